Background: an optimization exercise with open tools, aiming at small area. Do not read the settings as production practice. In this exercise RTL edits were held to simulation tests only and were not proved equivalent to the original. Order is by start time. A run may have started before the one above it ended, and the first run may already hold edits. The series may have gaps, and a smaller design here may also do less where the tests do not look. Power is estimated from default activity; no workload was simulated.

<file path="design/flow/run.sh">
#!/bin/bash
# synth_recipe.tcl (not shown) runs the flow's synth.tcl, then flattens the netlist and writes it again
# the make line also repeats each setting of config.mk as NAME=value (left out here)
make -C /OpenROAD-flow-scripts/flow DESIGN_CONFIG=/design/flow/config.mk WORK_HOME=/design/flow/orfs CLKGATE_MAP_FILE= SYNTH_SCRIPT=/design/flow/synth_recipe.tcl finish
</file>
<file path="design/flow/config.mk">
export PLATFORM = sky130hd
export DESIGN_NAME = armDatapath
export DESIGN_NICKNAME = armDatapath
export VERILOG_FILES = /design/flow/design.v
export SDC_FILE = /design/flow/constraint.sdc
export NUM_CORES = 4
export LEC_CHECK = 0
export CAP_MARGIN = 20
export CORE_MARGIN = 2
export CORE_UTILIZATION = 40
export SLEW_MARGIN = 20
</file>
<file path="design/flow/constraint.sdc">
create_clock -name core_clock -period 9.0 [get_ports {clk}]
set_input_delay 1.8000 -clock core_clock [delete_from_list [all_inputs] [get_ports {clk}]]
set_output_delay 1.8000 -clock core_clock [all_outputs]
set_load 0.01 [all_outputs]
</file>
<file path="design/flow/design.v">
`timescale 1ns/100ps
package armPkg;
  localparam int dataWidth    = 32;
  localparam int regAddrWidth = 4;
  localparam int numRegs      = 16;   
  localparam int flagWidth    = 4;
  typedef logic [dataWidth-1:0]    dataT;      
  typedef logic [regAddrWidth-1:0] regAddrT;
  typedef logic [flagWidth-1:0]    flagsT;     
  typedef enum logic [1:0] {
    aluAdd = 2'b00,
    aluSub = 2'b01,
    aluAnd = 2'b10,
    aluOrr = 2'b11
  } aluOpT;
  typedef enum logic {
    immByte = 1'b0,   
    immWord = 1'b1    
  } immSrcT;
  typedef enum logic [1:0] {
    fwdReg    = 2'b00,   
    fwdResult = 2'b01,   
    fwdAluOut = 2'b10    
  } fwdSelT;
endpackage
`timescale 1ns/100ps
module regFile (
  input  logic    clk,
  input  armPkg::regAddrT ra1,
  input  armPkg::regAddrT ra2,
  input  logic    we,
  input  armPkg::regAddrT wa,
  input  armPkg::dataT    wd,
  output armPkg::dataT    rd1,
  output armPkg::dataT    rd2
);
  armPkg::dataT regs [armPkg::numRegs];   
  always_ff @(posedge clk) begin
    if (we) begin
      regs[wa] <= wd;
    end
  end
  assign rd1 = (we && (ra1 == wa)) ? wd : regs[ra1];
  assign rd2 = (we && (ra2 == wa)) ? wd : regs[ra2];
endmodule
`timescale 1ns/100ps
module decodeStage (
  input  logic    clk,
  input  logic    rstN,
  input  armPkg::dataT    instrF,
  input  logic    stallD,
  input  logic    flushD,
  input  logic    regSrcD,
  input  armPkg::immSrcT  immSrcD,
  output armPkg::dataT    instrD,
  output armPkg::regAddrT ra1D,
  output armPkg::regAddrT ra2D,
  output armPkg::regAddrT waD,
  output armPkg::dataT    extImmD
);
  always_ff @(posedge clk or negedge rstN) begin
    if (!rstN) begin
      instrD <= '0;
    end else if (flushD) begin
      instrD <= '0;                 
    end else if (!stallD) begin
      instrD <= instrF;
    end
  end
  assign ra1D = instrD[19:16];                               
  assign ra2D = regSrcD ? instrD[15:12] : instrD[3:0];       
  assign waD  = instrD[15:12];                               
  always_comb begin
    case (immSrcD)
      armPkg::immByte: extImmD = {{(armPkg::dataWidth-8){1'b0}}, instrD[7:0]};
      armPkg::immWord: extImmD = {{(armPkg::dataWidth-12){1'b0}}, instrD[11:0]};
      default: extImmD = '0;
    endcase
  end
endmodule
`timescale 1ns/100ps
module executePath (
  input  logic    clk,
  input  logic    rstN,
  input  armPkg::regAddrT ra1D,
  input  armPkg::regAddrT ra2D,
  input  armPkg::dataT    extImmD,
  input  logic    aluSrcE,
  input  armPkg::aluOpT   aluControlE,
  input  armPkg::fwdSelT  forwardAE,
  input  armPkg::fwdSelT  forwardBE,
  input  logic    regWriteEn,
  input  armPkg::regAddrT writeAddr,
  input  armPkg::dataT    resultW,
  output armPkg::dataT    aluOutM,
  output armPkg::dataT    writeDataM,
  output armPkg::dataT    aluOutW,
  output armPkg::flagsT   aluFlagsE
);
  armPkg::dataT rd1D, rd2D;
  armPkg::dataT rd1E, rd2E, extImmE;
  armPkg::dataT srcAE, srcBE, writeDataE;
  armPkg::dataT aluResult;
  logic [armPkg::dataWidth:0] sumE;   
  logic carryE, ovfE;
  function automatic [armPkg::dataWidth-1:0] bypass(input [1:0] sel, input [armPkg::dataWidth-1:0] regVal,
                                                     input [armPkg::dataWidth-1:0] resW, input [armPkg::dataWidth-1:0] outM);
    case (sel)
      armPkg::fwdResult: bypass = resW;
      armPkg::fwdAluOut: bypass = outM;   
      default:   bypass = regVal;
    endcase
  endfunction
  regFile regs0 (
    .clk(clk), .ra1(ra1D), .ra2(ra2D),
    .we(regWriteEn), .wa(writeAddr), .wd(resultW),
    .rd1(rd1D), .rd2(rd2D)
  );
  always_ff @(posedge clk or negedge rstN) begin
    if (!rstN) begin
      rd1E    <= '0;
      rd2E    <= '0;
      extImmE <= '0;
    end else begin
      rd1E    <= rd1D;
      rd2E    <= rd2D;
      extImmE <= extImmD;
    end
  end
  assign srcAE      = bypass(forwardAE, rd1E, resultW, aluOutM);
  assign writeDataE = bypass(forwardBE, rd2E, resultW, aluOutM);   
  assign srcBE      = aluSrcE ? extImmE : writeDataE;
  always_comb begin
    sumE      = '0;
    aluResult = '0;
    carryE    = 1'b0;
    ovfE      = 1'b0;
    case (aluControlE)
      armPkg::aluAdd: begin
        sumE      = {1'b0, srcAE} + {1'b0, srcBE};
        aluResult = sumE[armPkg::dataWidth-1:0];
        carryE    = sumE[armPkg::dataWidth];
        ovfE      = (srcAE[armPkg::dataWidth-1] == srcBE[armPkg::dataWidth-1]) &&
                    (aluResult[armPkg::dataWidth-1] != srcAE[armPkg::dataWidth-1]);
      end
      armPkg::aluSub: begin
        sumE      = {1'b0, srcAE} + {1'b0, ~srcBE} + 1'b1;
        aluResult = sumE[armPkg::dataWidth-1:0];
        carryE    = sumE[armPkg::dataWidth];
        ovfE      = (srcAE[armPkg::dataWidth-1] != srcBE[armPkg::dataWidth-1]) &&
                    (aluResult[armPkg::dataWidth-1] != srcAE[armPkg::dataWidth-1]);
      end
      armPkg::aluAnd:  aluResult = srcAE & srcBE;
      default: aluResult = srcAE | srcBE;   
    endcase
  end
  assign aluFlagsE = {aluResult[armPkg::dataWidth-1], aluResult == '0, carryE, ovfE};   
  always_ff @(posedge clk or negedge rstN) begin
    if (!rstN) begin
      aluOutM    <= '0;
      writeDataM <= '0;
      aluOutW    <= '0;
    end else begin
      aluOutM    <= aluResult;
      writeDataM <= writeDataE;
      aluOutW    <= aluOutM;
    end
  end
endmodule
`timescale 1ns/100ps
module hazardCompare (
  input  logic    clk,
  input  logic    rstN,
  input  armPkg::regAddrT ra1D,
  input  armPkg::regAddrT ra2D,
  input  armPkg::regAddrT waD,
  output armPkg::regAddrT waW,
  output logic    match1EM,
  output logic    match1EW,
  output logic    match2EM,
  output logic    match2EW,
  output logic    match12DE
);
  armPkg::regAddrT ra1E, ra2E;
  armPkg::regAddrT waE, waM;
  always_ff @(posedge clk or negedge rstN) begin
    if (!rstN) begin
      ra1E <= '0;
      ra2E <= '0;
      waE  <= '0;
      waM  <= '0;
      waW  <= '0;
    end else begin
      ra1E <= ra1D;
      ra2E <= ra2D;
      waE  <= waD;
      waM  <= waE;
      waW  <= waM;
    end
  end
  assign match1EM = (waM == ra1E);
  assign match1EW = (waW == ra1E);
  assign match2EM = (waM == ra2E);
  assign match2EW = (waW == ra2E);
  assign match12DE = (ra1D == waE) || (ra2D == waE);
endmodule
`timescale 1ns/100ps
module writebackStage (
  input  logic    clk,
  input  logic    rstN,
  input  armPkg::dataT    readDataM,
  input  armPkg::dataT    aluOutW,
  input  armPkg::regAddrT waW,
  input  logic    memToRegW,
  input  logic    regWriteW,
  output armPkg::dataT    resultW,
  output logic    regWriteEn,
  output armPkg::regAddrT writeAddr
);
  armPkg::dataT readDataW;
  always_ff @(posedge clk or negedge rstN) begin
    if (!rstN) begin
      readDataW <= '0;
    end else begin
      readDataW <= readDataM;
    end
  end
  assign resultW = memToRegW ? readDataW : aluOutW;   
  assign regWriteEn = regWriteW;
  assign writeAddr  = waW;
endmodule
`timescale 1ns/100ps
module armDatapath (
  input  logic    clk,
  input  logic    rstN,
  input  armPkg::dataT    instrF,
  input  logic    regSrcD,       
  input  armPkg::immSrcT  immSrcD,
  input  logic    aluSrcE,
  input  armPkg::aluOpT   aluControlE,
  input  armPkg::fwdSelT  forwardAE,
  input  armPkg::fwdSelT  forwardBE,
  input  logic    memToRegW,
  input  logic    regWriteW,
  input  logic    stallD,
  input  logic    flushD,
  input  armPkg::dataT    readDataM,
  output armPkg::dataT    instrD,
  output armPkg::dataT    aluOutM,
  output armPkg::dataT    writeDataM,
  output armPkg::flagsT   aluFlagsE,
  output logic    match1EM,
  output logic    match1EW,
  output logic    match2EM,
  output logic    match2EW,
  output logic    match12DE
);
  armPkg::regAddrT ra1D, ra2D, waD;
  armPkg::dataT    extImmD;
  armPkg::dataT    aluOutW;
  armPkg::regAddrT waW;
  armPkg::dataT    resultW;
  logic    regWriteEn;
  armPkg::regAddrT writeAddr;
  decodeStage decode0 (
    .clk(clk), .rstN(rstN),
    .instrF(instrF), .stallD(stallD), .flushD(flushD),
    .regSrcD(regSrcD), .immSrcD(immSrcD),
    .instrD(instrD), .ra1D(ra1D), .ra2D(ra2D), .waD(waD), .extImmD(extImmD)
  );
  executePath execute0 (
    .clk(clk), .rstN(rstN),
    .ra1D(ra1D), .ra2D(ra2D), .extImmD(extImmD),
    .aluSrcE(aluSrcE), .aluControlE(aluControlE),
    .forwardAE(forwardAE), .forwardBE(forwardBE),
    .regWriteEn(regWriteEn), .writeAddr(writeAddr), .resultW(resultW),
    .aluOutM(aluOutM), .writeDataM(writeDataM), .aluOutW(aluOutW), .aluFlagsE(aluFlagsE)
  );
  hazardCompare hazard0 (
    .clk(clk), .rstN(rstN),
    .ra1D(ra1D), .ra2D(ra2D), .waD(waD), .waW(waW),
    .match1EM(match1EM), .match1EW(match1EW),
    .match2EM(match2EM), .match2EW(match2EW), .match12DE(match12DE)
  );
  writebackStage writeback0 (
    .clk(clk), .rstN(rstN),
    .readDataM(readDataM), .aluOutW(aluOutW), .waW(waW),
    .memToRegW(memToRegW), .regWriteW(regWriteW),
    .resultW(resultW), .regWriteEn(regWriteEn), .writeAddr(writeAddr)
  );
endmodule
</file>
==> impl_results.md, run 1 <==
* Data required time of the worst path at 7.20 ns
* Global-route wire length before repair at 190,000 µm
* Routed via count at a little under 30,000
* Worst skew pair latency at 0.65 ns
* Detailed Route WL at 129,000 µm
* Number of setup violations in the final report at 0
* Number of global-route vias before repair at 29,200
* Slowest stage delay, CP at 0.54 ns
* Most frequent cells in the layout: 619 x nand2_1, 512 x edfxtp_1, 408 x buf_4
* Mapped cell area at 0.0391 mm²
* Nets@finish at 3,939
* CP max-delay cell: clkdlybuf4s50_1
* Mean Syn Cell Area at 11.8 µm²
* Layout Area Growth over Synthesis at 21.8%
* Clk slew on worst S/H paths at 0.06 ns
* Family with the most delay on the worst path: simple AND/OR/NAND/NOR gates
* Status: timing/DRC/antenna clean
* Via density per instance at 5.82
* Post-synth EDFFs at 512
* Initial antenna violation count at 5
* Core area at 0.0969 mm²
* Tcrit/Tclk final at just under 100%
* Pin count of the biggest net entering global routing at 160
* Warnings from Yosys at 5
* CP dominant cell by count: buf_4
* Die area at 0.100 mm²
* Crit path DAT at between 6 and 7 ns
* Top-area cell type share of the netlist area at 39.3%
* Relative slew slack at 31.8%
* Synth cell types at 83
* Total Power at 11,100 µW
* Share of layout cells above drive strength 1 at between 20% and 30%
* WL/cell at 25.4 µm
* Port bufs at ~180
* Area after DPL at between 0.04 and 0.05 mm²
* VDD IR max at 154 µV
* Ys async rst share at 33.3%
* Area leader, netlist: edfxtp_1
* Setup TNS Final at 0 ns
* DP Cell Count at ~5,000
* Die Wd at 317 µm
* Max Root-Sink Buffers at 3
* Final hold vios at 0
* Inserted Clock Buffers at 79
* Die Y at ~320 µm
* Hold Crit Class: register to register
* F_max at 114 MHz
* WP buf/inv at 5
* # H-tree levels at 3
* Design area at 0.0476 mm²
* TritonRoute pass-1 iters at 5
* Crit-path cells: clkdlybuf4s50_1 > ha_4 > buf_4 > o21ai_1 > ha_1 > or4_4 > or3_1 > a211oi_2 > nor3_2 > buf_4 > a2111oi_2 > buf_4 > nor2_1 > xnor2_1 > a2111o_1 > or4_4 > nor4_4 > nor4b_4 > buf_2
* PD cells at 232 mW/mm²
* Sequential fraction of the synthesis area at 55.7%
* Worst setup path class: input port to output pin
* Syn Inst Count at ~3,300
* Crit path time final at between 8 and 9 ns
* Yosys reg bits at 768
* CP Capture Type: output pin
* Clk Tree Root Cell: clkbuf_16
* Post-synthesis net count at between 3,000 and 4,000
* Max-cap check violation count at 0
* Drt drc at 0
* Initial Utilization at 40.4%
* Top FF cell, synth: edfxtp_1
* DR iter-0 viols at 3,384
* Synth top area cells: edfxtp_1 39%, dfrtp_1 16%, mux4_2 9.4%
* Tightest Pin Transition at just over 1 ns
* Commonest non-fill, non-tap cell in the layout: nand2_1
* GRT Residual Overflow at 0
* Finished Layout Cells at 5,093
* CTS tree: built
* Slew Viols, Final at 0
* Final Wtd Congestion at ~0.97
* Setup Skew at 0.0316 ns
* Hold_buf cts at 0
* Ports at 184
* P_leak at 0.0186 µW
* Critical Path Start Type: input port
* Final HPWL DP at 80,200 µm
* Max Fanout on Critical Path at 6
* Std-Cell Rows at 114
* Post-route ant nets at 0
* Global Route Usage Sum at between 20% and 30%
* Clock tree sinks at approximately 770
path summary, 6_finish.rpt:
check	startpoint	end	slack (ns)	depth (start not counted)
max	forwardAE[1]	aluFlagsE[2]	0.21	19
min reg2reg	decode0.instrD[4]	execute0.extImmE[4]	0.40	0
min in group asynchronous	rstN	hazard0.ra2E[1]	1.12	1
min	decode0.instrD[4]	execute0.extImmE[4]	0.40	0
max reg2reg	writeback0.readDataW[0]	execute0.aluOutM[26]	4.12	22
max in group asynchronous	rstN	writeback0.readDataW[31]	6.32	2
Yosys cell counts (42+ instances only):
master    number
a21oi_1       97
a22oi_1       65
a311oi_1      68
a31oi_1       42
clkbuf_1     198
dfrtp_1      256
edfxtp_1     512
ha_1         106
inv_1        134
mux2_2       101
mux2i_1       47
mux4_2       163
nand2_1      619
nand3_1      268
nor2_1       143
o21ai_0       72
report_power, final:
group,internal [µW],leakage [µW],switching (µW),total [µW]
logic,1530,0.00960,1850,3380
clock network,1820,0.00122,1400,3220
registers,4220,0.00779,229,4450
total,7570,0.0186,3480,11100
cells by family after synthesis:
| kind of cell | count (synthesis) | synth area share, % |
|---|---|---|
| adder cells (fa/ha/maj) | 108 | 3.49 |
| multiplexers | 313 | 13.5 |
| AO/OA/AOI/OAI | 498 | 8.84 |
| buffers and inverters | 389 | 3.86 |
| flip-flops | 768 | 55.7 |
| AND/OR/NAND/NOR | 1185 | 13.2 |
| XOR/XNOR | 61 | 1.37 |
registers in the layout, indices dropped and copies added (netlist names):
register              cells
decode0.instrD           32
execute0.writeDataM      32
execute0.rd1E            32
execute0.extImmE         12
hazard0.ra2E              4
execute0.aluOutM         32
hazard0.waM               4
execute0.aluOutW         32
execute0.regs0.regs     512
hazard0.waW               4
hazard0.waE               4
execute0.rd2E            32
hazard0.ra1E              4
writeback0.readDataW     32
timing repair:
action,in CTS,in global routing
gates resized for setup,18,38
setup endpoints to repair,2,4
setup buffers,0,1
hold endpoints to repair,0,0
pin swaps,2,5
worst register-to-register path: cells and delay by family (launching register included):
kind            cells  cell delay (ns)
flops               1             0.44
simple gates        1             0.06
buf+inv             6             0.83
compound gates     11             2.65
mux                 1             0.31
fa+ha+maj           2             0.42
xor+xnor            1             0.12
layer usage:
layer | vias to the layer above | GRT usage, % | part of all wire [%]
met5 | - | 0 | 0
met3 | 292 | 4.75 | 8.5
met4 | 0 | 10.7 | 4.7
met2 | 1424 | 39.5 | 45
met1 | 14900 | 35.7 | 42
li1 | 13100 | - | -
cell type report:
type | count | area (µm²)
fill | 8594 | 49200
multi-input combinational | 2165 | 16200
clock buffer | 111 | 2230
tap | 1276 | 1600
sequential | 768 | 21800
clock inverter | 34 | 275
antenna | 1 | 2.50
timing repair buffer | 600 | 5030
inverter | 138 | 528
metrics by stage:
step	hold slack, ns	utilization, %	worst slack (ns)
floorplan	0.375	-	0.209
global placement	0.393	46.4	-0.841
detailed placement	0.390	46.4	-0.859
CTS	0.404	49.0	0.0163
global route	0.428	49.2	-0.00362
finish	0.402	49.2	0.212
==> run 2, diff against run 1 <==
==> design/flow/design.v (replaced) <==
`timescale 1ns/100ps
package armPkg;
  localparam int dataWidth    = 32;
  localparam int regAddrWidth = 4;
  localparam int numRegs      = 16;   
  localparam int flagWidth    = 4;
  typedef logic [dataWidth-1:0]    dataT;      
  typedef logic [regAddrWidth-1:0] regAddrT;
  typedef logic [flagWidth-1:0]    flagsT;     
  typedef enum logic [1:0] {
    aluAdd = 2'b00,
    aluSub = 2'b01,
    aluAnd = 2'b10,
    aluOrr = 2'b11
  } aluOpT;
  typedef enum logic {
    immByte = 1'b0,   
    immWord = 1'b1    
  } immSrcT;
  typedef enum logic [1:0] {
    fwdReg    = 2'b00,   
    fwdResult = 2'b01,   
    fwdAluOut = 2'b10    
  } fwdSelT;
endpackage
`timescale 1ns/100ps
`timescale 1ns/100ps
`timescale 1ns/100ps
`timescale 1ns/100ps
`timescale 1ns/100ps
`timescale 1ns/100ps
module armDatapath (
  input  logic    clk,
  input  logic    rstN,
  input  armPkg::dataT    instrF,
  input  logic    regSrcD,       
  input  armPkg::immSrcT  immSrcD,
  input  logic    aluSrcE,
  input  armPkg::aluOpT   aluControlE,
  input  armPkg::fwdSelT  forwardAE,
  input  armPkg::fwdSelT  forwardBE,
  input  logic    memToRegW,
  input  logic    regWriteW,
  input  logic    stallD,
  input  logic    flushD,
  input  armPkg::dataT    readDataM,
  output armPkg::dataT    instrD,
  output armPkg::dataT    aluOutM,
  output armPkg::dataT    writeDataM,
  output armPkg::flagsT   aluFlagsE,
  output logic    match1EM,
  output logic    match1EW,
  output logic    match2EM,
  output logic    match2EW,
  output logic    match12DE
);
  logic v1;
  always_ff @(posedge clk or negedge rstN) begin
    if (!rstN) v1 <= 1'b0;
    else       v1 <= 1'b1;
  end
  always_ff @(posedge clk or negedge rstN) begin
    if (!rstN)          instrD <= '0;
    else if (flushD)    instrD <= '0;
    else if (!stallD)   instrD <= instrF;
  end
  logic [3:0] ra1D, ra2D, waD;
  assign ra1D = instrD[19:16];
  assign ra2D = regSrcD ? instrD[15:12] : instrD[3:0];
  assign waD  = instrD[15:12];
  logic [3:0] ra1E, ra2E, waE, waM, waW;
  always_ff @(posedge clk or negedge rstN) begin
    if (!rstN) begin
      ra1E <= '0; ra2E <= '0; waE <= '0; waM <= '0; waW <= '0;
    end else begin
      ra1E <= ra1D; ra2E <= ra2D; waE <= waD; waM <= waE; waW <= waM;
    end
  end
  assign match1EM  = (waM == ra1E);
  assign match1EW  = (waW == ra1E);
  assign match2EM  = (waM == ra2E);
  assign match2EW  = (waW == ra2E);
  assign match12DE = (ra1D == waE) || (ra2D == waE);
  logic [11:0] immE;
  always_ff @(posedge clk) begin
    immE[7:0]  <= instrD[7:0];
    immE[11:8] <= immSrcD ? instrD[11:8] : 4'b0;
  end
  logic [31:0] aluOutW, readDataW, resultW;
  always_ff @(posedge clk) begin
    aluOutW   <= aluOutM;
    readDataW <= readDataM;
  end
  logic selRdW, selAluW;
  assign selRdW  = memToRegW & v1;
  assign selAluW = ~memToRegW & v1;
  assign resultW = ({32{selRdW}} & readDataW) | ({32{selAluW}} & aluOutW);
  logic [31:0] regs [16];
  always_ff @(posedge clk) begin
    for (int i = 0; i < 16; i++)
      if (regWriteW && waW == 4'(i)) regs[i] <= resultW;
  end
  logic [15:0] selA, selB;
  logic selAR, selAM, selBR, selBM, regA, regB;
  assign regA  = v1 & (forwardAE[0] ~^ forwardAE[1]);
  assign regB  = v1 & (forwardBE[0] ~^ forwardBE[1]);
  assign selAR = forwardAE == 2'b01;
  assign selAM = forwardAE == 2'b10;
  assign selBR = forwardBE == 2'b01;
  assign selBM = forwardBE == 2'b10;
  always_comb begin
    for (int i = 0; i < 16; i++) begin
      selA[i] = regA & (ra1E == 4'(i));
      selB[i] = regB & (ra2E == 4'(i));
    end
  end
  logic [31:0] srcAE, writeDataE, srcBE;
  always_comb begin
    srcAE      = ({32{selAR}} & resultW) | ({32{selAM}} & aluOutM);
    writeDataE = ({32{selBR}} & resultW) | ({32{selBM}} & aluOutM);
    for (int i = 0; i < 16; i++) begin
      srcAE      = srcAE      | ({32{selA[i]}} & regs[i]);
      writeDataE = writeDataE | ({32{selB[i]}} & regs[i]);
    end
  end
  assign srcBE = aluSrcE ? {20'b0, immE & {12{v1}}} : writeDataE;
  logic        subE;
  logic [31:0] bE, aluResult;
  logic [32:0] sumE;
  logic        carryE, ovfE;
  assign subE = (aluControlE == 2'b01);
  assign bE   = srcBE ^ {32{subE}};
  assign sumE = {1'b0, srcAE} + {1'b0, bE} + {32'b0, subE};
  always_comb begin
    case (aluControlE)
      2'b10:   aluResult = srcAE & srcBE;
      2'b11:   aluResult = srcAE | srcBE;
      default: aluResult = sumE[31:0];
    endcase
  end
  assign carryE = ~aluControlE[1] & sumE[32];
  assign ovfE   = ~aluControlE[1] & (srcAE[31] == bE[31]) & (sumE[31] != srcAE[31]);
  assign aluFlagsE = {aluResult[31], aluResult == 32'b0, carryE, ovfE};
  always_ff @(posedge clk or negedge rstN) begin
    if (!rstN) begin
      aluOutM    <= '0;
      writeDataM <= '0;
    end else begin
      aluOutM    <= aluResult;
      writeDataM <= writeDataE;
    end
  end
endmodule
==> impl_results.md, run 2 <==
* P_leak at between 0.015 and 0.02 µW
* Synth cell types at 78
* F_max at 105 MHz
* Inserted Clock Buffers at 77
* Post-synth EDFFs at 512
* Largest Register: regs
* Port bufs at 183
* Crit path time final at 9.56 ns
* PD cells at about 220 mW/mm²
* Commonest non-fill, non-tap cell in the layout: buf_4
* Sequential fraction of the synthesis area at 63.1%
* Yosys reg bits at 705
* Top FF cell, synth: edfxtp_1
* Area leader, netlist: edfxtp_1
* Total Power at 9400 µW
* Max Root-Sink Buffers at 3
* Global-route wire length before repair at just over 200,000 µm
* Initial antenna violation count at 1
* Drt drc at 0
* Area after DPL at 0.0391 mm²
* Share of layout cells above drive strength 1 at 29.7%
* Clock tree sinks at 705
* Relative slew slack at 25.0%
* Die Y at 284 µm
* Warnings from Yosys at 2
* Post-route ant nets at 0
* CTS tree: built
* Final hold vios at 0
* Final Wtd Congestion at 1.03
* Detailed Route WL at 148,000 µm
* Worst setup path class: input port to output pin
* GRT Residual Overflow at 0
* Top-area cell type share of the netlist area at 48.9%
* Global Route Usage Sum at 35.8%
* Syn Inst Count at 2,463
* Number of setup violations in the final report at 2
* Most frequent cells in the layout: 597 x buf_4, 512 x edfxtp_1, 392 x a22oi_1
* Initial Utilization at 40.5%
* Worst skew pair latency at 0.64 ns
* Critical Path Start Type: input port
* DR iter-0 viols at 4,468
* Tcrit/Tclk final at 106%
* Std-Cell Rows at 102
* Most frequent cells after synthesis: 512 x edfxtp_1, 404 x a22oi_1, 147 x nor2_1, 120 x clkbuf_1, 118 x nand2_1
* Via density per instance at 6.53
* Fill cells at 6,602
* Status: finished with violations
* Slew Viols, Final at 0
* Hold Crit Class: register to register
* Die area at roughly 0.081 mm²
* Data required time of the worst path at 7.20 ns
* Max reg flops at 512
* Mean Syn Cell Area at 12.8 µm²
* WL/cell at roughly 34 µm
* Post-synthesis net count at about 2,600
* Synth top area cells: edfxtp_1 49%, a22oi_1 9.7%, dfrtp_1 9.3%
* Worst setup margin at -0.564 ns
* Final HPWL DP at 103,000 µm
* # H-tree levels at 3
* Setup Skew at 0.0196 ns
* Design area at 0.0431 mm²
* Layout Area Growth over Synthesis at 37.3%
* Count leader, synth: edfxtp_1
* CP Capture Type: output pin
* Setup TNS Final at -0.781 ns
* Pin count of the biggest net entering global routing at just under 70
* Unrepaired setup endpoints after global routing: yes
* Fail Reasons: setup timing
* Crit path DAT at 7.76 ns
* Nets@finish at around 3,300
* Ys async rst share at 16.6%
* Hold_buf cts at 0
* Core area at between 0.07 and 0.08 mm²
* TritonRoute pass-1 iters at 10
* Number of global-route vias before repair at 27,700
* Tightest Pin Transition at 1.12 ns
* Clk slew on worst S/H paths at 0.06 ns
* VDD IR max at 154 µV
* Max-cap check violation count at 0
* Pre-CTS setup slack at -1.71 ns
* Routed via count at around 28,000
* Max Fanout on Critical Path at 9
* Final hold slack at about 0.41 ns
* Mapped cell area at approximately 0.031 mm²
* Die Wd at 284 µm
* Clk Tree Root Cell: clkbuf_16
* Ports at 184
-- run 2: cell count changes after synthesis, moves of 122 or more --
cell and change:
nand2_1 -501, a22oi_1 +339, nand3_1 -206, mux4_2 -163, dfrtp_1 -139, inv_1 -122
-- run 2: stage by stage --
step                util, %  cells
floorplan                 -   2463
global placement       50.4   4106
detailed placement     50.4   4106
CTS                    54.7   4290
global route           55.6   4330
finish                 55.6   4331
-- run 2: worst paths after layout --
path                                   start              to  slack, ns  depth (start not counted)
worst max-delay path            forwardBE[0]    aluFlagsE[2]      -0.56                         27
worst min-delay path               instrD[6]         immE[6]       0.41                          0
worst max register to register       ra2E[2]     aluOutM[30]       2.53                         30
worst min register to register     instrD[6]         immE[6]       0.41                          0
max in group asynchronous               rstN  writeDataM[10]       6.41                          2
min in group asynchronous               rstN          waE[3]       1.26                          1
-- run 2: layout make-up --
cell class / instances / area, µm² / share of cell area, %
Sequential cell: 705 / 19800 / 45.9
Tap cell: 1040 / 1300 / 3.02
Multi-Input combinational cell: 1574 / 11800 / 27.5
Inverter: 12 / 47.5 / 0.110
Clock inverter: 49 / 601 / 1.39
Clock buffer: 95 / 2030 / 4.69
Antenna cell: 1 / 2.50 / 0.00580
Timing Repair Buffer: 855 / 7500 / 17.4
-- run 2: routing by layer --
layer	global-route usage (%)	vias to the layer above	share of wire (%)
met5	0	-	0
met4	23.5	0	7.9
met3	8.00	603	11
met2	54.3	2374	44
met1	46.2	13900	37
li1	-	11400	-
-- run 2: worst max-delay path, cell delays in order --
cell and delay [ns]:
buf_6 0.08, inv_4 0.03, ha_4 0.33, nand4b_4 0.20
nor2_4 0.26, buf_6 0.21, buf_4 0.23, a22oi_1 0.12
nand3_1 0.11, nor3_2 0.06, a21oi_2 0.24, a31o_2 0.18
xnor2_1 0.07, ha_1 0.39, nand2_2 0.09, buf_6 0.12
or4_4 0.53, o22ai_4 0.14, o21a_1 0.13, nor3_1 0.05
a21o_1 0.21, or4b_4 0.56, or4b_1 0.48, or4_4 0.51
nor4b_4 0.26, and4_1 0.20, buf_2 0.13
-- run 2: what timing repair did --
action	CTS	global route
pin swaps	57	65
endpoints found under the setup margin	4	4
setup buffers	41	42
gates resized for setup	105	94
-- run 2: cell families (layout without fill, tap and decap cells) --
group / after synthesis / after routing / synth area share, %
xor gates and xnor gates: 81 / 81 / 2.26
other: 1 / 2 / 0.0119
and+or+nand+nor: 670 / 670 / 11.3
muxes: 81 / 81 / 2.63
AOI/OAI and AO/OA: 680 / 680 / 16.1
adders and majority gates: 61 / 61 / 2.26
buffers and inverters: 184 / 1011 / 2.36
DFF: 705 / 705 / 63.1
-- run 2: power by group --
part | switching (µW) | internal (µW) | total, µW
combinational | 1130 | 978 | 2110
sequential | 227 | 3750 | 3980
clock | 1380 | 1940 | 3320
total | 2740 | 6670 | 9400
==> run 3, diff against run 2 <==
--- a/design/flow/config.mk
+++ b/design/flow/config.mk
@@ -8,4 +8,6 @@
 export CAP_MARGIN = 20
 export CORE_MARGIN = 2
 export CORE_UTILIZATION = 40
+export CTS_BUF_LIST = sky130_fd_sc_hd__clkbuf_4 sky130_fd_sc_hd__clkbuf_8
+export GPL_TIMING_DRIVEN = 0
 export SLEW_MARGIN = 20
==> impl_results.md, run 3 <==
* Max Root-Sink Buffers at 3
* Slew Viols, Final at 0
* Sequential fraction of the synthesis area at 63.1%
* Top-area cell type share of the netlist area at 48.9%
* Largest Register: regs
* VDD IR max at 136 µV
* Clk Tree Root Cell: clkbuf_8
* Port bufs at 181
* Max reg flops at 512
* Worst skew pair latency at between 0.7 and 0.8 ns
* Initial antenna violation count at 6
* Crit path DAT at 8.10 ns
* R2R Setup Slk at 2.24 ns
* Fail Reasons: setup timing
* Layout Area Growth over Synthesis at 32.2%
* Total Power at 8680 µW
* Synth cell types at 78
* Std-Cell Rows at 102
* Tcrit/Tclk final at 110%
* Ys async rst share at between 10% and 20%
* Number of global-route vias before repair at approximately 27,000
* Count leader, synth: edfxtp_1
* Via density per instance at 6.76
* Yosys reg bits at 705
* Sequential Area at around 0.02 mm²
* CTS tree: built
* DR iter-0 viols at 5,605
* Synth top area cells: edfxtp_1 49%, a22oi_1 9.7%, dfrtp_1 9.3%
* Mapped cell area at 0.0314 mm²
* Crit path time final at 9.90 ns
* Clk slew on worst S/H paths at 0.06 ns
* Critical Path Source: forwardBE[0]
* Pin count of the biggest net entering global routing at 89
* Worst r2r path cells at 28
* Post-route ant nets at 0
* Post-synthesis net count at 2,578
* Hold_buf cts at 0
* CP Capture Point: aluFlagsE[2]
* Ports at 184
* Max Fanout on Critical Path at 10
* Data required time of the worst path at 7.20 ns
* Worst hold path depth at 0
* Syn Inst Count at 2,463
* Fill cells at 6,674
* Initial Utilization at 40.5%
* Final Util at between 50% and 60%
* Top FF cell, synth: edfxtp_1
* Drt drc at 0
* Finished Layout Cells at 4,117
* FF-to-FF End: aluOutM[30]
* Final HPWL DP at around 100,000 µm
* Share of layout cells above drive strength 1 at 24.6%
* # H-tree levels at 3
* Slowest stage delay, CP at around 0.50 ns
* Area leader, netlist: edfxtp_1
* Die area at 0.0808 mm²
* Tightest Pin Transition at roughly 1.3 ns
* Mean Syn Cell Area at approximately 13 µm²
* Number of setup violations in the final report at 4
* PD cells at 209 mW/mm²
* Final Wtd Congestion at 1.01
* Relative slew slack at 15.7%
* Global-route wire length before repair at 204,000 µm
* Worst setup path class: input port to output pin
* Max-cap check violation count at 0
* Setup Skew at 0.0649 ns
* F_max at 101 MHz
* Post-synth EDFFs at 512
* Critical Path Start Type: input port
* Pre-CTS setup slack at -4.26 ns
* Final hold vios at 0
* TritonRoute pass-1 iters at 7
* Footprint of the multi-input gates at 0.0120 mm²
* Global Route Usage Sum at 35.8%
* Routed via count at 27,800
* Nets@finish at between 3,000 and 4,000
* P_leak at around 0.015 µW
* Clock tree sinks at between 700 and 800
* GRT Residual Overflow at 0
* Most frequent cells after synthesis: 512 x edfxtp_1, 404 x a22oi_1, 147 x nor2_1, 120 x clkbuf_1, 118 x nand2_1
* Die Y at 284 µm
* Commonest non-fill, non-tap cell in the layout: edfxtp_1
* Unrepaired setup endpoints after global routing: yes
* Inserted Clock Buffers at 114
* CP Capture Type: output pin
* Hold Crit Class: register to register
* Worst setup margin at -0.896 ns
* CP max-delay cell: clkbuf_2
* WL/cell at 36.2 µm
* Status: finished with violations
* Core area at ~0.078 mm²
* DP Cell Count at between 3,000 and 4,000
* Die Wd at 284 µm
* Most frequent cells in the layout: 512 x edfxtp_1, 392 x a22oi_1, 184 x buf_4
* R2R Path Start: v1
* Warnings from Yosys at 2
* Detailed Route WL at 149,000 µm
## run 3: metal layers
metal | up-vias | part of all wire [%] | global-route usage (%)
li1 | 10900 | - | -
met1 | 13400 | 35 | 44.9
met2 | 2786 | 42 | 52.9
met3 | 779 | 15 | 12.6
met4 | 2 | 8.1 | 22.2
met5 | - | 0.0087 | 0
## run 3: cells by family after synthesis
logic type	Yosys count	share of synthesized area (%)
flip-flops	705	63.1
buffers and inverters	184	2.36
adder cells (fa/ha/maj)	61	2.26
AND/OR/NAND/NOR	670	11.3
AO/OA/AOI/OAI	680	16.1
other	1	0.0119
XOR/XNOR	81	2.26
multiplexers	81	2.63
## run 3: per-stage QoR
| step | TNS (ns) | area (µm²) | hold WS [ns] |
|---|---|---|---|
| detailed placement | -21.49 | 35700 | 0.398 |
| global placement | -77.64 | 34800 | 0.390 |
| finish | -1.70 | 41500 | 0.409 |
| global route | -2.23 | 41500 | 0.411 |
| floorplan | 0 | 31600 | 0.408 |
| CTS | -1.53 | 41100 | 0.413 |
## run 3: area by class of cell
type | count | share of cell area (%)
clock inverter | 41 | 0.684
antenna | 6 | 0.0362
sequential | 705 | 47.7
timing repair buffer | 401 | 9.66
tap | 1040 | 3.13
inverter | 12 | 0.115
buffer | 164 | 4.72
clock buffer | 174 | 5.09
multi-input combinational | 1574 | 28.8
## run 3: how the worst min path moves through the flow
| stage | start | endpoint | slack (ns) |
|---|---|---|---|
| final | instrD[5] | immE[5] | 0.41 |
| after global routing | instrD[7] | immE[7] | 0.41 |
| after CTS | instrD[5] | immE[5] | 0.41 |
| after detailed placement | instrD[5] | immE[5] | 0.40 |
| after global placement | instrD[7] | immE[7] | 0.39 |
| after floorplan | waM[0] | waW[0] | 0.41 |
## run 3: timing repair
action | 4_1_cts | 5_1_grt
pin swaps | 90 | 39
setup buffers | 146 | 23
gates cloned | 0 | 1
resized for setup | 530 | 52
endpoints found under the hold margin | 0 | 0
endpoints found under the setup margin | 7 | 4
## run 3: power breakdown
group | total, µW | internal, µW | switching (µW)
Sequential | 3960 | 3750 | 210
Clock | 2930 | 1580 | 1350
Combinational | 1790 | 746 | 1040
Total | 8680 | 6080 | 2600
## run 3: critical path, delay by kind of cell
| kind | cells | cell delay, ns |
|---|---|---|
| xor gates and xnor gates | 2 | 0.30 |
| muxes | 1 | 0.35 |
| buffers and inverters | 7 | 1.79 |
| AOI/OAI and AO/OA | 5 | 1.12 |
| adders and majority gates | 2 | 0.44 |
| and+or+nand+nor | 8 | 2.26 |
==> run 4, diff against run 3 <==
--- a/design/flow/design.v
+++ b/design/flow/design.v
@@ -140,7 +140,9 @@
   end
   assign carryE = ~aluControlE[1] & sumE[32];
   assign ovfE   = ~aluControlE[1] & (srcAE[31] == bE[31]) & (sumE[31] != srcAE[31]);
-  assign aluFlagsE = {aluResult[31], aluResult == 32'b0, carryE, ovfE};
+  logic zeroE;
+  zeroDetect zd0 (.r(aluResult), .z(zeroE));
+  assign aluFlagsE = {aluResult[31], zeroE, carryE, ovfE};
   always_ff @(posedge clk or negedge rstN) begin
     if (!rstN) begin
       aluOutM    <= '0;
@@ -151,3 +153,9 @@
     end
   end
 endmodule
+module zeroDetect (
+  input  logic [31:0] r,
+  output logic        z
+);
+  assign z = (r == 32'b0);
+endmodule
--- a/design/flow/config.mk
+++ b/design/flow/config.mk
@@ -8,6 +8,6 @@
 export CAP_MARGIN = 20
 export CORE_MARGIN = 2
 export CORE_UTILIZATION = 40
-export CTS_BUF_LIST = sky130_fd_sc_hd__clkbuf_4 sky130_fd_sc_hd__clkbuf_8
-export GPL_TIMING_DRIVEN = 0
 export SLEW_MARGIN = 20
+export SYNTH_HIERARCHICAL = 1
+export SYNTH_MINIMUM_KEEP_SIZE = 0
==> impl_results.md, run 4 <==
* Status: timing/DRC/antenna clean
* Slowest stage delay, CP at 0.46 ns
* Drt drc at 0
* Worst path depth at 26
* R2R Setup Slk at 3.61 ns
* Hold_buf cts at 0
* Global-route wire length before repair at 192,000 µm
* Final HPWL DP at 89,400 µm
* WL/cell at 34.0 µm
* Most frequent cells in the layout: 512 x edfxtp_1, 459 x buf_4, 396 x a22oi_1
* GRT Residual Overflow at 0
* Clock Power Share at a little over a third
* Nets@finish at 3,093
* Mapped cell area at between 0.03 and 0.04 mm²
* Largest Register: regs
* Max reg flops at 512
* DR iter-0 viols at 4,420
* Port bufs at 183
* Adder-Cell Fraction of Synth Area at roughly 2.3%
* Detailed Route WL at 139,000 µm
* Yosys reg bits at 705
* Area after DPL at 0.0378 mm²
* Final Wtd Congestion at around 0.96
* Count leader, synth: edfxtp_1
* Routed via count at 26,800
* Max Fanout on Critical Path at 9
* Die area at 0.0798 mm²
* Data required time of the worst path at 7.20 ns
* Synth cell types at around 80
* Area leader, netlist: edfxtp_1
* Initial Utilization at around two fifths
* VDD IR max at 135 µV
* Design area at 0.0414 mm²
* Crit path time final at 8.85 ns
* Core area at 0.0771 mm²
* Warnings from Yosys at 8
* Worst skew pair latency at 0.65 ns
* Final Util at 53.7%
* Ports at 184
* Post-synthesis net count at 2,474
* Power share of the sequential group at 43.8%
* Final hold vios at 0
* Worst setup path class: input port to output pin
* Hold Crit Class: register to register
* Number of setup violations in the final report at 0
* Fill cells at roughly 6,600
* Layout Area Growth over Synthesis at 33.3%
* Std-Cell Rows at approximately 100
* Clk Tree Root Cell: clkbuf_16
* Tightest Pin Transition at 1.09 ns
* Finished Layout Cells at ~4,100
* Sequential fraction of the synthesis area at a little under two thirds
* CP dominant cell by count: a21o_1
* Initial antenna violation count at 8
* F_max at approximately 110 MHz
* Family with the most delay on the worst path: compound AO/OA/AOI/OAI gates
* Ys async rst share at 16.6%
* Relative slew slack at 27.4%
* PD cells at 218 mW/mm²
* CP Capture Type: output pin
* Setup TNS Final at 0 ns
* WP buf/inv at 7
* Critical Path Start Type: input port
* Inserted Clock Buffers at ~80
* Tcrit/Tclk final at between 90% and 100%
* Crit path DAT at 7.05 ns
* Syn Inst Count at 2,359
* Mean Syn Cell Area at roughly 13 µm²
* Slew Viols, Final at 0
* Synth top area cells: edfxtp_1 50%, a22oi_1 9.7%, dfrtp_1 9.4%
* Combinational power share at 20.1%
* P_leak at 0.0154 µW
* # H-tree levels at 3
* Post-route ant nets at 0
* CTS tree: built
* DP Cell Count at 3,897
* Die Wd at ~280 µm
* Max Root-Sink Buffers at 3
* Commonest non-fill, non-tap cell in the layout: edfxtp_1
* Setup Skew at ~0.029 ns
* Top FF cell, synth: edfxtp_1
* TritonRoute pass-1 iters at 10
* Pin count of the biggest net entering global routing at 70
* Switching share of power at ~28%
* Post-synth EDFFs at 512
* Worst hold path depth at 0
* Number of global-route vias before repair at 26,100
* Post-synthesis simple-gate area fraction at 8.75%
* Antenna diodes at 0
* Via density per instance at 6.57
* Multiplexer area fraction after synthesis at 3.41%
* Top-area cell type share of the netlist area at about half
* Clock tree sinks at 705
* Most frequent cells after synthesis: 512 x edfxtp_1, 402 x a22oi_1, 137 x nor2_1, 123 x clkbuf_1, 119 x nand2_1
* Compound-Gate Fraction of Synth Area at 17.1%
* Int Power at 6510 µW
* Share of layout cells above drive strength 1 at 26.3%
* Max-cap check violation count at 0
* Sw Pwr at 2520 µW
* Clk slew on worst S/H paths at roughly 0.05 ns
* Largest family of logic cells by synthesized area: compound AO/OA/AOI/OAI gates
* Die Y at 283 µm
* Post-synthesis xor/xnor area fraction at roughly 2.2%
* CP max-delay cell: clkdlybuf4s50_1
* Global Route Usage Sum at 34.3%
* Worst r2r path cells at 21
## run 4: cell count changes after synthesis, sizes merged, moves of 15 or more
cell    delta
a222oi    +22
and3      -59
nor3      -17
and4      +20
nand4     -27
and2      -15
a22o      -23
a221o     +17
nand3     -15
o21ai     +16
mux2i     +29
## run 4: per-module statistics from Yosys, one instance, submodules excluded
module	copies in the design	cells	flip-flops and latches	area, µm²
zeroDetect	1	11	0	72.6
armDatapath	1	2348	705	31000
## run 4: final cells by class
| class | instances | area, µm² | share of cell area [%] |
|---|---|---|---|
| clock buffers | 109 | 2270 | 5.50 |
| clock inverters | 35 | 338 | 0.816 |
| repair buffers | 703 | 6280 | 15.2 |
| well taps | 1040 | 1300 | 3.14 |
| flip-flops and latches | 705 | 19800 | 47.9 |
| inverters | 20 | 75.1 | 0.181 |
| multi-input cells | 1470 | 11300 | 27.3 |
## run 4: kinds of logic after synthesis
family / Yosys count
flops: 705
fa+ha+maj: 63
buf+inv: 184
other cells: 1
compound gates: 702
simple gates: 522
mux: 105
xor+xnor: 77
## run 4: stage by stage
| step | hold slack [ns] | power (µW) | worst slack, ns |
|---|---|---|---|
| 6_report | 0.417 | 9040 | 0.152 |
| 3_5_place_dp | 0.410 | 5680 | -0.851 |
| 5_1_grt | 0.446 | 9300 | -0.00730 |
| 4_1_cts | 0.428 | 8950 | -0.0658 |
| 3_3_place_gp | 0.394 | 5670 | -0.848 |
| 2_1_floorplan | 0.408 | 4640 | 0.569 |
## run 4: power by group through the flow
stage	registers, µW	logic (µW)	clock network, µW
floorplan	3930	708	0
global placement	4010	1670	0
detailed placement	4010	1670	0
CTS	3950	1710	3290
global route	3970	1920	3410
finish	3960	1820	3260
## run 4: layer usage
layer	GRT usage, %	share of wire [%]	up-vias
met1	46.2	38	13300
met5	0	0.035	-
li1	-	-	10700
met4	17.0	5.7	8
met3	9.04	13	493
met2	51.3	43	2237
## run 4: timing repair
item | in CTS | in global routing
endpoints found under the hold margin | 0 | 0
gates resized for setup | 45 | 88
gates cloned | 0 | 1
setup buffers | 12 | 29
setup endpoints to repair | 4 | 4
pin swaps | 21 | 60
## run 4: final timing paths
check / endpoint / start
hold reg to reg: immE[7] / instrD[7]
max in group asynchronous: v1 / rstN
setup / recovery: aluFlagsE[2] / forwardAE[1]
setup reg to reg: aluOutM[29] / ra2E[0]
min in group asynchronous: instrD[15] / rstN
hold / removal: immE[7] / instrD[7]
==> run 5, diff against run 4 <==
==> design/flow/flow/run.sh (new file) <==
#!/bin/bash
# Standard ORFS layout, with the port buffers made from the smallest buffer
# instead of ORFS's default pick (a delay cell). Every port still gets one.
set -euo pipefail
export BUFFER_PORTS_ARGS="-buffer_cell sky130_fd_sc_hd__buf_1"
bash standard.sh finish > make_finish.log 2>&1
==> design/flow/standard.sh (new file) <==
#!/bin/bash
# synth_recipe.tcl (not shown) runs the flow's synth.tcl, then flattens the netlist and writes it again
# the make line also repeats each setting of config.mk as NAME=value (left out here)
make -C /OpenROAD-flow-scripts/flow DESIGN_CONFIG=/design/flow/config.mk WORK_HOME=/design/flow/orfs CLKGATE_MAP_FILE= SYNTH_SCRIPT=/design/flow/synth_recipe.tcl "${@:-finish}"
removed: design/flow/run.sh
==> impl_results.md, run 5 <==
* Combinational power share at between 10% and 20%
* # H-tree levels at 3
* Largest Register: regs
* Area leader, netlist: edfxtp_1
* Most frequent cells in the layout: 512 x edfxtp_1, 401 x a22oi_1, 278 x buf_4
* Final hold slack at 0.400 ns
* Ports at 184
* Most frequent cells after synthesis: 512 x edfxtp_1, 402 x a22oi_1, 137 x nor2_1, 123 x clkbuf_1, 119 x nand2_1
* Clk slew on worst S/H paths at 0.06 ns
* Tcrit/Tclk final at 97.5%
* Max reg flops at 512
* Die Y at 283 µm
* Number of global-route vias before repair at 25,100
* Global Route Usage Sum at 33.0%
* Clk Tree Root Cell: clkbuf_16
* Initial Utilization at 40.3%
* Worst hold path depth at 0
* PD cells at 230 mW/mm²
* WP buf/inv at 6
* VDD IR max at 139 µV
* Status: timing/DRC/antenna clean
* Hold Crit Class: register to register
* Hold EP: immE[5]
* Sequential fraction of the synthesis area at 63.9%
* Top-area cell type share of the netlist area at about half
* Initial antenna violation count at 5
* Design area at 0.0383 mm²
* Number of setup violations in the final report at 0
* Warnings from Yosys at 8
* Data required time of the worst path at 7.20 ns
* Syn Inst Count at 2,359
* Port bufs at 183
* R2R Setup Slk at roughly 3.5 ns
* Nets@finish at between 2,000 and 3,000
* WL/cell at 34.5 µm
* Drt drc at 0
* Core area at around 0.077 mm²
* Max Root-Sink Buffers at 3
* Crit path DAT at approximately 7 ns
* Layout Area Growth over Synthesis at 23.5%
* Die area at 0.0798 mm²
* Tightest Pin Transition at 1.04 ns
* Hold_buf cts at 0
* Inserted Clock Buffers at 78
* Post-route ant nets at 0
* Switching share of power at 27.7%
* Crit path time final at 8.77 ns
* Mean Syn Cell Area at between 10 and 15 µm²
* Setup Skew at 0.0249 ns
* Max-cap check violation count at 0
* Std-Cell Rows at 102
* Routed via count at 25,700
* Family with the most delay on the worst path: simple AND/OR/NAND/NOR gates
* Post-synthesis net count at 2,474
* Clock tree sinks at around 700
* Commonest non-fill, non-tap cell in the layout: edfxtp_1
* Die Wd at 283 µm
* F_max at 114 MHz
* Ys async rst share at 16.6%
* Clock Power Share at 38.5%
* Yosys reg bits at 705
* TritonRoute pass-1 iters at 10
* Count leader, synth: edfxtp_1
* GRT Residual Overflow at 0
* Worst Hold Launch: instrD[5]
* Share of layout cells above drive strength 1 at 19.6%
* Relative slew slack at ~30%
* Slowest stage delay, CP at 0.35 ns
* Synth top area cells: edfxtp_1 50%, a22oi_1 9.7%, dfrtp_1 9.4%
* Power share of the sequential group at 44.8%
* Worst r2r path cells at 19
* Worst setup path class: input port to output pin
* FF-to-FF End: aluOutM[28]
* Pin count of the biggest net entering global routing at 50
* Worst skew pair latency at 0.64 ns
* Sw Pwr at approximately 2400 µW
* Int Power at 6380 µW
* Final Wtd Congestion at 0.971
* CP max-delay cell: ha_4
* Max Fanout on Critical Path at 15
* Post-synth EDFFs at between 500 and 600
* Critical Path Start Type: input port
* Global-route wire length before repair at 185,000 µm
* P_leak at 0.0138 µW
* Final HPWL DP at 84,300 µm
* Top FF cell, synth: edfxtp_1
* Slew Viols, Final at 0
* Final hold vios at 0
* CTS tree: built
* DR iter-0 viols at approximately 5,000
* R2R Path Start: ra2E[1]
* Area after DPL at 0.0352 mm²
* Synth cell types at 82
* Fill cells at 6,806
* Via density per instance at roughly 6.6
* Detailed Route WL at 134,000 µm
* CP Capture Type: output pin
* Mapped cell area at ~0.031 mm²
-- run 5: per-module statistics from Yosys, one instance, submodules excluded --
module	flip-flops and latches	copies in the design
zeroDetect	0	1
armDatapath	705	1
-- run 5: area by class of cell --
| type | count | area (µm²) | share of cell area (%) |
|---|---|---|---|
| diodes | 1 | 2.50 | 0.00653 |
| clock buffers | 101 | 2140 | 5.59 |
| clock inverters | 44 | 558 | 1.46 |
| inverters | 20 | 75.1 | 0.196 |
| multi-input cells | 1470 | 11000 | 28.8 |
| flip-flops and latches | 705 | 19800 | 51.7 |
| well taps | 1040 | 1300 | 3.40 |
| repair buffers | 493 | 3390 | 8.83 |
-- run 5: how the worst max path moves through the flow --
stage / from / endpoint / slack (ns) / cells past startpoint
after global placement: forwardBE[0] / aluFlagsE[2] / -0.28 / 28
after CTS: forwardBE[0] / aluFlagsE[2] / 0.04 / 29
final: forwardBE[0] / aluFlagsE[2] / 0.23 / 28
after floorplan: forwardBE[0] / aluFlagsE[2] / 0.57 / 25
after detailed placement: forwardBE[0] / aluFlagsE[2] / -0.23 / 28
after global routing: forwardBE[0] / aluFlagsE[2] / -0.05 / 30
-- run 5: worst register-to-register path, cell delays in order, from the launching register on --
cell and delay, ns:
dfrtp_1 0.84, nand2b_1 0.49, nor2_4 0.12, buf_4 0.25
a221o_1 0.39, a221oi_1 0.27, nand3_2 0.25, a22o_1 0.30
xnor2_1 0.15, ha_1 0.31, a21oi_1 0.20, nand3b_1 0.10
a41o_1 0.24, and3_1 0.20, or2_2 0.32, a31oi_4 0.22
o31ai_1 0.10, buf_4 0.15, o31ai_1 0.37, buf_4 0.19
-- run 5: repair_timing --
action / CTS / global route
setup buffers: 9 / 11
pin swaps: 5 / 20
resized for setup: 8 / 45
setup endpoints to repair: 1 / 1
hold endpoints to repair: 0 / 0
-- run 5: cells by family (layout without fill, tap and decap cells) --
kind of cell               after synthesis  in the layout  share of synthesized area [%]
AOI/OAI and AO/OA                      702            702                           17.1
other                                    1              2                         0.0121
muxes                                  105            105                           3.41
xor gates and xnor gates                77             77                           2.17
adders and majority gates               63             63                           2.35
DFF                                    705            705                           63.9
buffers and inverters                  184            658                           2.37
and+or+nand+nor                        522            522                           8.75
-- run 5: power by group through the flow --
| stage | Clock [µW] | Sequential (µW) | Combinational (µW) |
|---|---|---|---|
| after floorplan | 0 | 3930 | 708 |
| after global placement | 0 | 4010 | 1400 |
| after detailed placement | 0 | 4010 | 1400 |
| after CTS | 3420 | 3950 | 1420 |
| after global routing | 3540 | 3970 | 1570 |
| final | 3390 | 3960 | 1470 |
-- run 5: layer usage --
metal | GRT usage (%) | up-vias | share of wire [%]
met5 | 0 | - | 0.0097
met4 | 16.2 | 2 | 6.1
met3 | 8.80 | 555 | 13
met2 | 49.8 | 2191 | 43
met1 | 44.0 | 12600 | 38
li1 | - | 10300 | -
-- run 5: through the flow --
step           TNS (ns)  util [%]  power, µW  std cells  setup slack [ns]
2_1_floorplan         0         -       4640       2359             0.569
3_3_place_gp     -0.280      45.6       5410       3708            -0.280
3_5_place_dp     -0.228      45.6       5420       3708            -0.228
4_1_cts               0      49.3       8790       3862            0.0426
5_1_grt         -0.0522      49.7       9080       3873           -0.0522
6_report              0      49.7       8820       3874             0.229
==> run 6, diff against run 5 <==
--- a/design/flow/design.v
+++ b/design/flow/design.v
@@ -91,58 +91,52 @@
     aluOutW   <= aluOutM;
     readDataW <= readDataM;
   end
-  logic selRdW, selAluW;
-  assign selRdW  = memToRegW & v1;
-  assign selAluW = ~memToRegW & v1;
-  assign resultW = ({32{selRdW}} & readDataW) | ({32{selAluW}} & aluOutW);
+  assign resultW = ({32{memToRegW & v1}} & readDataW) | ({32{~memToRegW & v1}} & aluOutW);
   logic [31:0] regs [16];
+  logic [31:0] regsNext [16];
+  logic [15:0] weR, holdR;
+  always_comb begin
+    for (int i = 0; i < 16; i++) begin
+      weR[i]   = regWriteW & (waW == 4'(i));
+      holdR[i] = ~weR[i];
+    end
+  end
+  for (genvar i = 0; i < 16; i++) begin : g_reg
+    holdMux32 hm (.q(regs[i]), .d(resultW), .hold(holdR[i]), .we(weR[i]), .y(regsNext[i]));
+  end
   always_ff @(posedge clk) begin
-    for (int i = 0; i < 16; i++)
-      if (regWriteW && waW == 4'(i)) regs[i] <= resultW;
-  end
-  logic [15:0] selA, selB;
-  logic selAR, selAM, selBR, selBM, regA, regB;
-  assign regA  = v1 & (forwardAE[0] ~^ forwardAE[1]);
-  assign regB  = v1 & (forwardBE[0] ~^ forwardBE[1]);
-  assign selAR = forwardAE == 2'b01;
-  assign selAM = forwardAE == 2'b10;
-  assign selBR = forwardBE == 2'b01;
-  assign selBM = forwardBE == 2'b10;
+    for (int i = 0; i < 16; i++) regs[i] <= regsNext[i];
+  end
+  logic [17:0] selA, selB;
+  logic regA, regB;
+  assign regA = forwardAE[0] ~^ forwardAE[1];
+  assign regB = forwardBE[0] ~^ forwardBE[1];
   always_comb begin
     for (int i = 0; i < 16; i++) begin
-      selA[i] = regA & (ra1E == 4'(i));
-      selB[i] = regB & (ra2E == 4'(i));
-    end
-  end
-  logic [31:0] srcAE, writeDataE, srcBE;
-  always_comb begin
-    srcAE      = ({32{selAR}} & resultW) | ({32{selAM}} & aluOutM);
-    writeDataE = ({32{selBR}} & resultW) | ({32{selBM}} & aluOutM);
-    for (int i = 0; i < 16; i++) begin
-      srcAE      = srcAE      | ({32{selA[i]}} & regs[i]);
-      writeDataE = writeDataE | ({32{selB[i]}} & regs[i]);
-    end
-  end
-  assign srcBE = aluSrcE ? {20'b0, immE & {12{v1}}} : writeDataE;
-  logic        subE;
-  logic [31:0] bE, aluResult;
-  logic [32:0] sumE;
-  logic        carryE, ovfE;
-  assign subE = (aluControlE == 2'b01);
-  assign bE   = srcBE ^ {32{subE}};
-  assign sumE = {1'b0, srcAE} + {1'b0, bE} + {32'b0, subE};
-  always_comb begin
-    case (aluControlE)
-      2'b10:   aluResult = srcAE & srcBE;
-      2'b11:   aluResult = srcAE | srcBE;
-      default: aluResult = sumE[31:0];
-    endcase
-  end
-  assign carryE = ~aluControlE[1] & sumE[32];
-  assign ovfE   = ~aluControlE[1] & (srcAE[31] == bE[31]) & (sumE[31] != srcAE[31]);
-  logic zeroE;
-  zeroDetect zd0 (.r(aluResult), .z(zeroE));
-  assign aluFlagsE = {aluResult[31], zeroE, carryE, ovfE};
+      selA[i] = v1 & (ra1E == 4'(i)) & regA;
+      selB[i] = v1 & (ra2E == 4'(i)) & regB;
+    end
+    selA[16] = forwardAE == 2'b01;
+    selA[17] = forwardAE == 2'b10;
+    selB[16] = forwardBE == 2'b01;
+    selB[17] = forwardBE == 2'b10;
+  end
+  logic [17:0][31:0] srcs;
+  always_comb begin
+    for (int i = 0; i < 16; i++) srcs[i] = regs[i];
+    srcs[16] = resultW;
+    srcs[17] = aluOutM;
+  end
+  logic [31:0] srcAE, writeDataE;
+  operandSelect opA (.sel(selA), .srcs(srcs), .y(srcAE));
+  operandSelect opB (.sel(selB), .srcs(srcs), .y(writeDataE));
+  logic [31:0] aluResult;
+  logic [3:0]  flagsE;
+  aluUnit alu0 (
+    .a(srcAE), .wd(writeDataE), .imm(immE & {12{v1}}), .aluSrc(aluSrcE),
+    .op(aluControlE), .y(aluResult), .flags(flagsE)
+  );
+  assign aluFlagsE = flagsE;
   always_ff @(posedge clk or negedge rstN) begin
     if (!rstN) begin
       aluOutM    <= '0;
@@ -153,6 +147,100 @@
     end
   end
 endmodule
+module operandSelect (
+  input  logic [17:0]       sel,
+  input  logic [17:0][31:0] srcs,
+  output logic [31:0]       y
+);
+  for (genvar j = 0; j < 32; j++) begin : g_bit
+    logic [5:0] part;
+    for (genvar k = 0; k < 6; k++) begin : g_part
+      aoi222 ao (.a0(srcs[3*k][j]),   .s0(sel[3*k]),
+                 .a1(srcs[3*k+1][j]), .s1(sel[3*k+1]),
+                 .a2(srcs[3*k+2][j]), .s2(sel[3*k+2]), .y(part[k]));
+    end
+    nand6 nd (.x(part), .y(y[j]));
+  end
+endmodule
+module aoi222 (
+  input  logic a0, s0, a1, s1, a2, s2,
+  output logic y
+);
+  assign y = ~((a0 & s0) | (a1 & s1) | (a2 & s2));
+endmodule
+module nand6 (
+  input  logic [5:0] x,
+  output logic       y
+);
+  assign y = ~&x;
+endmodule
+module holdMux32 (
+  input  logic [31:0] q,
+  input  logic [31:0] d,
+  input  logic        hold,
+  input  logic        we,
+  output logic [31:0] y
+);
+  assign y = (q & {32{hold}}) | (d & {32{we}});
+endmodule
+module aluUnit (
+  input  logic [31:0] a,
+  input  logic [31:0] wd,
+  input  logic [11:0] imm,
+  input  logic        aluSrc,
+  input  logic [1:0]  op,
+  output logic [31:0] y,
+  output logic [3:0]  flags
+);
+  logic [31:0] b, bx, sum;
+  logic        sub, cout, zero;
+  assign b   = aluSrc ? {20'b0, imm} : wd;
+  assign sub = ~op[1] & op[0];
+  assign bx  = b ^ {32{sub}};
+  adder32 add0 (.a(a), .b(bx), .cin(sub), .s(sum), .cout(cout));
+  always_comb begin
+    case (op)
+      2'b10:   y = a & b;
+      2'b11:   y = a | b;
+      default: y = sum;
+    endcase
+  end
+  zeroDetect zd0 (.r(y), .z(zero));
+  assign flags = {y[31], zero, ~op[1] & cout,
+                  ~op[1] & (a[31] == bx[31]) & (sum[31] != a[31])};
+endmodule
+module adder32 (
+  input  logic [31:0] a,
+  input  logic [31:0] b,
+  input  logic        cin,
+  output logic [31:0] s,
+  output logic        cout
+);
+  logic [31:0] g, p, G, P;
+  logic [32:0] c;
+  always_comb begin
+    g = a & b;
+    p = a ^ b;
+    G = g;
+    P = p;
+    G[0] = g[0] | (p[0] & cin);
+    for (int k = 1; k <= 5; k++)
+      for (int i = 0; i < 32; i++)
+        if (((i + 1) % (1 << k)) == 0) begin
+          G[i] = G[i] | (P[i] & G[i - (1 << (k-1))]);
+          P[i] = P[i] & P[i - (1 << (k-1))];
+        end
+    for (int k = 4; k >= 1; k--)
+      for (int i = 0; i < 32; i++)
+        if (((i + 1) % (1 << k)) == (1 << (k-1)) && i >= (1 << k)) begin
+          G[i] = G[i] | (P[i] & G[i - (1 << (k-1))]);
+        end
+    c[0] = cin;
+    for (int i = 0; i < 32; i++) c[i+1] = G[i];
+    s = p ^ c[31:0];
+    cout = c[32];
+  end
+endmodule
 module zeroDetect (
   input  logic [31:0] r,
   output logic        z
--- a/design/flow/config.mk
+++ b/design/flow/config.mk
@@ -8,6 +8,8 @@
 export CAP_MARGIN = 20
 export CORE_MARGIN = 2
 export CORE_UTILIZATION = 40
+export CTS_CLUSTER_DIAMETER = 100
+export CTS_CLUSTER_SIZE = 30
 export SLEW_MARGIN = 20
 export SYNTH_HIERARCHICAL = 1
 export SYNTH_MINIMUM_KEEP_SIZE = 0
==> impl_results.md, run 6 <==
* Status: timing/DRC/antenna clean
* Top-area cell type share of the netlist area at 39.4%
* Clk slew on worst S/H paths at 0.12 ns
* GRT Residual Overflow at 0
* Inserted Clock Buffers at 30
* Synth cell types at 60
* Global Route Usage Sum at around a third
* Hold Crit Class: register to register
* DR iter-0 viols at 6,045
* Top FF cell, synth: dfxtp_1
* Mapped cell area at 0.0299 mm²
* Area after DPL at between 0.03 and 0.04 mm²
* Layout Area Growth over Synthesis at 13.3%
* Detailed Route WL at between 100,000 and 150,000 µm
* Die Y at 277 µm
* Crit path time final at 8.84 ns
* CTS tree: built
* CP Capture Type: output pin
* Worst setup margin at around 0.16 ns
* Most frequent cells in the layout: 588 x dfxtp_1, 480 x a22o_1, 384 x a222oi_1
* Largest Register: regs
* Global-route wire length before repair at 185,000 µm
* Relative slew slack at 23.6%
* Max-cap check violation count at 0
* Tcrit/Tclk final at 98.2%
* F_max at 113 MHz
* Fill cells at 6,820
* Final Util at 45.6%
* Yosys reg bits at 705
* Slew Viols, Final at 0
* Initial Utilization at 40.2%
* VDD IR max at 130 µV
* Warnings from Yosys at 12
* Crit path DAT at 7.04 ns
* # H-tree levels at 1
* Via density per instance at between 7 and 8
* PD cells at 203 mW/mm²
* Area leader, netlist: dfxtp_1
* Initial antenna violation count at 4
* Max Fanout on Critical Path at 4
* Commonest non-fill, non-tap cell in the layout: dfxtp_1
* Worst setup path class: input port to output pin
* WL/cell at 34.0 µm
* Max reg flops at 512
* Setup Skew at 0.0294 ns
* Post-synth EDFFs at 0
* Critical Path Start Type: input port
* Post-route ant nets at 0
* Tightest Pin Transition at 1.14 ns
* Data required time of the worst path at 7.20 ns
* Most frequent cells after synthesis: 588 x dfxtp_1, 480 x a22o_1, 384 x a222oi_1, 117 x dfrtp_1, 98 x buf_6
* Pre-CTS setup slack at -0.0411 ns
* P_leak at 0.0132 µW
* Die area at 0.0769 mm²
* Hold_buf cts at 0
* Port bufs at between 150 and 200
* Synth top area cells: dfxtp_1 39%, a22o_1 14%, a222oi_1 13%
* Number of setup violations in the final report at 0
* DP Cell Count at 3,765
* Final Wtd Congestion at ~0.94
* Core area at 0.0742 mm²
* TritonRoute pass-1 iters at 17
* Number of global-route vias before repair at about 27,000
* Routed via count at 27,600
* Die Wd at 277 µm
* Post-synthesis net count at 2,640
* Std-Cell Rows at 100
* Clk Tree Root Cell: clkbuf_16
* Drt drc at 0
* R2R Setup Slk at 3.82 ns
* Pin count of the biggest net entering global routing at 70
* Mean Syn Cell Area at 11.9 µm²
* Total Power at 6870 µW
* Ys async rst share at 16.6%
* Max Root-Sink Buffers at 3
* Clock tree sinks at 705
* Count leader, synth: dfxtp_1
* Final HPWL DP at 83,200 µm
* Worst skew pair latency at 0.67 ns
* Syn Inst Count at 2,510
* Share of layout cells above drive strength 1 at ~15%
* Antenna diodes at 0
* Sequential fraction of the synthesis area at between 40% and 50%
* Final hold vios at 0
* Nets@finish at approximately 3,000
* Design area at roughly 0.034 mm²
* Finished Layout Cells at 3,827
* Ports at roughly 180
-- run 6: area by class of cell --
cell class	count	area (µm²)	area share, %
clock buffer	40	830	2.45
sequential	705	14700	43.4
timing repair buffer	438	2830	8.37
clock inverter	12	129	0.381
tap	969	1210	3.58
inverter	41	154	0.455
multi-input combinational	1622	14000	41.3
-- run 6: cell families after synthesis --
kind of cell / count (synthesis) / synth area share [%]
compound gates: 1038 / 31.1
flops: 705 / 49.2
simple gates: 379 / 7.32
buf+inv: 183 / 4.95
mux: 81 / 2.76
xor+xnor: 72 / 2.11
fa+ha+maj: 51 / 2.56
other cells: 1 / 0.0126
-- run 6: metal layers --
metal	wire (µm)	GRT usage [%]
met5	49	0
met4	8220	19.4
met3	16600	8.44
met2	56200	48.6
met1	49000	41.0
-- run 6: worst paths after layout --
check / start / end / cells after the start
setup / recovery: forwardAE[0] / aluFlagsE[2] / 26
hold / removal: instrD[4] / immE[4] / 0
setup reg to reg: v1 / aluOutM[31] / 21
hold reg to reg: instrD[4] / immE[4] / 0
max in group asynchronous: rstN / v1 / 2
min in group asynchronous: rstN / instrD[8] / 1
-- run 6: timing repair --
item,in CTS,in global routing
setup buffers,2,7
cloned,0,0
resized for setup,3,29
setup endpoints to repair,1,3
pin swaps,1,21
-- run 6: critical path, stage by stage --
cell	delay, ns
clkbuf_2	0.12
inv_1	0.05
ha_1	0.34
nand2_1	0.07
or3_4	0.40
nor2_2	0.36
a222oi_1	0.22
and4_1	0.21
nand3_1	0.15
inv_2	0.06
fa_1	0.41
inv_1	0.09
fa_2	0.24
a211oi_4	0.08
o211ai_2	0.25
buf_4	0.16
a21boi_2	0.05
o21a_2	0.26
buf_4	0.14
fa_1	0.37
xnor2_1	0.14
o2bb2ai_1	0.13
nor4_1	0.34
nand4_1	0.26
nor2_2	0.18
clkbuf_2	0.15
-- run 6: stage by stage --
stage,setup TNS (ns),hold slack (ns)
after global routing,-0.0134,0.445
after global placement,-0.00403,0.388
after detailed placement,-0.0411,0.404
final,0,0.416
after floorplan,0,0.408
after CTS,0,0.435
-- run 6: where the power goes --
part           leakage, µW  switching (µW)  total, µW  internal (µW)
sequential         0.00636             337       3830           3490
combinational      0.00637             697       1270            569
clock             0.000469            1100       1780            681
total               0.0132            2130       6870           4740
-- run 6: per-module statistics from Yosys (local to each module, per instance), a selection --
module	copies in the design	cells	cell area (µm²)	flip-flops and latches
holdMux32	16	38	350	0
armDatapath	1	1007	16700	705
aluUnit	1	204	1350	0
nand6	64	2	13.8	0
aoi222	384	1	10.0	0
adder32	1	168	1440	0
==> run 7, diff against run 6 <==
--- a/design/flow/design.v
+++ b/design/flow/design.v
@@ -59,10 +59,14 @@
     if (!rstN) v1 <= 1'b0;
     else       v1 <= 1'b1;
   end
-  always_ff @(posedge clk or negedge rstN) begin
-    if (!rstN)          instrD <= '0;
-    else if (flushD)    instrD <= '0;
-    else if (!stallD)   instrD <= instrF;
+  logic [31:0] instrNext;
+  logic holdD, loadD;
+  assign holdD = ~flushD & stallD;
+  assign loadD = ~flushD & ~stallD;
+  holdMux32 hmD (.q(instrD), .d(instrF), .hold(holdD), .we(loadD), .y(instrNext));
+  always_ff @(posedge clk or negedge rstN) begin
+    if (!rstN) instrD <= '0;
+    else       instrD <= instrNext;
   end
   logic [3:0] ra1D, ra2D, waD;
   assign ra1D = instrD[19:16];
@@ -107,20 +111,25 @@
   always_ff @(posedge clk) begin
     for (int i = 0; i < 16; i++) regs[i] <= regsNext[i];
   end
-  logic [17:0] selA, selB;
+  logic [15:0] decA, decB;
+  always_comb begin
+    for (int i = 0; i < 16; i++) begin
+      decA[i] = v1 & (ra1E == 4'(i));
+      decB[i] = v1 & (ra2E == 4'(i));
+    end
+  end
   logic regA, regB;
   assign regA = forwardAE[0] ~^ forwardAE[1];
   assign regB = forwardBE[0] ~^ forwardBE[1];
-  always_comb begin
-    for (int i = 0; i < 16; i++) begin
-      selA[i] = v1 & (ra1E == 4'(i)) & regA;
-      selB[i] = v1 & (ra2E == 4'(i)) & regB;
-    end
-    selA[16] = forwardAE == 2'b01;
-    selA[17] = forwardAE == 2'b10;
-    selB[16] = forwardBE == 2'b01;
-    selB[17] = forwardBE == 2'b10;
-  end
+  logic [17:0] selA, selB;
+  for (genvar i = 0; i < 16; i++) begin : g_sel
+    selectGate sgA (.dec(decA[i]), .en(regA), .sel(selA[i]));
+    selectGate sgB (.dec(decB[i]), .en(regB), .sel(selB[i]));
+  end
+  assign selA[16] = forwardAE == 2'b01;
+  assign selA[17] = forwardAE == 2'b10;
+  assign selB[16] = forwardBE == 2'b01;
+  assign selB[17] = forwardBE == 2'b10;
   logic [17:0][31:0] srcs;
   always_comb begin
     for (int i = 0; i < 16; i++) srcs[i] = regs[i];
@@ -162,6 +171,13 @@
     nand6 nd (.x(part), .y(y[j]));
   end
 endmodule
+module selectGate (
+  input  logic dec,
+  input  logic en,
+  output logic sel
+);
+  assign sel = dec & en;
+endmodule
 module aoi222 (
   input  logic a0, s0, a1, s1, a2, s2,
   output logic y
@@ -192,19 +208,13 @@
   output logic [31:0] y,
   output logic [3:0]  flags
 );
-  logic [31:0] b, bx, sum;
+  logic [31:0] b, bx, sum, g, p;
   logic        sub, cout, zero;
   assign b   = aluSrc ? {20'b0, imm} : wd;
   assign sub = ~op[1] & op[0];
   assign bx  = b ^ {32{sub}};
-  adder32 add0 (.a(a), .b(bx), .cin(sub), .s(sum), .cout(cout));
-  always_comb begin
-    case (op)
-      2'b10:   y = a & b;
-      2'b11:   y = a | b;
-      default: y = sum;
-    endcase
-  end
+  adder32 add0 (.a(a), .b(bx), .cin(sub), .s(sum), .g(g), .p(p), .cout(cout));
+  assign y = op[1] ? (g | (p & {32{op[0]}})) : sum;
   zeroDetect zd0 (.r(y), .z(zero));
   assign flags = {y[31], zero, ~op[1] & cout,
                   ~op[1] & (a[31] == bx[31]) & (sum[31] != a[31])};
@@ -214,9 +224,11 @@
   input  logic [31:0] b,
   input  logic        cin,
   output logic [31:0] s,
+  output logic [31:0] g,
+  output logic [31:0] p,
   output logic        cout
 );
-  logic [31:0] g, p, G, P;
+  logic [31:0] G, P;
   logic [32:0] c;
   always_comb begin
     g = a & b;
--- a/design/flow/config.mk
+++ b/design/flow/config.mk
@@ -8,8 +8,8 @@
 export CAP_MARGIN = 20
 export CORE_MARGIN = 2
 export CORE_UTILIZATION = 40
-export CTS_CLUSTER_DIAMETER = 100
-export CTS_CLUSTER_SIZE = 30
+export CTS_CLUSTER_DIAMETER = 80
+export CTS_CLUSTER_SIZE = 25
 export SLEW_MARGIN = 20
 export SYNTH_HIERARCHICAL = 1
 export SYNTH_MINIMUM_KEEP_SIZE = 0
==> impl_results.md, run 7 <==
* Status: timing/DRC/antenna clean
* F_max at 114 MHz
* Die area at roughly 0.077 mm²
* Sequential fraction of the synthesis area at 49.3%
* Count leader, synth: dfxtp_1
* Most frequent cells in the layout: 588 x dfxtp_1, 510 x a22o_1, 384 x a222oi_1
* Setup Skew at 0.0428 ns
* Final Wtd Congestion at 0.929
* Detailed Route WL at 124,000 µm
* Number of global-route vias before repair at roughly 27,000
* P_leak at 0.0127 µW
* Relative slew slack at 22.5%
* TritonRoute pass-1 iters at 17
* Port bufs at 183
* Final Util at 44.8%
* Unrepaired setup endpoints after global routing: no
* Core area at 0.0741 mm²
* Slew Viols, Final at 0
* Max Fanout on Critical Path at 9
* Initial antenna violation count at 0
* Number of setup violations in the final report at 0
* Global Route Usage Sum at 30.6%
* Worst skew pair latency at 0.63 ns
* Mapped cell area at 0.0298 mm²
* Share of layout cells above drive strength 1 at between 10% and 20%
* Max-cap check violation count at 0
* Top-area cell type share of the netlist area at between 30% and 40%
* Clock tree sinks at 705
* Die Wd at 277 µm
* Max reg flops at 512
* Critical Path Start Type: input port
* GRT Residual Overflow at 0
* Post-synthesis net count at roughly 2,600
* Yosys reg bits at 705
* Via density per instance at 7.31
* Routed via count at 27,400
* Final hold vios at 0
* Largest Register: regs
* Warnings from Yosys at 11
* Crit path DAT at 7.01 ns
* Pin count of the biggest net entering global routing at 80
* CP Capture Type: output pin
* Initial Utilization at 40.2%
* Post-route ant nets at 0
* PD cells at ~220 mW/mm²
* Clk slew on worst S/H paths at 0.09 ns
* Synth cell types at just under 60
* Hold Crit Class: register to register
* Commonest non-fill, non-tap cell in the layout: dfxtp_1
* WP buf/inv at 4
* Inserted Clock Buffers at 40
* Ys async rst share at 16.6%
* Crit-path cells: clkbuf_2 > inv_2 > ha_4 > and2_4 > buf_6 > a222oi_1 > and4_1 > nand3_1 > mux2i_1 > xor2_1 > ha_1 > a211oi_2 > o211ai_2 > and3_4 > o21ai_4 > a31oi_4 > fa_2 > xor2_2 > nor2_1 > a21oi_2 > nor4_2 > nand4_1 > nor2_4 > clkbuf_2
* Final HPWL DP at 76,300 µm
* Top FF cell, synth: dfxtp_1
* Post-synth EDFFs at 0
* CTS tree: built
* Finished Layout Cells at around 3,700
* DR iter-0 viols at 7,013
* Crit path time final at between 8 and 9 ns
* Slowest stage delay, CP at 0.68 ns
* DP Cell Count at around 3,700
* Antenna diodes at 0
* Die Y at 277 µm
* Most frequent cells after synthesis: 588 x dfxtp_1, 510 x a22o_1, 384 x a222oi_1, 117 x dfrtp_1, 105 x buf_6
* Area leader, netlist: dfxtp_1
* Drt drc at 0
* # H-tree levels at 2
* Synth top area cells: dfxtp_1 40%, a22o_1 15%, a222oi_1 13%
* Syn Inst Count at about 2,500
* VDD IR max at roughly 150 µV
* WL/cell at 33.2 µm
* Family with the most delay on the worst path: simple AND/OR/NAND/NOR gates
* CP dominant cell by count: clkbuf_2
* Std-Cell Rows at 100
* Worst setup path class: input port to output pin
* Clk Tree Root Cell: clkbuf_16
* Layout Area Growth over Synthesis at 11.3%
* Max Root-Sink Buffers at 3
* CP max-delay cell: a222oi_1
* Mean Syn Cell Area at 11.9 µm²
* Tightest Pin Transition at 1.16 ns
* Data required time of the worst path at 7.20 ns
* Tcrit/Tclk final at 97.8%
* Nets@finish at 2,879
* Ports at between 150 and 200
* Global-route wire length before repair at ~180,000 µm
## run 7: cell count changes in the layout (fill, tap and decap cells not counted), moves of 15 or more
| cell | delta |
|---|---|
| o21ai_0 | -27 |
| nor2_2 | -21 |
| a22o_1 | +30 |
| and2_1 | +24 |
| mux2i_1 | -28 |
| o2bb2ai_1 | -19 |
| a21oi_1 | +29 |
| buf_4 | -83 |
| nor3_1 | +15 |
## run 7: kinds of logic (layout without fill, tap and decap cells)
group	count (synthesis)	count (layout)	share of synthesized area, %
buffers and inverters	181	458	5.05
adders and majority gates	53	53	2.65
DFF	705	705	49.3
xor gates and xnor gates	72	72	2.12
muxes	49	49	1.69
AOI/OAI and AO/OA	1038	1038	31.2
and+or+nand+nor	401	401	7.90
other	1	1	0.0126
## run 7: layer usage
layer	global-route usage [%]	vias to the layer above	wire length, µm
met5	0.250	-	0
met4	16.9	0	7370
met3	8.53	571	15900
met2	46.3	2419	53600
met1	39.4	13400	47500
li1	-	11000	-
## run 7: per-stage QoR
stage	setup WS (ns)	cell area (µm²)	power, µW	hold slack, ns	TNS [ns]
finish	0.194	33200	7340	0.414	0
global route	0.0214	33200	7580	0.428	0
CTS	0.0663	33000	7280	0.415	0
detailed placement	-0.314	31600	5200	0.393	-0.314
global placement	-0.337	31600	5160	0.387	-0.337
floorplan	0.884	29800	4680	0.408	0
## run 7: layout make-up
| class | instances | area, µm² |
|---|---|---|
| fill | 6945 | 40900 |
| sequential | 705 | 14700 |
| multi-input combinational | 1614 | 13800 |
| timing repair buffer | 346 | 2010 |
| tap | 969 | 1210 |
| clock buffer | 56 | 1100 |
| clock inverter | 16 | 225 |
| inverter | 40 | 151 |
## run 7: power breakdown
group	internal (µW)	switching, µW	total, µW
Clock	939	1180	2120
Sequential	3540	379	3920
Combinational	585	715	1300
## run 7: Yosys stat by module (local to each module, per instance), excerpt
module	flops+latches	times used	area, µm²
aluUnit	0	1	1140
aoi222	0	384	10.0
nand6	0	64	13.8
holdMux32	0	17	350
adder32	0	1	1460
zeroDetect	0	1	72.6
armDatapath	705	1	16200
selectGate	0	32	6.26
## run 7: final timing paths
| check | start | endpoint | slack [ns] | cells after the start |
|---|---|---|---|---|
| setup / recovery | forwardBE[0] | aluFlagsE[2] | 0.19 | 24 |
| hold / removal | instrD[4] | immE[4] | 0.41 | 0 |
| setup reg to reg | v1 | aluOutM[31] | 3.47 | 21 |
| hold reg to reg | instrD[4] | immE[4] | 0.41 | 0 |
| max in group asynchronous | rstN | writeDataM[15] | 6.33 | 3 |
| min in group asynchronous | rstN | instrD[30] | 1.35 | 2 |
## run 7: timing repair
action	in CTS	in global routing
setup buffers	0	7
resized for setup	5	41
hold buffers	0	0
pin swaps	1	28
setup endpoints to repair	1	2
cloned	0	0
==> run 8, diff against run 7 <==
--- a/design/flow/config.mk
+++ b/design/flow/config.mk
@@ -8,7 +8,7 @@
 export CAP_MARGIN = 20
 export CORE_MARGIN = 2
 export CORE_UTILIZATION = 40
-export CTS_CLUSTER_DIAMETER = 80
+export CTS_CLUSTER_DIAMETER = 150
 export CTS_CLUSTER_SIZE = 25
 export SLEW_MARGIN = 20
 export SYNTH_HIERARCHICAL = 1
==> impl_results.md, run 8 <==
* Critical Path Start Type: input port
* Die Y at approximately 280 µm
* Crit path DAT at around 7 ns
* Port bufs at 183
* Status: timing/DRC/antenna clean
* Final hold vios at 0
* Post-route ant nets at 0
* WL/cell at 33.3 µm
* Largest Register: regs
* Worst Hold Launch: instrD[4]
* Worst skew pair latency at 0.61 ns
* Sequential Area at between 0.01 and 0.015 mm²
* Clk Tree Root Cell: clkbuf_16
* Max Root-Sink Buffers at 3
* Mapped cell area at 0.0298 mm²
* Drt drc at 0
* Fill cells at 6,935
* Worst r2r path cells at 21
* FF-to-FF End: aluOutM[31]
* Top-area cell type share of the netlist area at 39.5%
* Area leader, netlist: dfxtp_1
* Top FF cell, synth: dfxtp_1
* Area after DPL at 0.0316 mm²
* Synth cell types at 58
* Most frequent cells after synthesis: 588 x dfxtp_1, 510 x a22o_1, 384 x a222oi_1, 117 x dfrtp_1, 105 x buf_6
* Post-synthesis net count at 2,632
* Hold Crit Class: register to register
* Tightest Pin Transition at 1.19 ns
* VDD IR max at 161 µV
* Number of global-route vias before repair at 26,600
* Max-cap check violation count at 0
* Max Fanout on Critical Path at 10
* Pin count of the biggest net entering global routing at 80
* Detailed Route WL at 124,000 µm
* Via density per instance at 7.30
* Crit path time final at 8.81 ns
* Clock tree sinks at between 700 and 800
* Die Wd at 277 µm
* Share of layout cells above drive strength 1 at a little under an eighth
* Warnings from Yosys at 11
* Count leader, synth: dfxtp_1
* Routed via count at 27,300
* Final HPWL DP at 76,300 µm
* Tcrit/Tclk final at 97.9%
* CTS tree: built
* Initial antenna violation count at 0
* Nets@finish at 2,875
* Worst hold path depth at 0
* # H-tree levels at 2
* Most frequent cells in the layout: 588 x dfxtp_1, 510 x a22o_1, 384 x a222oi_1
* Global Route Usage Sum at 30.5%
* Std-Cell Rows at 100
* Antenna diodes at 0
* PD cells at 215 mW/mm²
* Yosys reg bits at slightly above 700
* R2R Setup Slk at 3.65 ns
* Worst setup margin at 0.192 ns
* Final Wtd Congestion at 0.929
* Unrepaired setup endpoints after global routing: no
* Footprint of the multi-input gates at ~0.014 mm²
* Post-synth EDFFs at 0
* Core area at between 0.07 and 0.08 mm²
* Pre-CTS setup slack at -0.314 ns
* Global-route wire length before repair at 177,000 µm
* Syn Inst Count at 2,500
* F_max at 114 MHz
* Data required time of the worst path at roughly 7.2 ns
* R2R Path Start: v1
* Ports at 184
* Design area at 0.0329 mm²
* Setup Skew at about 0.037 ns
* Ys async rst share at 16.6%
* Setup TNS Final at 0 ns
* Clk slew on worst S/H paths at 0.09 ns
* Worst setup path class: input port to output pin
* Commonest non-fill, non-tap cell in the layout: dfxtp_1
* GRT Residual Overflow at 0
* Hold EP: immE[4]
* Synth top area cells: dfxtp_1 40%, a22o_1 15%, a222oi_1 13%
* Relative slew slack at 20.5%
* Sequential fraction of the synthesis area at about half
* Die area at around 0.077 mm²
* Max reg flops at 512
* Layout Area Growth over Synthesis at 10.4%
* DR iter-0 viols at 7,033
* Mean Syn Cell Area at 11.9 µm²
* P_leak at about 0.013 µW
* Initial Utilization at around two fifths
* Slew Viols, Final at 0
* CP Capture Type: output pin
* Number of setup violations in the final report at 0
* TritonRoute pass-1 iters at 15
* Inserted Clock Buffers at 34
## run 8: cell families after synthesis
logic type                 after synthesis  synth area share, %
other                                    1               0.0126
adders and majority gates               53                 2.65
muxes                                   49                 1.69
AOI/OAI and AO/OA                     1038                 31.2
DFF                                    705                 49.3
xor gates and xnor gates                72                 2.12
and+or+nand+nor                        401                 7.90
buffers and inverters                  181                 5.05
## run 8: metal layers
metal | vias to the layer above | share of wire, % | GRT usage [%]
met5 | - | 0 | 0
met4 | 0 | 5.9 | 16.5
met3 | 567 | 13 | 8.07
met2 | 2467 | 43 | 46.3
met1 | 13200 | 38 | 39.7
li1 | 11000 | - | -
## run 8: where the power goes
part | total, µW | internal, µW | switching, µW
sequential | 3920 | 3540 | 380
combinational | 1310 | 588 | 718
clock | 1850 | 779 | 1070
total | 7080 | 4910 | 2170
## run 8: per-module statistics from Yosys (local to each module, per instance), a selection
| module | cell area [µm²] | flip-flops and latches | copies in the design | cells inside |
|---|---|---|---|---|
| armDatapath | 16200 | 705 | 1 | 941 |
| zeroDetect | 72.6 | 0 | 1 | 11 |
| holdMux32 | 350 | 0 | 17 | 38 |
| adder32 | 1460 | 0 | 1 | 170 |
| nand6 | 13.8 | 0 | 64 | 2 |
| aluUnit | 1140 | 0 | 1 | 188 |
| aoi222 | 10.0 | 0 | 384 | 1 |
| selectGate | 6.26 | 0 | 32 | 1 |
## run 8: repair_timing
action / 4_1_cts / 5_1_grt
setup buffers: 0 / 8
gates cloned: 0 / 1
gates resized for setup: 5 / 46
endpoints found under the hold margin: 0 / 0
hold buffers: 0 / 0
endpoints found under the setup margin: 1 / 1
pin swaps: 1 / 26
## run 8: how the worst max path moves through the flow
| stage | endpoint | slack, ns | cells after the start | from |
|---|---|---|---|---|
| global placement | aluFlagsE[2] | -0.34 | 24 | forwardBE[0] |
| global route | aluFlagsE[2] | 0.03 | 27 | forwardBE[0] |
| floorplan | aluFlagsE[2] | 0.88 | 25 | forwardBE[0] |
| finish | aluFlagsE[2] | 0.19 | 24 | forwardBE[1] |
| CTS | aluFlagsE[2] | 0.06 | 25 | forwardBE[0] |
| detailed placement | aluFlagsE[2] | -0.31 | 25 | forwardBE[0] |
## run 8: worst max-delay path, stage by stage
cell and delay (ns):
clkbuf_2 0.11, ha_4 0.28, buf_6 0.15, and2_4 0.15, buf_12 0.16, a222oi_1 0.52
and4_1 0.30, nand3_2 0.09, mux2i_1 0.19, xor2_1 0.25, ha_1 0.32, a211oi_4 0.27
o211ai_2 0.17, and3_4 0.27, o21ai_4 0.19, a31oi_4 0.11, fa_2 0.41, xor2_2 0.17
nor2_1 0.12, a21oi_2 0.07, nor4_2 0.35, nand4_1 0.19, nor2_4 0.18, clkbuf_2 0.16
## run 8: layout make-up
type                            instances  area share (%)
Clock buffer                           57            3.04
Timing Repair Buffer                  348            6.20
Inverter                               40           0.456
Multi-Input combinational cell       1614            41.9
Sequential cell                       705            44.7
Clock inverter                          1          0.0608
Tap cell                              969            3.68
## run 8: through the flow
stage / utilization [%] / hold slack [ns] / total power, µW / std cells
2_1_floorplan: - / 0.408 / 4680 / 2500
3_3_place_gp: 42.7 / 0.387 / 5160 / 3669
3_5_place_dp: 42.7 / 0.393 / 5200 / 3669
4_1_cts: 44.1 / 0.416 / 7010 / 3727
5_1_grt: 44.4 / 0.429 / 7320 / 3734
6_report: 44.4 / 0.410 / 7080 / 3734

separate check: timing with driven ports:
Ports are ideal in the flow. The routed layouts listed here were re-timed in OpenROAD. Step 1 assumes that a clkbuf_16 drives the clock port and a buf_2 every other input. Step 2, shift: input delay + t, output delay - t, t = (earliest + latest rising clock arrival at the registers) / 2. This alone moves slack from input paths to output paths. Three values: no drivers, after step 1, after step 2; two values: the first two.
| run | t (ns) | setup slack, ns | worst setup path at the end | clock arrival spread, ns | slew at the worst register clock pin (ns) |
|---|---|---|---|---|---|
| run 1 | 0.696 | 0.212 / 0.099 / 0.099 | input to output | 0.035 / 0.034 | 0.07 / 0.07 |
| run 2 | 0.703 | -0.564 / -0.603 / -0.603 | input to output | 0.020 / 0.020 | 0.07 / 0.07 |
| run 3 | 0.803 | -0.896 / -0.945 / -0.945 | input to output | 0.068 / 0.067 | 0.07 / 0.07 |
| run 4 | 0.694 | 0.152 / 0.127 / 0.127 | input to output | 0.029 / 0.029 | 0.07 / 0.07 |
| run 5 | 0.688 | 0.229 / 0.198 / 0.198 | input to output | 0.031 / 0.031 | 0.07 / 0.07 |
| run 6 | 0.724 | 0.160 / 0.134 / 0.134 | input to output | 0.031 / 0.032 | 0.12 / 0.12 |
| run 7 | 0.668 | 0.194 / 0.169 / 0.169 | input to output | 0.044 / 0.044 | 0.11 / 0.11 |
| run 8 | 0.661 | 0.192 / 0.157 / 0.157 | input to output | 0.037 / 0.037 | 0.11 / 0.11 |
For run 1, which loses most, drivers alone change the setup slack by -0.113 ns; drivers and shift together by -0.113 ns.
